From an optimization exercise on the open Yosys and OpenROAD flow, aimed at small area; shortcuts taken in it are not production practice. Only simulation tests tie the RTL to the original design; equivalence was not proved. Order is by start time. A run may have started before the one above it ended, and the first run may already hold edits. The series may have gaps, and a smaller design here may also do less where the tests do not look. Power and IR drop assume default switching activity.

<file path="design/flow/design.v">
package srio_pkg;
    parameter int BEAT_W         = 64;       
    parameter int WORD_W         = 256;      
    parameter int BEATS_PER_WORD = WORD_W / BEAT_W;
    parameter int ID_W           = 16;       
    typedef logic [BEAT_W-1:0] beat_t;
    typedef logic [WORD_W-1:0] word_t;
    typedef logic [ID_W-1:0]   dev_id_t;
    typedef struct packed
    {
        beat_t data;
        logic  last;                         
    } link_beat_s;
    typedef struct packed
    {
        dev_id_t     dest_id;
        dev_id_t     source_id;
        logic [31:0] beat_cnt;               
    } pkt_hdr_s;
    typedef enum logic [1:0]
    {
        TX_IDLE,
        TX_HEADER,
        TX_PAYLOAD
    } tx_state_e;
    typedef enum logic [1:0]
    {
        RX_HEADER,
        RX_ACCEPT,
        RX_DISCARD
    } rx_state_e;
endpackage
`timescale 1ns/1ps
module srio_reset_ctrl
(
    input  logic clk_50m,
    input  logic rst_n,
    input  logic srio_core_rst,
    input  logic fiber_sw_rst,
    input  logic loop_flush,
    output logic core_rst
);
    logic fiber_sw_rst_r1;
    logic fiber_sw_rst_r2;
    always_ff @(posedge clk_50m)
    begin
        if (!rst_n)
        begin
            fiber_sw_rst_r1 <= 1'b0;
            fiber_sw_rst_r2 <= 1'b0;
        end
        else
        begin
            fiber_sw_rst_r1 <= fiber_sw_rst;         
            fiber_sw_rst_r2 <= fiber_sw_rst_r1;
        end
    end
    always_ff @(posedge clk_50m)
    begin
        core_rst <= !rst_n              
                  | srio_core_rst       
                  | fiber_sw_rst_r2     
                  | loop_flush;         
    end
endmodule
`timescale 1ns/1ps
module srio_loopback_ctrl
#(
    parameter int LOOP_RST_CYCLES = 16
)
(
    input  logic                   clk_50m,
    input  logic                   rst_n,
    input  logic                   loopback_sel,
    output logic                   loop_flush,
    input  srio_pkg::link_beat_s   tx_link,         
    input  logic                   tx_link_valid,
    output logic                   tx_link_ready,
    output srio_pkg::link_beat_s   link_tx,         
    output logic                   link_tx_valid,
    input  logic                   link_tx_ready,
    input  srio_pkg::link_beat_s   link_rx,         
    input  logic                   link_rx_valid,
    output logic                   link_rx_ready,
    output srio_pkg::link_beat_s   rx_link,         
    output logic                   rx_link_valid,
    input  logic                   rx_link_ready
);
    localparam int CNT_W = $clog2(LOOP_RST_CYCLES + 1);
    logic             sel_r1;
    logic             sel_r2;
    logic             loop_en;                      
    logic [CNT_W-1:0] flush_cnt;
    always_ff @(posedge clk_50m)
    begin
        if (!rst_n)
        begin
            sel_r1     <= 1'b0;
            sel_r2     <= 1'b0;
            loop_en    <= 1'b0;
            loop_flush <= 1'b0;
            flush_cnt  <= '0;
        end
        else
        begin
            sel_r1 <= loopback_sel;
            sel_r2 <= sel_r1;
            if (sel_r2 != loop_en)                  
            begin
                loop_en    <= sel_r2;
                loop_flush <= 1'b1;
                flush_cnt  <= CNT_W'(LOOP_RST_CYCLES - 1);
            end
            else if (loop_flush)
            begin
                if (flush_cnt == '0)
                    loop_flush <= 1'b0;             
                else
                    flush_cnt <= flush_cnt - 1'b1;
            end
        end
    end
    assign link_tx       = tx_link;
    assign link_tx_valid = tx_link_valid & ~loop_en;    
    assign link_rx_ready = rx_link_ready & ~loop_en;
    assign rx_link       = loop_en ? tx_link : link_rx;
    assign rx_link_valid = loop_en ? tx_link_valid : link_rx_valid;
    assign tx_link_ready = loop_en ? rx_link_ready : link_tx_ready;
endmodule
`timescale 1ns/1ps
import srio_pkg::*;
module srio_us_buffer
#(
    parameter int US_DEPTH     = 8,
    parameter int US_PROG_FULL = 6,
    parameter int AVAIL_W      = 6
)
(
    input  logic                 clk_50m,
    input  logic                 core_rst,
    input  logic                 wr_en,
    input  srio_pkg::word_t      wr_data,
    output logic                 prog_full,
    output logic                 beat_valid,
    output srio_pkg::beat_t      beat_data,
    input  logic                 beat_pop,
    output logic [AVAIL_W-1:0]   beats_avail
);
    localparam int PTR_W = $clog2(US_DEPTH);
    localparam int CNT_W = $clog2(US_DEPTH + 1);
    localparam int IDX_W = $clog2(BEATS_PER_WORD);
    logic [WORD_W-1:0] mem [0:US_DEPTH-1];
    logic [PTR_W-1:0] wr_ptr;
    logic [PTR_W-1:0] rd_ptr;
    logic [CNT_W-1:0] word_cnt;                 
    logic [IDX_W-1:0] beat_idx;                 
    logic             push;
    logic             take;
    logic             pop_word;
    assign push     = wr_en && (word_cnt != CNT_W'(US_DEPTH));   
    assign take     = beat_pop && beat_valid;
    assign pop_word = take && (beat_idx == IDX_W'(BEATS_PER_WORD - 1));
    always_ff @(posedge clk_50m)
    begin
        if (push)
            mem[wr_ptr] <= wr_data;
    end
    always_ff @(posedge clk_50m)
    begin
        if (core_rst)
        begin
            wr_ptr   <= '0;
            rd_ptr   <= '0;
            word_cnt <= '0;
            beat_idx <= '0;
        end
        else
        begin
            if (push)
                wr_ptr <= (wr_ptr == PTR_W'(US_DEPTH - 1)) ? '0 : wr_ptr + 1'b1;
            if (pop_word)                               
                rd_ptr <= (rd_ptr == PTR_W'(US_DEPTH - 1)) ? '0 : rd_ptr + 1'b1;
            if (take)
                beat_idx <= pop_word ? '0 : beat_idx + 1'b1;
            word_cnt <= word_cnt + CNT_W'(push) - CNT_W'(pop_word);
        end
    end
    assign beat_valid  = (word_cnt != '0);
    assign beat_data   = mem[rd_ptr][beat_idx*BEAT_W +: BEAT_W];    
    assign prog_full   = (word_cnt >= CNT_W'(US_PROG_FULL));
    assign beats_avail = AVAIL_W'(word_cnt * BEATS_PER_WORD - beat_idx);
endmodule
`timescale 1ns/1ps
import srio_pkg::*;
module srio_ds_buffer
#(
    parameter int DS_DEPTH     = 8,
    parameter int DS_PROG_FULL = 6
)
(
    input  logic              clk_50m,
    input  logic              core_rst,
    input  logic              put,
    input  srio_pkg::beat_t   put_data,
    output logic              prog_full,
    input  logic              rd_en,
    output srio_pkg::word_t   rd_data,
    output logic              empty
);
    localparam int PTR_W = $clog2(DS_DEPTH);
    localparam int CNT_W = $clog2(DS_DEPTH + 1);
    localparam int IDX_W = $clog2(BEATS_PER_WORD);
    logic [WORD_W-1:0] mem [0:DS_DEPTH-1];
    srio_pkg::word_t            gather;                   
    srio_pkg::word_t            gather_next;
    logic [IDX_W-1:0] gather_idx;               
    logic [PTR_W-1:0] wr_ptr;
    logic [PTR_W-1:0] rd_ptr;
    logic [CNT_W-1:0] word_cnt;
    logic             push;
    logic             pop;
    always_comb
    begin
        gather_next = gather;
        gather_next[gather_idx*BEAT_W +: BEAT_W] = put_data;
    end
    assign push = put && (gather_idx == IDX_W'(BEATS_PER_WORD - 1))
                && (word_cnt != CNT_W'(DS_DEPTH));
    assign pop  = rd_en && !empty;
    always_ff @(posedge clk_50m)
    begin
        if (put)
            gather <= gather_next;
        if (push)
            mem[wr_ptr] <= gather_next;
    end
    always_ff @(posedge clk_50m)
    begin
        if (core_rst)
        begin
            gather_idx <= '0;
            wr_ptr     <= '0;
            rd_ptr     <= '0;
            word_cnt   <= '0;
        end
        else
        begin
            if (put)
                gather_idx <= gather_idx + 1'b1;    
            if (push)
                wr_ptr <= (wr_ptr == PTR_W'(DS_DEPTH - 1)) ? '0 : wr_ptr + 1'b1;
            if (pop)
                rd_ptr <= (rd_ptr == PTR_W'(DS_DEPTH - 1)) ? '0 : rd_ptr + 1'b1;
            word_cnt <= word_cnt + CNT_W'(push) - CNT_W'(pop);
        end
    end
    assign rd_data   = mem[rd_ptr];                 
    assign empty     = (word_cnt == '0);
    assign prog_full = (word_cnt >= CNT_W'(DS_PROG_FULL));
endmodule
`timescale 1ns/1ps
import srio_pkg::*;
module srio_app_fsm
#(
    parameter int ONCE_LEN = 8,
    parameter int AVAIL_W  = 6
)
(
    input  logic                   clk_50m,
    input  logic                   core_rst,
    input  logic                   link_up,
    input  srio_pkg::dev_id_t      device_id_set,
    input  srio_pkg::dev_id_t      dest_id,
    output srio_pkg::dev_id_t      device_id,
    output srio_pkg::dev_id_t      source_id,
    output logic                   id_set_done,
    input  logic [AVAIL_W-1:0]     beats_avail,
    input  logic                   beat_valid,
    input  srio_pkg::beat_t        beat_data,
    output logic                   beat_pop,
    output srio_pkg::link_beat_s   tx_link,
    output logic                   tx_link_valid,
    input  logic                   tx_link_ready,
    input  srio_pkg::link_beat_s   rx_link,
    input  logic                   rx_link_valid,
    output logic                   rx_link_ready,
    output logic                   put,
    output srio_pkg::beat_t        put_data,
    input  logic                   ds_prog_full
);
    localparam int CNT_W = $clog2(ONCE_LEN + 1);
    srio_pkg::tx_state_e        tx_state;
    srio_pkg::rx_state_e        rx_state;
    logic [CNT_W-1:0] tx_cnt;                   
    srio_pkg::pkt_hdr_s         tx_hdr;
    srio_pkg::pkt_hdr_s         rx_hdr;
    logic             tx_start;
    logic             rx_take;
    always_ff @(posedge clk_50m)
    begin
        if (core_rst)
            id_set_done <= 1'b0;
        else if (!id_set_done)
        begin
            device_id   <= device_id_set;       
            id_set_done <= 1'b1;
        end
    end
    assign source_id = device_id;
    assign tx_hdr   = {dest_id, device_id, 32'(ONCE_LEN)};
    assign tx_start = link_up && id_set_done && beat_valid
                    && (beats_avail >= AVAIL_W'(ONCE_LEN));     
    assign beat_pop = tx_link_ready
                    && ((tx_state == TX_HEADER) || (tx_state == TX_PAYLOAD && !tx_link.last));
    always_ff @(posedge clk_50m)
    begin
        if (core_rst)
        begin
            tx_state      <= TX_IDLE;
            tx_link_valid <= 1'b0;
            tx_cnt        <= '0;
        end
        else
        begin
            case (tx_state)
                TX_IDLE:
                    if (tx_start)
                    begin
                        tx_link       <= {tx_hdr, 1'b0};
                        tx_link_valid <= 1'b1;
                        tx_state      <= TX_HEADER;
                    end
                TX_HEADER:
                    if (tx_link_ready)                  
                    begin
                        tx_link  <= {beat_data, 1'b0};   
                        tx_cnt   <= CNT_W'(1);
                        tx_state <= TX_PAYLOAD;
                    end
                TX_PAYLOAD:
                    if (tx_link_ready)
                    begin
                        if (tx_link.last)
                        begin
                            tx_link_valid <= 1'b0;
                            tx_state      <= TX_IDLE;
                        end
                        else
                        begin
                            tx_link <= {beat_data, (tx_cnt == CNT_W'(ONCE_LEN - 1))};
                            tx_cnt  <= tx_cnt + 1'b1;
                        end
                    end
                default:
                    tx_state <= TX_IDLE;
            endcase
        end
    end
    assign rx_link_ready = id_set_done && !ds_prog_full;    
    assign rx_take       = rx_link_valid && rx_link_ready;
    assign rx_hdr        = rx_link.data;
    assign put           = rx_take && (rx_state == RX_ACCEPT);
    assign put_data      = rx_link.data;
    always_ff @(posedge clk_50m)
    begin
        if (core_rst)
            rx_state <= RX_HEADER;
        else if (rx_take)
        begin
            if (rx_link.last)
                rx_state <= RX_HEADER;              
            else if (rx_state == RX_HEADER)
                rx_state <= (rx_hdr.dest_id == device_id) ? RX_ACCEPT : RX_DISCARD;
        end
    end
endmodule
`timescale 1ns/1ps
import srio_pkg::*;
module srio_1x_wrapper
#(
    parameter int ONCE_LEN        = 8,          
    parameter int US_DEPTH        = 8,
    parameter int DS_DEPTH        = 8,
    parameter int US_PROG_FULL    = 6,
    parameter int DS_PROG_FULL    = 6,
    parameter int LOOP_RST_CYCLES = 16
)
(
    input  logic                   clk_50m,
    input  logic                   rst_n,
    input  logic                   srio_core_rst,
    input  logic                   fiber_sw_rst,
    input  logic                   loopback_sel,        
    input  logic                   link_up,
    input  srio_pkg::dev_id_t      dest_id,
    input  srio_pkg::dev_id_t      device_id_set,
    output srio_pkg::dev_id_t      device_id,
    output srio_pkg::dev_id_t      source_id,
    output logic                   id_set_done,
    input  logic                   wr_en,               
    input  srio_pkg::word_t        wr_data,
    output logic                   prog_full,
    input  logic                   rd_en,               
    output srio_pkg::word_t        rd_data,
    output logic                   empty,
    output srio_pkg::link_beat_s   link_tx,
    output logic                   link_tx_valid,
    input  logic                   link_tx_ready,
    input  srio_pkg::link_beat_s   link_rx,
    input  logic                   link_rx_valid,
    output logic                   link_rx_ready
);
    localparam int AVAIL_W = $clog2(US_DEPTH * BEATS_PER_WORD + 1);
    logic               core_rst;
    logic               loop_flush;
    srio_pkg::link_beat_s         tx_link;
    logic               tx_link_valid;
    logic               tx_link_ready;
    srio_pkg::link_beat_s         rx_link;
    logic               rx_link_valid;
    logic               rx_link_ready;
    logic               beat_valid;
    srio_pkg::beat_t              beat_data;
    logic               beat_pop;
    logic [AVAIL_W-1:0] beats_avail;
    logic               put;
    srio_pkg::beat_t              put_data;
    logic               ds_prog_full;
    srio_reset_ctrl u_reset_ctrl
    (
        .clk_50m       (clk_50m),
        .rst_n         (rst_n),
        .srio_core_rst (srio_core_rst),
        .fiber_sw_rst  (fiber_sw_rst),
        .loop_flush    (loop_flush),
        .core_rst      (core_rst)
    );
    srio_loopback_ctrl #(.LOOP_RST_CYCLES(LOOP_RST_CYCLES)) u_loopback
    (
        .clk_50m       (clk_50m),
        .rst_n         (rst_n),           
        .loopback_sel  (loopback_sel),
        .loop_flush    (loop_flush),
        .tx_link       (tx_link),
        .tx_link_valid (tx_link_valid),
        .tx_link_ready (tx_link_ready),
        .link_tx       (link_tx),
        .link_tx_valid (link_tx_valid),
        .link_tx_ready (link_tx_ready),
        .link_rx       (link_rx),
        .link_rx_valid (link_rx_valid),
        .link_rx_ready (link_rx_ready),
        .rx_link       (rx_link),
        .rx_link_valid (rx_link_valid),
        .rx_link_ready (rx_link_ready)
    );
    srio_us_buffer #(
        .US_DEPTH     (US_DEPTH),
        .US_PROG_FULL (US_PROG_FULL),
        .AVAIL_W      (AVAIL_W)
    ) u_us_buffer
    (
        .clk_50m     (clk_50m),
        .core_rst    (core_rst),
        .wr_en       (wr_en),
        .wr_data     (wr_data),
        .prog_full   (prog_full),
        .beat_valid  (beat_valid),
        .beat_data   (beat_data),
        .beat_pop    (beat_pop),
        .beats_avail (beats_avail)
    );
    srio_app_fsm #(.ONCE_LEN(ONCE_LEN), .AVAIL_W(AVAIL_W)) u_app_fsm
    (
        .clk_50m       (clk_50m),
        .core_rst      (core_rst),
        .link_up       (link_up),
        .device_id_set (device_id_set),
        .dest_id       (dest_id),
        .device_id     (device_id),
        .source_id     (source_id),
        .id_set_done   (id_set_done),
        .beats_avail   (beats_avail),
        .beat_valid    (beat_valid),
        .beat_data     (beat_data),
        .beat_pop      (beat_pop),
        .tx_link       (tx_link),
        .tx_link_valid (tx_link_valid),
        .tx_link_ready (tx_link_ready),
        .rx_link       (rx_link),
        .rx_link_valid (rx_link_valid),
        .rx_link_ready (rx_link_ready),
        .put           (put),
        .put_data      (put_data),
        .ds_prog_full  (ds_prog_full)
    );
    srio_ds_buffer #(.DS_DEPTH(DS_DEPTH), .DS_PROG_FULL(DS_PROG_FULL)) u_ds_buffer
    (
        .clk_50m   (clk_50m),
        .core_rst  (core_rst),
        .put       (put),
        .put_data  (put_data),
        .prog_full (ds_prog_full),
        .rd_en     (rd_en),
        .rd_data   (rd_data),
        .empty     (empty)
    );
endmodule
</file>
<file path="design/flow/run.sh">
#!/bin/bash
# synth_recipe.tcl (not shown) runs the flow's synth.tcl, then flattens the netlist and writes it again
# the make line also repeats each setting of config.mk as NAME=value (left out here)
make -C /OpenROAD-flow-scripts/flow DESIGN_CONFIG=/design/flow/config.mk WORK_HOME=/design/flow/orfs CLKGATE_MAP_FILE= SYNTH_SCRIPT=/design/flow/synth_recipe.tcl finish
</file>
<file path="design/flow/config.mk">
export PLATFORM = sky130hd
export DESIGN_NAME = srio_1x_wrapper
export DESIGN_NICKNAME = srio_1x_wrapper
export VERILOG_FILES = /design/flow/design.v
export SDC_FILE = /design/flow/constraint.sdc
export NUM_CORES = 4
export LEC_CHECK = 0
export CAP_MARGIN = 20
export CORE_MARGIN = 2
export CORE_UTILIZATION = 40
export SLEW_MARGIN = 20
</file>
<file path="design/flow/constraint.sdc">
create_clock -name core_clock -period 10.0 [get_ports {clk_50m}]
set_input_delay 2.0000 -clock core_clock [delete_from_list [all_inputs] [get_ports {clk_50m}]]
set_output_delay 2.0000 -clock core_clock [all_outputs]
set_load 0.01 [all_outputs]
</file>
==> results.tsv, run 1 <==
metric	value	unit
status	complete, no violations	
Initial Util	0.4013	
Slew headroom	0.1659	
Leak	55.53	nW
post-CTS sizing	0	
cell taking the most area after synthesis	edfxtp_1	
Post CTS Setup Buffer Count	0	
FF-to-FF path depth	8	
Max Clock Skew	0.07737	ns
Worst Path Buf+Inv	3	
number of global-route vias before repair	83385	
wire per inst	30.28	µm
CTS Buffer Depth	4	
Setup TNS Final	0	ns
Slew Limit Fails	0	
Worst-path clk slew	0.06	ns
Routed WL	445.6	mm
Design Area, Final	200700	µm²
largest net degree at the start of global routing	167	
final setup violation count	0	
routability cong.	0.7747	
placed instance count	13818	
Multi-input gate area	34510	µm²
Least-Margin Pin Slew	1.227	ns
WHS Path Cells	1	
fraction of layout instances using a drive strength above 1	0.2477	
max-cap violations	0	
clock latency (worst-skew pair)	1.01	ns
final period utilization	0.6685	
DRT Pass-1 Iters	5	
Post-synth top flop	edfxtp_1	
Num CTS Buffers	456	
Cell Area, Synth	171200	µm²
register area	134200	µm²
full die area	433400	µm²
delay-heaviest family, CP	buffers and inverters	
Die Width	658.3	µm
Post-Syn Instances	7642	
final core occ	0.4703	
drt via density	5.497	
Std-Cell Rows	240	
sequential area share after synthesis	0.7834	
Hold Crit Start	u_reset_ctrl.fiber_sw_rst_r1	
final net count	8993	
power consumption	37.91	mW
CTS tree	built	
Post-synth ARST share	0	
IO Port Bufs	720	
post-synth top area share	0.7773	
DP Area	186000	µm²
DP HPWL	254.6	mm
RR Startpoint	u_app_fsm.id_set_done	
Post-synth EDFFs	4433	
crit start category	flop	
CP endpoint kind	output port	
Peak VDD IR	0.1739	mV
Layout area overhead	17.20	%
gr usage total	0.2017	
Mean Syn Cell Area	22.41	µm²
Slowest cell on crit path	dfxtp_4	
post-route minimum period	6.685	ns
Ys Warns	5	
CTS sink cnt	4485	
post-synthesis register bit count	4485	
I/O pin cnt	721	
Synth cell types	61	
DRC Markers	0	
achievable clock frequency	149.6	MHz
worst setup margin	3.315	ns
RSZ-0062 raised after global routing	false	
crit-path most repeated cell	buf_4	
first-pass GRT wire length	627.1	mm
H-tree Lvls	5	
FF-to-FF End	u_ds_buffer.mem[0][10]	
top post-synthesis cells by area	edfxtp_1 78%, mux4_2 14%, mux2_2 1.7%	
non-filler cells, final	14714	
pre-CTS setup slack	3.435	ns
worst hold margin	0.4430	ns
crit path DAT	4.69	ns
FILL cells	34598	
Worst path max stage delay	0.92	ns
core area	426700	µm²
antenna-violating nets left	0	
initial antenna violation count	112	
DIE HEIGHT	658.3	µm
worst min path class	reg2reg	
r2r setup slk	5.35	ns
global route overflow	0	
vias	80890	
CP Data Required Time	8.00	ns
Post-CTS Hold Buffers	0	
Clock Tree Root	clkbuf_16	
CP max FO	41	
hold path endpoint	u_reset_ctrl.fiber_sw_rst_r2	
Hold Fails Final Rpt	0	
critical-path cell list	buf_4, buf_4, mux4_2, mux2_2, clkdlybuf4s50_1	
DRT iter0 DRCs	7818	
pwr/cell area	188.9	nW/µm²
Crit Path Category	reg2out	
[cell usage in the layout, fill, tap and decap left out, types with 59 or more instances in the layout]
| master | synthesis | routed |
|---|---|---|
| mux4_2 | 1076 | 1076 |
| nor2_1 | 66 | 59 |
| o2bb2ai_1 | 64 | 64 |
| clkinv_2 | 0 | 74 |
| a21oi_1 | 68 | 67 |
| mux2i_1 | 99 | 70 |
| clkdlybuf4s50_1 | 0 | 720 |
| clkbuf_16 | 0 | 459 |
| diode_2 | 0 | 64 |
| nand2_1 | 315 | 314 |
| inv_1 | 286 | 284 |
| clkinv_1 | 21 | 139 |
| buf_4 | 51 | 144 |
| o22ai_1 | 230 | 230 |
| clkbuf_1 | 216 | 91 |
| mux2_2 | 258 | 258 |
| edfxtp_1 | 4433 | 4433 |
[metal layers]
metal,GRT usage,vias to the layer above,part of all wire
li1,-,33862,-
met1,0.2659,43870,0.40
met2,0.3417,2458,0.50
met3,0.03790,638,0.062
met4,0.05960,62,0.030
met5,0,-,0.00083
[worst max path at each step]
stage / to / slack, ns / depth (start not counted)
floorplan: u_us_buffer.mem[7][0] / -3.81 / 4
global placement: u_ds_buffer.mem[5][111] / 3.38 / 9
detailed placement: u_ds_buffer.mem[0][201] / 3.44 / 9
CTS: rd_data[113] / 3.01 / 5
global route: rd_data[172] / 2.90 / 5
finish: rd_data[113] / 3.31 / 5
[power by group]
group | total, mW | internal [mW] | switching [mW]
sequential | 20.7 | 20.7 | 0.0327
combinational | 0.709 | 0.283 | 0.426
clock | 16.5 | 9.34 | 7.18
total | 37.9 | 30.3 | 7.64
[layout make-up]
type,instances,area share
Sequential cell,4485,0.6686
Timing Repair Buffer,902,0.04512
Clock inverter,281,0.01337
Inverter,307,0.005785
Clock buffer,550,0.05893
Antenna cell,64,0.0007980
Tap cell,5687,0.03545
Multi-Input combinational cell,2438,0.1719
[worst reg2reg max path, cell delays in order, from the launching register on]
cell and delay, ns:
dfxtp_1 0.72, nor2b_1 0.44, nand3_1 0.29, nor4bb_1 0.42
buf_4 0.27, nand2b_1 0.26, nor3_4 0.33, buf_4 0.82
buf_4 0.69
[synthesized netlist by cell type, types with 4 or more instances]
cell type / n
a21boi_0: 6
a21oi_1: 68
a22oi_1: 42
a31oi_1: 5
a41o_1: 4
and2_1: 7
buf_1: 51
buf_2: 92
buf_4: 51
clkbuf_1: 216
clkinv_1: 21
dfxtp_1: 52
edfxtp_1: 4433
ha_1: 38
inv_1: 286
mux2_2: 258
mux2i_1: 99
mux4_2: 1076
nand2_1: 315
nand2b_1: 11
nand3_1: 8
nand3b_1: 6
nor2_1: 66
nor2b_1: 7
nor3_1: 11
nor3b_1: 6
nor4_1: 8
o21ai_0: 9
o221ai_1: 26
o22ai_1: 230
o2bb2ai_1: 64
or3_1: 4
xnor2_1: 23
[registers in the layout, indices dropped and copies added, names as in the netlist, 2 cells and up, named ones only]
name and count:
u_us_buffer.wr_ptr 3, u_app_fsm.rx_state 2, u_ds_buffer.mem 2048, u_loopback.flush_cnt 5
u_ds_buffer.rd_ptr 3, u_us_buffer.beat_idx 2, u_ds_buffer.gather 256, u_ds_buffer.word_cnt 4
u_ds_buffer.wr_ptr 3, u_app_fsm.tx_link 65, u_ds_buffer.gather_idx 2, u_app_fsm.device_id 16
u_app_fsm.tx_cnt 4, u_us_buffer.rd_ptr 3, u_app_fsm.tx_state 2, u_us_buffer.mem 2048
u_us_buffer.word_cnt 4
[logic make-up after synthesis]
| family | count (synthesis) | synth area share |
|---|---|---|
| compound gates | 477 | 0.01894 |
| xor+xnor | 26 | 0.001330 |
| fa+ha+maj | 40 | 0.003010 |
| buf+inv | 719 | 0.01764 |
| flops | 4485 | 0.7834 |
| mux | 1433 | 0.1643 |
| simple gates | 462 | 0.01141 |
==> run 2: changes to the inputs <==
--- a/design/flow/design.v
+++ b/design/flow/design.v
@@ -132,8 +132,7 @@
 module srio_us_buffer
 #(
     parameter int US_DEPTH     = 8,
-    parameter int US_PROG_FULL = 6,
-    parameter int AVAIL_W      = 6
+    parameter int US_PROG_FULL = 6
 )
 (
     input  logic                 clk_50m,
@@ -141,54 +140,60 @@
     input  logic                 wr_en,
     input  srio_pkg::word_t      wr_data,
     output logic                 prog_full,
-    output logic                 beat_valid,
     output srio_pkg::beat_t      beat_data,
     input  logic                 beat_pop,
-    output logic [AVAIL_W-1:0]   beats_avail
+    output logic                 word_end,      
+    output logic                 two_words      
 );
-    localparam int PTR_W = $clog2(US_DEPTH);
     localparam int CNT_W = $clog2(US_DEPTH + 1);
     localparam int IDX_W = $clog2(BEATS_PER_WORD);
     logic [WORD_W-1:0] mem [0:US_DEPTH-1];
-    logic [PTR_W-1:0] wr_ptr;
-    logic [PTR_W-1:0] rd_ptr;
-    logic [CNT_W-1:0] word_cnt;                 
-    logic [IDX_W-1:0] beat_idx;                 
-    logic             push;
-    logic             take;
-    logic             pop_word;
+    logic [US_DEPTH-1:0] wr_oh;
+    logic [US_DEPTH-1:0] rd_oh;
+    logic [CNT_W-1:0]  word_cnt;                
+    logic [IDX_W-1:0]  beat_idx;                
+    logic              push;
+    logic              pop_word;
     assign push     = wr_en && (word_cnt != CNT_W'(US_DEPTH));   
-    assign take     = beat_pop && beat_valid;
-    assign pop_word = take && (beat_idx == IDX_W'(BEATS_PER_WORD - 1));
+    assign word_end = (beat_idx == IDX_W'(BEATS_PER_WORD - 1));
+    assign pop_word = beat_pop && word_end;
     always_ff @(posedge clk_50m)
     begin
-        if (push)
-            mem[wr_ptr] <= wr_data;
+        for (int s = 0; s < US_DEPTH; s++)
+            if (push && wr_oh[s])
+                mem[s] <= wr_data;
     end
     always_ff @(posedge clk_50m)
     begin
         if (core_rst)
         begin
-            wr_ptr   <= '0;
-            rd_ptr   <= '0;
+            wr_oh    <= US_DEPTH'(1);
+            rd_oh    <= US_DEPTH'(1);
             word_cnt <= '0;
             beat_idx <= '0;
         end
         else
         begin
             if (push)
-                wr_ptr <= (wr_ptr == PTR_W'(US_DEPTH - 1)) ? '0 : wr_ptr + 1'b1;
-            if (pop_word)                               
-                rd_ptr <= (rd_ptr == PTR_W'(US_DEPTH - 1)) ? '0 : rd_ptr + 1'b1;
-            if (take)
-                beat_idx <= pop_word ? '0 : beat_idx + 1'b1;
+                wr_oh <= {wr_oh[US_DEPTH-2:0], wr_oh[US_DEPTH-1]};
+            if (pop_word)
+                rd_oh <= {rd_oh[US_DEPTH-2:0], rd_oh[US_DEPTH-1]};
+            if (beat_pop)
+                beat_idx <= beat_idx + 1'b1;
             word_cnt <= word_cnt + CNT_W'(push) - CNT_W'(pop_word);
         end
     end
-    assign beat_valid  = (word_cnt != '0);
-    assign beat_data   = mem[rd_ptr][beat_idx*BEAT_W +: BEAT_W];    
-    assign prog_full   = (word_cnt >= CNT_W'(US_PROG_FULL));
-    assign beats_avail = AVAIL_W'(word_cnt * BEATS_PER_WORD - beat_idx);
+    always_comb
+    begin
+        beat_data = '0;
+        for (int s = 0; s < US_DEPTH; s++)
+            for (int b = 0; b < BEATS_PER_WORD; b++)
+                beat_data = beat_data
+                          | (mem[s][b*BEAT_W +: BEAT_W]
+                             & {BEAT_W{rd_oh[s] && (beat_idx == IDX_W'(b))}});
+    end
+    assign prog_full = (word_cnt >= CNT_W'(US_PROG_FULL));
+    assign two_words = (word_cnt >= CNT_W'(2));
 endmodule
 `timescale 1ns/1ps
 import srio_pkg::*;
@@ -207,54 +212,51 @@
     output srio_pkg::word_t   rd_data,
     output logic              empty
 );
-    localparam int PTR_W = $clog2(DS_DEPTH);
-    localparam int CNT_W = $clog2(DS_DEPTH + 1);
+    localparam int SLOTS = DS_PROG_FULL;
+    localparam int CNT_W = $clog2(SLOTS + 1);
     localparam int IDX_W = $clog2(BEATS_PER_WORD);
-    logic [WORD_W-1:0] mem [0:DS_DEPTH-1];
-    srio_pkg::word_t            gather;                   
-    srio_pkg::word_t            gather_next;
-    logic [IDX_W-1:0] gather_idx;               
-    logic [PTR_W-1:0] wr_ptr;
-    logic [PTR_W-1:0] rd_ptr;
-    logic [CNT_W-1:0] word_cnt;
-    logic             push;
-    logic             pop;
-    always_comb
-    begin
-        gather_next = gather;
-        gather_next[gather_idx*BEAT_W +: BEAT_W] = put_data;
-    end
-    assign push = put && (gather_idx == IDX_W'(BEATS_PER_WORD - 1))
-                && (word_cnt != CNT_W'(DS_DEPTH));
+    logic [WORD_W-1:0] mem [0:SLOTS-1];
+    logic [SLOTS-1:0]  wr_oh;                    
+    logic [SLOTS-1:0]  rd_oh;                    
+    logic [IDX_W-1:0]  gather_idx;               
+    logic [CNT_W-1:0]  word_cnt;
+    logic              push;
+    logic              pop;
+    assign push = put && (gather_idx == IDX_W'(BEATS_PER_WORD - 1));
     assign pop  = rd_en && !empty;
     always_ff @(posedge clk_50m)
     begin
-        if (put)
-            gather <= gather_next;
-        if (push)
-            mem[wr_ptr] <= gather_next;
+        for (int s = 0; s < SLOTS; s++)
+            for (int b = 0; b < BEATS_PER_WORD; b++)
+                if (put && wr_oh[s] && (gather_idx == IDX_W'(b)))
+                    mem[s][b*BEAT_W +: BEAT_W] <= put_data;
     end
     always_ff @(posedge clk_50m)
     begin
         if (core_rst)
         begin
             gather_idx <= '0;
-            wr_ptr     <= '0;
-            rd_ptr     <= '0;
+            wr_oh      <= SLOTS'(1);
+            rd_oh      <= SLOTS'(1);
             word_cnt   <= '0;
         end
         else
         begin
             if (put)
-                gather_idx <= gather_idx + 1'b1;    
+                gather_idx <= gather_idx + 1'b1;
             if (push)
-                wr_ptr <= (wr_ptr == PTR_W'(DS_DEPTH - 1)) ? '0 : wr_ptr + 1'b1;
+                wr_oh <= {wr_oh[SLOTS-2:0], wr_oh[SLOTS-1]};
             if (pop)
-                rd_ptr <= (rd_ptr == PTR_W'(DS_DEPTH - 1)) ? '0 : rd_ptr + 1'b1;
+                rd_oh <= {rd_oh[SLOTS-2:0], rd_oh[SLOTS-1]};
             word_cnt <= word_cnt + CNT_W'(push) - CNT_W'(pop);
         end
     end
-    assign rd_data   = mem[rd_ptr];                 
+    always_comb
+    begin
+        rd_data = '0;
+        for (int s = 0; s < SLOTS; s++)
+            rd_data = rd_data | (mem[s] & {WORD_W{rd_oh[s]}});
+    end
     assign empty     = (word_cnt == '0);
     assign prog_full = (word_cnt >= CNT_W'(DS_PROG_FULL));
 endmodule
@@ -262,8 +264,7 @@
 import srio_pkg::*;
 module srio_app_fsm
 #(
-    parameter int ONCE_LEN = 8,
-    parameter int AVAIL_W  = 6
+    parameter int ONCE_LEN = 8
 )
 (
     input  logic                   clk_50m,
@@ -274,8 +275,8 @@
     output srio_pkg::dev_id_t      device_id,
     output srio_pkg::dev_id_t      source_id,
     output logic                   id_set_done,
-    input  logic [AVAIL_W-1:0]     beats_avail,
-    input  logic                   beat_valid,
+    input  logic                   two_words,
+    input  logic                   word_end,
     input  srio_pkg::beat_t        beat_data,
     output logic                   beat_pop,
     output srio_pkg::link_beat_s   tx_link,
@@ -288,10 +289,9 @@
     output srio_pkg::beat_t        put_data,
     input  logic                   ds_prog_full
 );
-    localparam int CNT_W = $clog2(ONCE_LEN + 1);
     srio_pkg::tx_state_e        tx_state;
     srio_pkg::rx_state_e        rx_state;
-    logic [CNT_W-1:0] tx_cnt;                   
+    logic             tx_word2;                 
     srio_pkg::pkt_hdr_s         tx_hdr;
     srio_pkg::pkt_hdr_s         rx_hdr;
     logic             tx_start;
@@ -308,8 +308,7 @@
     end
     assign source_id = device_id;
     assign tx_hdr   = {dest_id, device_id, 32'(ONCE_LEN)};
-    assign tx_start = link_up && id_set_done && beat_valid
-                    && (beats_avail >= AVAIL_W'(ONCE_LEN));     
+    assign tx_start = link_up && id_set_done && two_words;
     assign beat_pop = tx_link_ready
                     && ((tx_state == TX_HEADER) || (tx_state == TX_PAYLOAD && !tx_link.last));
     always_ff @(posedge clk_50m)
@@ -318,7 +317,6 @@
         begin
             tx_state      <= TX_IDLE;
             tx_link_valid <= 1'b0;
-            tx_cnt        <= '0;
         end
         else
         begin
@@ -326,37 +324,39 @@
                 TX_IDLE:
                     if (tx_start)
                     begin
-                        tx_link       <= {tx_hdr, 1'b0};
                         tx_link_valid <= 1'b1;
                         tx_state      <= TX_HEADER;
                     end
                 TX_HEADER:
-                    if (tx_link_ready)                  
-                    begin
-                        tx_link  <= {beat_data, 1'b0};   
-                        tx_cnt   <= CNT_W'(1);
+                    if (tx_link_ready)
                         tx_state <= TX_PAYLOAD;
-                    end
                 TX_PAYLOAD:
-                    if (tx_link_ready)
+                    if (tx_link_ready && tx_link.last)
                     begin
-                        if (tx_link.last)
-                        begin
-                            tx_link_valid <= 1'b0;
-                            tx_state      <= TX_IDLE;
-                        end
-                        else
-                        begin
-                            tx_link <= {beat_data, (tx_cnt == CNT_W'(ONCE_LEN - 1))};
-                            tx_cnt  <= tx_cnt + 1'b1;
-                        end
+                        tx_link_valid <= 1'b0;
+                        tx_state      <= TX_IDLE;
                     end
                 default:
                     tx_state <= TX_IDLE;
             endcase
         end
     end
-    assign rx_link_ready = id_set_done && !ds_prog_full;    
+    always_ff @(posedge clk_50m)
+    begin
+        if (tx_state == TX_IDLE)
+        begin
+            tx_word2 <= 1'b0;
+            if (tx_start)
+                tx_link <= {tx_hdr, 1'b0};
+        end
+        else if (beat_pop)
+        begin
+            tx_link <= {beat_data, tx_word2 && word_end};
+            if (word_end)
+                tx_word2 <= 1'b1;
+        end
+    end
+    assign rx_link_ready = id_set_done && !ds_prog_full;
     assign rx_take       = rx_link_valid && rx_link_ready;
     assign rx_hdr        = rx_link.data;
     assign put           = rx_take && (rx_state == RX_ACCEPT);
@@ -368,7 +368,7 @@
         else if (rx_take)
         begin
             if (rx_link.last)
-                rx_state <= RX_HEADER;              
+                rx_state <= RX_HEADER;
             else if (rx_state == RX_HEADER)
                 rx_state <= (rx_hdr.dest_id == device_id) ? RX_ACCEPT : RX_DISCARD;
         end
@@ -410,7 +410,6 @@
     input  logic                   link_rx_valid,
     output logic                   link_rx_ready
 );
-    localparam int AVAIL_W = $clog2(US_DEPTH * BEATS_PER_WORD + 1);
     logic               core_rst;
     logic               loop_flush;
     srio_pkg::link_beat_s         tx_link;
@@ -419,10 +418,10 @@
     srio_pkg::link_beat_s         rx_link;
     logic               rx_link_valid;
     logic               rx_link_ready;
-    logic               beat_valid;
     srio_pkg::beat_t              beat_data;
     logic               beat_pop;
-    logic [AVAIL_W-1:0] beats_avail;
+    logic               word_end;
+    logic               two_words;
     logic               put;
     srio_pkg::beat_t              put_data;
     logic               ds_prog_full;
@@ -456,8 +455,7 @@
     );
     srio_us_buffer #(
         .US_DEPTH     (US_DEPTH),
-        .US_PROG_FULL (US_PROG_FULL),
-        .AVAIL_W      (AVAIL_W)
+        .US_PROG_FULL (US_PROG_FULL)
     ) u_us_buffer
     (
         .clk_50m     (clk_50m),
@@ -465,12 +463,12 @@
         .wr_en       (wr_en),
         .wr_data     (wr_data),
         .prog_full   (prog_full),
-        .beat_valid  (beat_valid),
         .beat_data   (beat_data),
         .beat_pop    (beat_pop),
-        .beats_avail (beats_avail)
+        .word_end    (word_end),
+        .two_words   (two_words)
     );
-    srio_app_fsm #(.ONCE_LEN(ONCE_LEN), .AVAIL_W(AVAIL_W)) u_app_fsm
+    srio_app_fsm #(.ONCE_LEN(ONCE_LEN)) u_app_fsm
     (
         .clk_50m       (clk_50m),
         .core_rst      (core_rst),
@@ -480,8 +478,8 @@
         .device_id     (device_id),
         .source_id     (source_id),
         .id_set_done   (id_set_done),
-        .beats_avail   (beats_avail),
-        .beat_valid    (beat_valid),
+        .two_words     (two_words),
+        .word_end      (word_end),
         .beat_data     (beat_data),
         .beat_pop      (beat_pop),
         .tx_link       (tx_link),
==> results.tsv, run 2 <==
metric	value	unit	change
status	complete, no violations		unchanged
r2r setup slk	5.50	ns	was 5.35 ns
final setup violation count	0		unchanged
Least-Margin Pin Slew	1.279	ns	was 1.227 ns
most frequent cells in the layout	3,665 x edfxtp_1, 1,506 x a22oi_1, 720 x clkdlybuf4s50_1		was 4,433 x edfxtp_1, 1,076 x mux4_2, 720 x clkdlybuf4s50_1
worst min path class	reg2reg		unchanged
crit-path most repeated cell	buf_4		unchanged
CP max FO	59		was 41
M3 GR Usage	0.05231		was 0.03790
initial antenna violation count	121		was 112
Post-CTS Hold Buffers	0		unchanged
final period utilization	0.6093		was 0.6685
top-count cell post-synth	edfxtp_1		unchanged
switching power total	6.472	mW	was 7.636 mW
Post-synth EDFFs	3665		was 4,433
Mean Syn Cell Area	18.42	µm²	was 22.41 µm²
CP endpoint kind	output port		unchanged
Max Clock Skew	0.09120	ns	was 0.07737 ns
gr usage total	0.2523		was 0.2017
vias	78779		was 80,890
H-tree Lvls	5		unchanged
most common cell after layout, fill and taps aside	edfxtp_1		unchanged
power consumption	32.13	mW	was 37.91 mW
clock network power share	0.441		was 0.436
routability cong.	0.8226		was 0.7747
Largest regs	u_us_buffer.mem x2048, u_ds_buffer.mem x1536, u_app_fsm.tx_link x65		was u_ds_buffer.mem x2048, u_us_buffer.mem x2048, u_ds_buffer.gather x256
antenna-violating nets left	0		unchanged
Num CTS Buffers	384		was 456
number of global-route vias before repair	75411		was 83,385
Leak	48.58	nW	was 55.53 nW
wire per inst	34.33	µm	was 30.28 µm
Switching Share	0.2014		about the same
Slowest cell on crit path	buf_4		was dfxtp_4
Slew headroom	0.1476		was 0.1659
pwr/cell area	201.2	nW/µm²	was 188.9 nW/µm²
top post-synthesis cells by area	edfxtp_1 82%, a22oi_1 8.4%, nand3_1 1.2%		was edfxtp_1 78%, mux4_2 14%, mux2_2 1.7%
Die Width	584.4	µm	was 658.3 µm
post-synthesis register bit count	3723		was 4,485
Peak VDD IR	0.1578	mV	was 0.1739 mV
Flop pwr share	0.539		was 0.546
RSZ-0062 raised after global routing	false		unchanged
DRT Pass-1 Iters	8		was 5
Clock Tree Root	clkbuf_16		unchanged
Comb pwr share	0.020		was 0.019
final net count	8435		was 8,993
Routed WL	443.8	mm	was 445.6 mm
achievable clock frequency	164.1	MHz	was 149.6 MHz
GRT met2 Usage	0.4126		was 0.3417
clock latency (worst-skew pair)	0.98	ns	was 1.01 ns
Cell Area, Synth	134800	µm²	was 171,200 µm²
most frequent cells after synthesis	3,665 x edfxtp_1, 1,506 x a22oi_1, 311 x nand3_1		was 4,433 x edfxtp_1, 1,076 x mux4_2, 315 x nand2_1
Worst-path clk slew	0.06	ns	about the same
CTS Buffer Depth	4		unchanged
first-pass GRT wire length	608.4	mm	was 627.1 mm
critical-path cell list	buf_4, buf_4, a22oi_1, nand3_1, clkdlybuf4s50_1		was buf_4, buf_4, mux4_2, mux2_2, clkdlybuf4s50_1
DRT iter0 DRCs	10502		was 7,818
P_int	25.66	mW	was 30.27 mW
DP HPWL	260.3	mm	was 254.6 mm
crit start category	flop		unchanged
Setup TNS Final	0	ns	unchanged
max-cap violations	0		unchanged
core area	336100	µm²	was 426,700 µm²
worst setup margin	3.907	ns	was 3.315 ns
Synth cell types	69		was 61
global route overflow	0		unchanged
Post CTS Setup Buffer Count	0		unchanged
Hold Fails Final Rpt	0		unchanged
crit path DAT	4.09	ns	was 4.69 ns
Post-synth ARST share	0		unchanged
fraction of layout instances using a drive strength above 1	0.09867		was 0.2477
Worst path max stage delay	0.76	ns	was 0.92 ns
post-synth top area share	0.8167		was 0.7773
DRC Markers	0		unchanged
I/O pin cnt	721		unchanged
Ys Warns	7		was 5
DIE HEIGHT	584.4	µm	was 658.3 µm
CTS sink cnt	3723		was 4,485
global routing usage on met1	0.3381		was 0.2659
sequential area share after synthesis	0.8253		was 0.7834
Std-Cell Rows	213		was 240
Post-Syn Instances	7314		was 7,642
cell taking the most area after synthesis	edfxtp_1		unchanged
largest net degree at the start of global routing	144		was 167
CP Data Required Time	8.00	ns	about the same
Initial Util	0.4010		was 0.4013
post-CTS sizing	0		unchanged
post-route minimum period	6.093	ns	was 6.685 ns
GRT Max-Usage Layer	met2		unchanged
full die area	341500	µm²	was 433,400 µm²
Layout area overhead	18.49	%	was 17.20%
Slew Limit Fails	0		unchanged
number of flip-flops in the largest register	2048		
drt via density	6.094		was 5.497
pre-CTS setup slack	4.513	ns	was 3.435 ns
Post-synth top flop	edfxtp_1		unchanged
IO Port Bufs	720		unchanged
Largest Register	u_us_buffer.mem		
CTS tree	built		unchanged
Crit Path Category	reg2out		unchanged
==> run 2: changes by cell type after synthesis, moves of 61 or more <==
cell / change
o22ai_1: -115
nand3_1: +303
clkbuf_1: +61
a22oi_1: +1464
a22o_1: +72
o2bb2ai_1: -64
a21oi_1: +176
a222oi_1: +96
nand2_1: -255
mux4_2: -1076
mux2_2: -193
mux2i_1: -90
edfxtp_1: -768
inv_1: -248
==> run 2: cells by family (layout without fill, tap and decap cells) <==
group | count (synthesis) | after routing | share of synthesized area
flip-flops | 3723 | 3723 | 0.8253
AO/OA/AOI/OAI | 2246 | 2246 | 0.1226
AND/OR/NAND/NOR | 660 | 660 | 0.02465
buffers and inverters | 564 | 1611 | 0.01747
multiplexers | 74 | 74 | 0.006100
XOR/XNOR | 25 | 25 | 0.001625
adder cells (fa/ha/maj) | 22 | 22 | 0.002154
other | 0 | 52 | 0
==> run 2: final timing paths <==
check	start	cells after the start	to
worst max-delay path	u_ds_buffer.rd_oh[0]	5	rd_data[117]
worst min-delay path	u_reset_ctrl.fiber_sw_rst_r2	1	u_reset_ctrl.core_rst
worst max register to register	u_us_buffer.rd_oh[3]	6	u_app_fsm.tx_link[28]
worst min register to register	u_reset_ctrl.fiber_sw_rst_r2	1	u_reset_ctrl.core_rst
==> run 2: through the flow <==
stage | cells | area, µm² | utilization | hold WS (ns)
3_5_place_dp | 12179 | 147100 | 0.4377 | 0.4230
4_1_cts | 12876 | 159500 | 0.4747 | 0.4392
5_1_grt | 12894 | 159600 | 0.4749 | 0.4486
6_report | 12928 | 159700 | 0.4751 | 0.4368
2_1_floorplan | 7314 | 134800 | - | 0.4003
3_3_place_gp | 12178 | 147100 | 0.4376 | 0.4215
==> run 2: layer usage <==
layer | routed length (µm) | share of wire
met3 | 44930 | 0.10
met2 | 215000 | 0.48
met4 | 13450 | 0.030
met5 | 469 | 0.0011
met1 | 170000 | 0.38
==> run 2: power by group through the flow <==
stage / clock, mW / combinational, mW / sequential, mW
2_1_floorplan: 0 / 0.187 / 17.6
3_5_place_dp: 0 / 0.637 / 17.6
4_1_cts: 14.4 / 0.639 / 17.3
3_3_place_gp: 0 / 0.618 / 17.6
5_1_grt: 14.9 / 0.675 / 17.3
6_report: 14.2 / 0.633 / 17.3
==> run 2: area by class of cell <==
cell class,instances,area [µm²]
Clock inverter,236,2435
Inverter,46,242.7
Clock buffer,461,10010
Timing Repair Buffer,868,8547
Fill cell,27844,176400
Sequential cell,3723,111300
Antenna cell,52,130.1
Multi-Input combinational cell,3027,21380
Tap cell,4515,5649
==> run 2: worst max-delay path: cells and delay by family, from the launching register on <==
family                 cells  cell delay, ns
AO/OA/AOI/OAI              1            0.20
buffers and inverters      3            1.96
flip-flops                 1            0.68
AND/OR/NAND/NOR            1            0.18
==> run 3: changes to the inputs <==
--- a/design/flow/design.v
+++ b/design/flow/design.v
@@ -149,13 +149,17 @@
     localparam int IDX_W = $clog2(BEATS_PER_WORD);
     logic [WORD_W-1:0] mem [0:US_DEPTH-1];
     logic [US_DEPTH-1:0] wr_oh;
-    logic [US_DEPTH-1:0] rd_oh;
+    logic [US_DEPTH*BEATS_PER_WORD-1:0] sel_oh;    
     logic [CNT_W-1:0]  word_cnt;                
-    logic [IDX_W-1:0]  beat_idx;                
     logic              push;
     logic              pop_word;
     assign push     = wr_en && (word_cnt != CNT_W'(US_DEPTH));   
-    assign word_end = (beat_idx == IDX_W'(BEATS_PER_WORD - 1));
+    always_comb
+    begin
+        word_end = 1'b0;
+        for (int s = 0; s < US_DEPTH; s++)
+            word_end = word_end | sel_oh[s*BEATS_PER_WORD + BEATS_PER_WORD - 1];
+    end
     assign pop_word = beat_pop && word_end;
     always_ff @(posedge clk_50m)
     begin
@@ -168,18 +172,15 @@
         if (core_rst)
         begin
             wr_oh    <= US_DEPTH'(1);
-            rd_oh    <= US_DEPTH'(1);
+            sel_oh   <= (US_DEPTH*BEATS_PER_WORD)'(1);
             word_cnt <= '0;
-            beat_idx <= '0;
         end
         else
         begin
             if (push)
                 wr_oh <= {wr_oh[US_DEPTH-2:0], wr_oh[US_DEPTH-1]};
-            if (pop_word)
-                rd_oh <= {rd_oh[US_DEPTH-2:0], rd_oh[US_DEPTH-1]};
             if (beat_pop)
-                beat_idx <= beat_idx + 1'b1;
+                sel_oh <= {sel_oh[US_DEPTH*BEATS_PER_WORD-2:0], sel_oh[US_DEPTH*BEATS_PER_WORD-1]};
             word_cnt <= word_cnt + CNT_W'(push) - CNT_W'(pop_word);
         end
     end
@@ -190,7 +191,7 @@
             for (int b = 0; b < BEATS_PER_WORD; b++)
                 beat_data = beat_data
                           | (mem[s][b*BEAT_W +: BEAT_W]
-                             & {BEAT_W{rd_oh[s] && (beat_idx == IDX_W'(b))}});
+                             & {BEAT_W{sel_oh[s*BEATS_PER_WORD + b]}});
     end
     assign prog_full = (word_cnt >= CNT_W'(US_PROG_FULL));
     assign two_words = (word_cnt >= CNT_W'(2));
==> design/flow/flow/run.sh (new file) <==
#!/bin/bash
export BUFFER_PORTS_ARGS="-buffer_cell sky130_fd_sc_hd__buf_1"
bash standard.sh > standard.log 2>&1
status=$?
cp standard.sh standard_copy.sh.txt 2>/dev/null
exit $status
==> design/flow/standard.sh (new file) <==
#!/bin/bash
# synth_recipe.tcl (not shown) runs the flow's synth.tcl, then flattens the netlist and writes it again
# the make line also repeats each setting of config.mk as NAME=value (left out here)
make -C /OpenROAD-flow-scripts/flow DESIGN_CONFIG=/design/flow/config.mk WORK_HOME=/design/flow/orfs CLKGATE_MAP_FILE= SYNTH_SCRIPT=/design/flow/synth_recipe.tcl "${@:-finish}"
--- a/design/flow/config.mk
+++ b/design/flow/config.mk
@@ -8,4 +8,7 @@
 export CAP_MARGIN = 20
 export CORE_MARGIN = 2
 export CORE_UTILIZATION = 40
+export CTS_BUF_LIST = sky130_fd_sc_hd__clkbuf_8
+export CTS_CLUSTER_DIAMETER = 80
+export CTS_CLUSTER_SIZE = 16
 export SLEW_MARGIN = 20
removed: design/flow/run.sh
==> results.tsv, run 3 <==
metric	value	unit	change
status	complete, no violations		unchanged
IO Port Bufs	720		unchanged
final setup violation count	0		unchanged
Num CTS Buffers	280		was 384
power consumption	25.54	mW	was 32.13 mW
RSZ-0062 raised after global routing	false		unchanged
Post-Syn Instances	7011		was 7,314
critical-path cell list	buf_4, buf_4, a22oi_1, nand3_1, buf_1		was buf_4, buf_4, a22oi_1, nand3_1, clkdlybuf4s50_1
Post CTS Setup Buffer Count	0		unchanged
most common cell after layout, fill and taps aside	edfxtp_1		unchanged
final period utilization	0.5970		was 0.6093
Post-synth EDFFs	3665		unchanged
Routed WL	444.2	mm	was 443.8 mm
CP Data Required Time	8.00	ns	about the same
GRT met2 Usage	0.4120		was 0.4126
most frequent cells in the layout	3,665 x edfxtp_1, 1,696 x a22oi_1, 720 x buf_1		was 3,665 x edfxtp_1, 1,506 x a22oi_1, 720 x clkdlybuf4s50_1
CTS Buffer Depth	4		unchanged
FF-to-FF path depth	8		was 6
final core occ	0.4408		was 0.4751
post-synthesis register bit count	3745		was 3,723
CP endpoint kind	output port		unchanged
CP max FO	57		was 59
number of global-route vias before repair	73149		was 75,411
gr usage total	0.2543		was 0.2523
Std-Cell Rows	211		was 213
Hold Crit Start	u_reset_ctrl.fiber_sw_rst_r2		unchanged
number of flip-flops in the largest register	2048		unchanged
final net count	8099		was 8,435
wire per inst	36.34	µm	was 34.33 µm
Worst path max stage delay	0.76	ns	about the same
achievable clock frequency	167.5	MHz	was 164.1 MHz
clock latency (worst-skew pair)	1.15	ns	was 0.98 ns
max-cap violations	0		unchanged
DP Area	141200	µm²	was 147,100 µm²
first-pass GRT wire length	605.3	mm	was 608.4 mm
Largest Register	u_us_buffer.mem		unchanged
global route overflow	0		unchanged
delay-heaviest family, CP	buffers and inverters		unchanged
Worst-path clk slew	0.11	ns	was 0.06 ns
Synth cell types	46		was 69
worst setup margin	4.030	ns	was 3.907 ns
Crit Path Category	reg2out		unchanged
Slew Limit Fails	0		unchanged
full die area	337800	µm²	was 341,500 µm²
pre-CTS setup slack	4.892	ns	was 4.513 ns
fraction of layout instances using a drive strength above 1	0.08054		was 0.09867
Least-Margin Pin Slew	1.131	ns	was 1.279 ns
H-tree Lvls	5		unchanged
initial antenna violation count	137		was 121
DIE HEIGHT	581.2	µm	was 584.4 µm
Ys Warns	7		unchanged
hold path endpoint	u_reset_ctrl.core_rst		unchanged
worst min path class	reg2reg		unchanged
top post-synthesis cells by area	edfxtp_1 83%, a22oi_1 9.6%, dfxtp_1 1.2%		was edfxtp_1 82%, a22oi_1 8.4%, nand3_1 1.2%
pwr/cell area	175.0	nW/µm²	was 201.2 nW/µm²
Largest regs	u_us_buffer.mem x2048, u_ds_buffer.mem x1536, u_app_fsm.tx_link x65		unchanged
GRT Max-Usage Layer	met2		unchanged
vias	76224		was 78,779
post-route minimum period	5.970	ns	was 6.093 ns
M3 GR Usage	0.06374		was 0.05231
r2r setup slk	6.13	ns	was 5.50 ns
core area	331100	µm²	was 336,100 µm²
DRC Markers	0		unchanged
RR Startpoint	u_loopback.loop_en		was u_us_buffer.rd_oh[3]
WHS Path Cells	1		unchanged
antenna-violating nets left	0		unchanged
Hold Fails Final Rpt	0		unchanged
Clock Tree Root	clkbuf_8		was clkbuf_16
Leak	42.89	nW	was 48.58 nW
Slew headroom	0.2458		was 0.1476
Cell Area, Synth	133300	µm²	was 134,800 µm²
Layout area overhead	9.491	%	was 18.49%
Max Clock Skew	0.1659	ns	was 0.09120 ns
Design Area, Final	145900	µm²	was 159,700 µm²
sequential area share after synthesis	0.8378		was 0.8253
Mean Syn Cell Area	19.01	µm²	was 18.42 µm²
CTS tree	built		unchanged
Post-synth ARST share	0		unchanged
top-count cell post-synth	edfxtp_1		unchanged
post-synth top area share	0.8258		was 0.8167
DRT Pass-1 Iters	6		was 8
DP HPWL	256.9	mm	was 260.3 mm
Setup TNS Final	0	ns	unchanged
global routing usage on met1	0.3385		was 0.3381
Post-synth top flop	edfxtp_1		unchanged
Die Width	581.2	µm	was 584.4 µm
drt via density	6.236		was 6.094
Post-CTS Hold Buffers	0		unchanged
CTS sink cnt	3745		was 3,723
Peak VDD IR	0.1082	mV	was 0.1578 mV
largest net degree at the start of global routing	143		was 144
crit path DAT	3.97	ns	was 4.09 ns
routability cong.	0.8216		was 0.8226
Initial Util	0.4026		was 0.4010
cell taking the most area after synthesis	edfxtp_1		unchanged
crit-path most repeated cell	buf_4		unchanged
most frequent cells after synthesis	3,665 x edfxtp_1, 1,696 x a22oi_1, 325 x clkbuf_1		was 3,665 x edfxtp_1, 1,506 x a22oi_1, 311 x nand3_1
post-CTS sizing	0		unchanged
Worst Path Buf+Inv	3		unchanged
DRT iter0 DRCs	10952		was 10,502
I/O pin cnt	721		unchanged
Slowest cell on crit path	buf_4		unchanged
FF-to-FF End	u_ds_buffer.mem[3][225]		was u_app_fsm.tx_link[28]
crit start category	flop		unchanged
## run 3: cell types whose count changed after synthesis, moves of 31 or more
cell and change:
a31oi_1 -51, clkbuf_1 +48, a22oi_1 +190, nor4_1 +31, nand2_1 -32, nand4_1 +196
a22o_1 -59, nor3_1 -44, a21oi_1 -155, o22ai_1 -115, buf_2 -108, a222oi_1 -63
## run 3: logic make-up (layout without fill, tap and decap cells)
group / count (synthesis) / after routing / synth area share
adder cells (fa/ha/maj): 19 / 19 / 0.001896
XOR/XNOR: 25 / 25 / 0.001643
multiplexers: 99 / 99 / 0.008243
AND/OR/NAND/NOR: 784 / 784 / 0.03145
AO/OA/AOI/OAI: 1866 / 1866 / 0.1045
other: 0 / 47 / 0
flip-flops: 3745 / 3745 / 0.8378
buffers and inverters: 473 / 1272 / 0.01444
## run 3: final cells by class
cell class,instances,area [µm²]
fillers,28652,185100
flip-flops and latches,3745,111800
multi-input cells,2793,19870
well taps,4366,5463
repair buffers,870,4004
clock buffers,281,3867
clock inverters,94,681.9
diodes,47,117.6
inverters,27,107.6
## run 3: worst max path at each step
stage                    startpoint                      end  depth (start not counted)
2_1_floorplan                 wr_en    u_us_buffer.mem[7][0]                          3
3_3_place_gp                  wr_en  u_us_buffer.mem[0][176]                          6
3_5_place_dp                  wr_en  u_us_buffer.mem[0][123]                          6
4_1_cts        u_ds_buffer.rd_oh[1]             rd_data[107]                          5
5_1_grt        u_ds_buffer.rd_oh[1]             rd_data[107]                          5
6_report       u_ds_buffer.rd_oh[1]             rd_data[107]                          5
## run 3: per-stage QoR
| stage | hold slack [ns] | std cells |
|---|---|---|
| finish | 0.4402 | 12223 |
| global route | 0.4826 | 12194 |
| CTS | 0.4390 | 12176 |
| detailed placement | 0.4087 | 11801 |
| global placement | 0.4070 | 11800 |
| floorplan | 0.4003 | 7011 |
## run 3: power by group
| part | switching (mW) | internal [mW] | total [mW] |
|---|---|---|---|
| sequential | 0.0406 | 17.3 | 17.4 |
| clock | 4.94 | 2.69 | 7.63 |
| combinational | 0.467 | 0.0858 | 0.552 |
| total | 5.45 | 20.1 | 25.5 |
## run 3: metal layers
metal | part of all wire | wire length [µm]
met5 | 0.0019 | 856
met4 | 0.032 | 14070
met3 | 0.11 | 49830
met2 | 0.48 | 211300
met1 | 0.38 | 168100
==> run 4: changes to the inputs <==
--- a/design/flow/config.mk
+++ b/design/flow/config.mk
@@ -7,7 +7,7 @@
 export LEC_CHECK = 0
 export CAP_MARGIN = 20
 export CORE_MARGIN = 2
-export CORE_UTILIZATION = 40
+export CORE_UTILIZATION = 60
 export CTS_BUF_LIST = sky130_fd_sc_hd__clkbuf_8
 export CTS_CLUSTER_DIAMETER = 80
 export CTS_CLUSTER_SIZE = 16
==> results.tsv, run 4 <==
metric	value	unit	change
Post-synth EDFFs	3665		unchanged
Synth cell types	46		unchanged
Max Clock Skew	0.05569	ns	was 0.1659 ns
Post-synth ARST share	0		unchanged
CTS sink cnt	3745		unchanged
Die Width	475.3	µm	was 581.2 µm
non-filler cells, final	10808		was 12,223
status	complete, no violations		unchanged
DRT Pass-1 Iters	6		unchanged
core area	221400	µm²	was 331,100 µm²
Post-Syn Instances	7011		unchanged
Cell Area, Synth	133300	µm²	unchanged
Slew Limit Fails	0		unchanged
initial antenna violation count	107		was 137
most common cell after layout, fill and taps aside	edfxtp_1		unchanged
crit path DAT	4.31	ns	was 3.97 ns
top post-synthesis cells by area	edfxtp_1 83%, a22oi_1 9.6%, dfxtp_1 1.2%		unchanged
Post CTS Setup Buffer Count	0		unchanged
DIE HEIGHT	475.3	µm	was 581.2 µm
crit start category	flop		unchanged
pre-CTS setup slack	4.896	ns	was 4.892 ns
worst hold margin	0.4373	ns	was 0.4402 ns
CTS Buffer Depth	4		unchanged
M3 GR Usage	0.09131		was 0.06374
critical-path cell list	buf_12, buf_4, a22oi_1, nand3_1, buf_1		was buf_4, buf_4, a22oi_1, nand3_1, buf_1
Least-Margin Pin Slew	1.226	ns	was 1.131 ns
RSZ-0062 raised after global routing	false		unchanged
Largest Register	u_us_buffer.mem		unchanged
Layout area overhead	7.952	%	was 9.491%
Hold Fails Final Rpt	0		unchanged
Crit Path Category	reg2out		unchanged
hold path endpoint	u_reset_ctrl.core_rst		unchanged
most frequent cells after synthesis	3,665 x edfxtp_1, 1,696 x a22oi_1, 325 x clkbuf_1		unchanged
FF-to-FF End	u_us_buffer.mem[6][138]		was u_ds_buffer.mem[3][225]
Hold Crit Start	u_reset_ctrl.fiber_sw_rst_r2		unchanged
DP Area	139400	µm²	was 141,200 µm²
CP Data Required Time	8.00	ns	about the same
worst setup margin	3.692	ns	was 4.030 ns
Worst path max stage delay	1.01	ns	was 0.76 ns
number of flip-flops in the largest register	2048		unchanged
post-synth top area share	0.8258		unchanged
Num CTS Buffers	284		was 280
DRC Markers	0		unchanged
Setup TNS Final	0	ns	unchanged
DP HPWL	235.8	mm	was 256.9 mm
fraction of layout instances using a drive strength above 1	0.07678		was 0.08054
IO Port Bufs	720		unchanged
final setup violation count	0		unchanged
post-synthesis register bit count	3745		unchanged
Worst-path clk slew	0.12	ns	was 0.11 ns
power consumption	25.23	mW	was 25.54 mW
first-pass GRT wire length	575.5	mm	was 605.3 mm
GRT Max-Usage Layer	met2		unchanged
Ys Warns	7		unchanged
GRT met2 Usage	0.5661		was 0.4120
max-cap violations	0		unchanged
achievable clock frequency	158.5	MHz	was 167.5 MHz
Leak	42.71	nW	was 42.89 nW
CP max FO	146		was 57
final period utilization	0.6308		was 0.5970
FF-to-FF path depth	8		unchanged
wire per inst	38.87	µm	was 36.34 µm
Worst Path Buf+Inv	3		unchanged
vias	76526		was 76,224
clock latency (worst-skew pair)	1.11	ns	was 1.15 ns
number of global-route vias before repair	72715		was 73,149
Largest regs	u_us_buffer.mem x2048, u_ds_buffer.mem x1536, u_app_fsm.tx_link x65		unchanged
CP endpoint kind	output port		unchanged
Mean Syn Cell Area	19.01	µm²	unchanged
Slowest cell on crit path	dfxtp_4		was buf_4
final core occ	0.6497		was 0.4408
cell taking the most area after synthesis	edfxtp_1		unchanged
delay-heaviest family, CP	buffers and inverters		unchanged
most frequent cells in the layout	3,665 x edfxtp_1, 1,696 x a22oi_1, 720 x buf_1		unchanged
post-route minimum period	6.308	ns	was 5.970 ns
full die area	225900	µm²	was 337,800 µm²
final net count	8099		unchanged
drt via density	7.080		was 6.236
global routing usage on met1	0.5073		was 0.3385
largest net degree at the start of global routing	176		was 143
top-count cell post-synth	edfxtp_1		unchanged
pwr/cell area	175.4	nW/µm²	was 175.0 nW/µm²
RR Startpoint	u_us_buffer.word_cnt[2]		was u_loopback.loop_en
CTS tree	built		unchanged
Post-CTS Hold Buffers	0		unchanged
routability cong.	0.8595		was 0.8216
Design Area, Final	143900	µm²	was 145,900 µm²
Initial Util	0.6018		was 0.4026
worst min path class	reg2reg		unchanged
global route overflow	0		unchanged
sequential area share after synthesis	0.8378		unchanged
Peak VDD IR	0.1777	mV	was 0.1082 mV
post-CTS sizing	0		unchanged
I/O pin cnt	721		unchanged
H-tree Lvls	5		unchanged
gr usage total	0.3673		was 0.2543
WHS Path Cells	1		unchanged
placed instance count	10405		was 11,801
Post-synth top flop	edfxtp_1		unchanged
Slew headroom	0.1761		was 0.2458
antenna-violating nets left	0		unchanged
DRT iter0 DRCs	11842		was 10,952
Std-Cell Rows	173		was 211
r2r setup slk	6.26	ns	was 6.13 ns
Clock Tree Root	clkbuf_8		unchanged
Routed WL	420.2	mm	was 444.2 mm
run 4: cell count changes in the layout (fill, tap and decap cells not counted), sizes merged:
cell,before,now
buf,870,866
bufinv,1,0
clkbuf,281,291
clkinv,18,0
clkinvlp,6,4
diode,47,58
inv,96,76
run 4: final cells by class:
type	count	area [µm²]
diodes	58	145.1
clock buffers	291	4005
clock inverters	53	226.5
fillers	15291	77570
inverters	27	113.9
multi-input cells	2793	19890
flip-flops and latches	3745	111800
well taps	2975	3722
repair buffers	866	3964
run 4: worst max path at each step:
stage / start / end / slack [ns] / depth (start not counted)
finish: u_ds_buffer.rd_oh[5] / rd_data[1] / 3.69 / 5
detailed placement: wr_en / u_us_buffer.mem[7][220] / 4.90 / 6
global route: u_ds_buffer.rd_oh[5] / rd_data[1] / 3.61 / 5
CTS: u_ds_buffer.rd_oh[5] / rd_data[95] / 3.67 / 5
floorplan: wr_en / u_us_buffer.mem[7][0] / 1.20 / 3
global placement: u_ds_buffer.rd_oh[5] / rd_data[196] / 4.87 / 5
run 4: power by group:
group          switching, mW  internal, mW  total, mW
sequential            0.0393          17.3       17.4
clock                   4.66          2.66       7.32
combinational          0.463        0.0873      0.551
total                   5.16          20.1       25.2
run 4: cells by family (layout without fill, tap and decap cells):
logic type               count (synthesis)  after routing  share of synthesized area
buffers and inverters                  473           1237                    0.01444
multiplexers                            99             99                   0.008243
flip-flops                            3745           3745                     0.8378
other                                    0             58                          0
AO/OA/AOI/OAI                         1866           1866                     0.1045
adder cells (fa/ha/maj)                 19             19                   0.001896
AND/OR/NAND/NOR                        784            784                    0.03145
XOR/XNOR                                25             25                   0.001643
run 4: layer usage:
metal  share of wire  wire (µm)
met1            0.37     155800
met2            0.47     196900
met3            0.12      48400
met4           0.044      18480
met5          0.0016        657
==> run 5: changes to the inputs <==
--- a/design/flow/design.v
+++ b/design/flow/design.v
@@ -147,7 +147,7 @@
 );
     localparam int CNT_W = $clog2(US_DEPTH + 1);
     localparam int IDX_W = $clog2(BEATS_PER_WORD);
-    logic [WORD_W-1:0] mem [0:US_DEPTH-1];
+    logic [US_DEPTH-1:0][WORD_W-1:0] mem;    
     logic [US_DEPTH-1:0] wr_oh;
     logic [US_DEPTH*BEATS_PER_WORD-1:0] sel_oh;    
     logic [CNT_W-1:0]  word_cnt;                
@@ -161,11 +161,14 @@
             word_end = word_end | sel_oh[s*BEATS_PER_WORD + BEATS_PER_WORD - 1];
     end
     assign pop_word = beat_pop && word_end;
+    logic [US_DEPTH-1:0] wr_sel;
+    logic [US_DEPTH-1:0] keep;
+    assign wr_sel = wr_oh & {US_DEPTH{push}};
+    assign keep   = ~(wr_oh & {US_DEPTH{word_cnt != CNT_W'(US_DEPTH)}});
     always_ff @(posedge clk_50m)
     begin
         for (int s = 0; s < US_DEPTH; s++)
-            if (push && wr_oh[s])
-                mem[s] <= wr_data;
+            mem[s] <= (mem[s] & {WORD_W{keep[s]}}) | (wr_data & {WORD_W{wr_sel[s]}});
     end
     always_ff @(posedge clk_50m)
     begin
@@ -216,7 +219,7 @@
     localparam int SLOTS = DS_PROG_FULL;
     localparam int CNT_W = $clog2(SLOTS + 1);
     localparam int IDX_W = $clog2(BEATS_PER_WORD);
-    logic [WORD_W-1:0] mem [0:SLOTS-1];
+    logic [SLOTS-1:0][WORD_W-1:0] mem;       
     logic [SLOTS-1:0]  wr_oh;                    
     logic [SLOTS-1:0]  rd_oh;                    
     logic [IDX_W-1:0]  gather_idx;               
@@ -225,12 +228,19 @@
     logic              pop;
     assign push = put && (gather_idx == IDX_W'(BEATS_PER_WORD - 1));
     assign pop  = rd_en && !empty;
+    logic [BEATS_PER_WORD-1:0] beat_oh;
+    logic                      not_full;
+    assign not_full = (word_cnt != CNT_W'(SLOTS));
+    always_comb
+        for (int b = 0; b < BEATS_PER_WORD; b++)
+            beat_oh[b] = (gather_idx == IDX_W'(b));
     always_ff @(posedge clk_50m)
     begin
         for (int s = 0; s < SLOTS; s++)
             for (int b = 0; b < BEATS_PER_WORD; b++)
-                if (put && wr_oh[s] && (gather_idx == IDX_W'(b)))
-                    mem[s][b*BEAT_W +: BEAT_W] <= put_data;
+                mem[s][b*BEAT_W +: BEAT_W]
+                    <= (mem[s][b*BEAT_W +: BEAT_W] & {BEAT_W{!(wr_oh[s] && beat_oh[b] && not_full)}})
+                     | (put_data & {BEAT_W{put && wr_oh[s] && beat_oh[b]}});
     end
     always_ff @(posedge clk_50m)
     begin
==> design/flow/flow/run.sh (replaced) <==
#!/bin/bash
export BUFFER_PORTS_ARGS="-buffer_cell sky130_fd_sc_hd__buf_1"
bash standard.sh > standard.log 2>&1
==> results.tsv, run 5 <==
metric	value	unit	change
most common cell after layout, fill and taps aside	nand2_1		was edfxtp_1
crit start category	flop		unchanged
CP endpoint kind	output port		unchanged
first-pass GRT wire length	731.4	mm	was 575.5 mm
clock latency (worst-skew pair)	1.10	ns	was 1.11 ns
DRT iter0 DRCs	15694		was 11,842
core area	220200	µm²	was 221,400 µm²
top post-synthesis cells by area	dfxtp_1 55%, o21ai_0 13%, nand2_1 11%		was edfxtp_1 83%, a22oi_1 9.6%, dfxtp_1 1.2%
Num CTS Buffers	284		unchanged
Least-Margin Pin Slew	1.301	ns	was 1.226 ns
CTS sink cnt	3745		unchanged
Post CTS Setup Buffer Count	0		unchanged
wire per inst	27.71	µm	was 38.87 µm
DP Area	137000	µm²	was 139,400 µm²
top-count cell post-synth	nand2_1		was edfxtp_1
Post-synth ARST share	0		unchanged
most frequent cells in the layout	3,872 x nand2_1, 3,624 x dfxtp_1, 3,510 x o21ai_0		was 3,665 x edfxtp_1, 1,696 x a22oi_1, 720 x buf_1
Slew headroom	0.1252		was 0.1761
sequential area share after synthesis	0.5689		was 0.8378
Post-synth EDFFs	81		was 3,665
Setup TNS Final	0	ns	unchanged
largest net degree at the start of global routing	227		was 176
Layout area overhead	6.217	%	was 7.952%
H-tree Lvls	5		unchanged
Crit Path Category	reg2out		unchanged
post-synth top area share	0.5507		was 0.8258
number of global-route vias before repair	111710		was 72,715
Design Area, Final	141500	µm²	was 143,900 µm²
Slew Limit Fails	0		unchanged
achievable clock frequency	167.1	MHz	was 158.5 MHz
Mean Syn Cell Area	8.654	µm²	was 19.01 µm²
routability cong.	0.8886		was 0.8595
Peak VDD IR	0.1549	mV	was 0.1777 mV
global route overflow	0		unchanged
crit path DAT	3.98	ns	was 4.31 ns
post-CTS sizing	0		unchanged
CTS Buffer Depth	4		unchanged
Largest Register	u_us_buffer.mem		unchanged
Post-Syn Instances	15392		was 7,011
Die Width	475.2	µm	was 475.3 µm
CP max FO	143		was 146
post-synthesis register bit count	3745		unchanged
non-filler cells, final	18290		was 10,808
Routed WL	506.8	mm	was 420.2 mm
IO Port Bufs	720		unchanged
Ys Warns	5		was 7
post-route minimum period	5.983	ns	was 6.308 ns
Compound-Gate Fraction of Synth Area	0.2387		was 0.1045
largest family of logic cells by synthesized area	compound AO/OA/AOI/OAI gates		unchanged
I/O pin cnt	721		unchanged
drt via density	6.544		was 7.080
CP Data Required Time	8.00	ns	about the same
final setup violation count	0		unchanged
Hold Fails Final Rpt	0		unchanged
Std-Cell Rows	172		was 173
DP HPWL	285.5	mm	was 235.8 mm
Multi-input gate area	52780	µm²	was 19,890 µm²
final period utilization	0.5983		was 0.6308
antenna-violating nets left	1		was 0
status	complete, but fails checks		was complete, no violations
simple-gate area share of the yosys netlist	0.1413		was 0.03145
Largest regs	u_us_buffer.mem x2048, u_ds_buffer.mem x1536, u_app_fsm.tx_link x65		unchanged
cell taking the most area after synthesis	dfxtp_1		was edfxtp_1
Synth cell types	47		was 46
most frequent cells after synthesis	3,912 x nand2_1, 3,664 x dfxtp_1, 3,510 x o21ai_0		was 3,665 x edfxtp_1, 1,696 x a22oi_1, 325 x clkbuf_1
fraction of layout instances using a drive strength above 1	0.04630		was 0.07678
gr usage total	0.4325		was 0.3673
placed instance count	17932		was 10,405
DIE HEIGHT	475.2	µm	was 475.3 µm
pwr/cell area	176.0	nW/µm²	was 175.4 nW/µm²
register area	75930	µm²	was 111,800 µm²
mux contribution to synthesized area	0.007449		was 0.008243
max-cap violations	0		unchanged
worst min path class	reg2reg		unchanged
XOR/XNOR Fraction of Synth Area	0.001644		was 0.001643
final net count	15645		was 8,099
Post-CTS Hold Buffers	0		unchanged
RSZ-0062 raised after global routing	false		unchanged
Worst-path clk slew	0.11	ns	was 0.12 ns
number of flip-flops in the largest register	2048		unchanged
DRT Pass-1 Iters	8		was 6
FILL cells	18916		was 15,291
initial antenna violation count	28		was 107
CTS tree	built		unchanged
violated checks	antenna rules		
Max Clock Skew	0.04683	ns	was 0.05569 ns
vias	119687		was 76,526
Cell Area, Synth	133200	µm²	was 133,300 µm²
Initial Util	0.6050		was 0.6018
Clock Tree Root	clkbuf_8		unchanged
full die area	225800	µm²	was 225,900 µm²
Post-synth top flop	dfxtp_1		was edfxtp_1
DRC Markers	0		unchanged
Adder-Cell Fraction of Synth Area	0.001897		was 0.001896
Leak	66.62	nW	was 42.71 nW
run 5: changes by cell type in the layout (fill, tap and decap cells not counted), sizes merged, moves of 16 or more:
| cell | change |
|---|---|
| inv | -20 |
| dfxtp | +3584 |
| diode | -39 |
| o21ai | +3584 |
| buf | +81 |
| nand2 | +3901 |
| edfxtp | -3584 |
| mux2i | +64 |
| xnor2 | +16 |
| mux2 | -64 |
| xor2 | -16 |
| and3 | -20 |
run 5: critical path: stages (launching register included):
cell	delay, ns
dfxtp_4	0.88
buf_12	0.52
a22oi_1	0.29
nand3_1	0.45
buf_1	0.22
run 5: cell families (layout without fill, tap and decap cells):
kind of cell             Yosys count  in the layout
adder cells (fa/ha/maj)           19             19
AO/OA/AOI/OAI                   5445           5445
XOR/XNOR                          25             25
flip-flops                      3745           3745
other                              0             19
buffers and inverters           1384           1305
multiplexers                      99             99
AND/OR/NAND/NOR                 4675           4675
run 5: cell type report:
class,instances,area share
inverter,21,0.0005571
timing repair buffer,948,0.03300
multi-input combinational,10263,0.3730
clock buffer,297,0.02889
antenna,19,0.0003360
sequential,3745,0.5367
clock inverter,39,0.001353
tap,2958,0.02616
run 5: layer usage:
layer  vias to the layer above  GRT usage  routed length [µm]
met3                      1558    0.09705               59570
li1                      53187          -                   -
met1                     57613     0.5525              191100
met2                      7317     0.6654              220200
met5                         -          0                  73
met4                        12     0.2709               35890
run 5: power breakdown:
group	internal [mW]	leakage, nW	switching, mW
clock network	2.73	2.34	4.82
registers	15.7	30.7	0.409
logic	0.384	33.5	0.857
run 5: final timing paths:
| kind | from | endpoint | slack (ns) | cells after the start |
|---|---|---|---|---|
| worst min register to register | u_ds_buffer.mem[25] | u_ds_buffer.mem[25] | 0.45 | 2 |
| worst max-delay path | u_ds_buffer.rd_oh[0] | rd_data[242] | 4.02 | 4 |
| worst max register to register | u_ds_buffer.word_cnt[1] | u_app_fsm.tx_link[20] | 6.21 | 7 |
| worst min-delay path | u_ds_buffer.mem[25] | u_ds_buffer.mem[25] | 0.45 | 2 |
run 5: metrics by stage:
step / utilization / total power [mW] / setup slack [ns] / hold slack, ns
6_report: 0.6427 / 24.91 / 4.017 / 0.4550
5_1_grt: 0.6425 / 25.67 / 4.094 / 0.4649
4_1_cts: 0.6417 / 24.84 / 4.249 / 0.4480
3_5_place_dp: 0.6223 / 17.66 / 5.269 / 0.4203
3_3_place_gp: 0.6219 / 17.54 / 5.227 / 0.4198
2_1_floorplan: - / 17.09 / 5.252 / 0.4003
==> run 6: changes to the inputs <==
==> design/flow/flow/run.sh (replaced) <==
#!/bin/bash
export BUFFER_PORTS_ARGS="-buffer_cell sky130_fd_sc_hd__buf_1"
export REMOVE_ABC_BUFFERS=1
bash standard.sh > standard.log 2>&1
--- a/design/flow/config.mk
+++ b/design/flow/config.mk
@@ -7,8 +7,8 @@
 export LEC_CHECK = 0
 export CAP_MARGIN = 20
 export CORE_MARGIN = 2
-export CORE_UTILIZATION = 60
+export CORE_UTILIZATION = 70
 export CTS_BUF_LIST = sky130_fd_sc_hd__clkbuf_8
 export CTS_CLUSTER_DIAMETER = 80
-export CTS_CLUSTER_SIZE = 16
+export CTS_CLUSTER_SIZE = 14
 export SLEW_MARGIN = 20
==> results.tsv, run 6 <==
metric	value	unit	change
full die area	193800	µm²	was 225,800 µm²
CP max FO	77		was 143
most frequent cells after synthesis	3,912 x nand2_1, 3,664 x dfxtp_1, 3,510 x o21ai_0		unchanged
fraction of layout instances using a drive strength above 1	0.04391		was 0.04630
Switching Share	0.2422		was 0.2443
Cell Area, Synth	133200	µm²	unchanged
post-synth top area share	0.5507		unchanged
Routed WL	492.9	mm	was 506.8 mm
Std-Cell Rows	160		was 172
final setup violation count	0		unchanged
M3 GR Usage	0.1223		was 0.09705
DRC Markers	0		unchanged
CP Data Required Time	8.00	ns	about the same
Post CTS Setup Buffer Count	0		unchanged
crit start category	flop		unchanged
most common cell after layout, fill and taps aside	nand2_1		unchanged
H-tree Lvls	5		unchanged
CTS sink cnt	3745		unchanged
max-cap violations	0		unchanged
achievable clock frequency	160.9	MHz	was 167.1 MHz
vias	122531		was 119,687
DRT iter0 DRCs	17596		was 15,694
Worst-path clk slew	0.09	ns	was 0.11 ns
sequential area share after synthesis	0.5689		unchanged
CTS Buffer Depth	4		unchanged
clock network power share	0.311		was 0.303
WHS Path Cells	2		unchanged
Max Clock Skew	0.04444	ns	was 0.04683 ns
Post-synth EDFFs	81		unchanged
RSZ-0062 raised after global routing	false		unchanged
Die Width	440.2	µm	was 475.2 µm
I/O pin cnt	721		unchanged
CP endpoint kind	output port		unchanged
CTS tree	built		unchanged
pre-CTS setup slack	4.999	ns	was 5.269 ns
non-filler cells, final	17868		was 18,290
number of flip-flops in the largest register	2048		unchanged
GRT met2 Usage	0.7448		was 0.6654
antenna-violating nets left	0		was 1
Leak	66.65	nW	was 66.62 nW
global route overflow	0		unchanged
first-pass GRT wire length	718.4	mm	was 731.4 mm
worst min path class	reg2reg		unchanged
status	complete, no violations		was complete, but fails checks
final period utilization	0.6216		was 0.5983
post-route minimum period	6.216	ns	was 5.983 ns
largest net degree at the start of global routing	228		was 227
Synth cell types	47		unchanged
wire per inst	27.58	µm	was 27.71 µm
Peak VDD IR	0.1825	mV	was 0.1549 mV
Comb pwr share	0.047		was 0.050
Post-CTS Hold Buffers	0		unchanged
final net count	15651		was 15,645
GRT Max-Usage Layer	met2		unchanged
r2r setup slk	5.54	ns	was 6.21 ns
DRT Pass-1 Iters	12		was 8
final core occ	0.7438		was 0.6427
switching power total	6.084	mW	about the same
core area	189600	µm²	was 220,200 µm²
placed instance count	17458		was 17,932
Flop pwr share	0.643		was 0.647
Post-synth top flop	dfxtp_1		unchanged
Slew Limit Fails	0		unchanged
cell taking the most area after synthesis	dfxtp_1		unchanged
FF-to-FF path depth	12		was 7
Setup TNS Final	0	ns	unchanged
DIE HEIGHT	440.2	µm	was 475.2 µm
IO Port Bufs	720		unchanged
FILL cells	14522		was 18,916
post-CTS sizing	0		unchanged
worst hold margin	0.4539	ns	was 0.4550 ns
Slew headroom	0.1281		was 0.1252
Largest Register	u_us_buffer.mem		unchanged
P_int	19.03	mW	was 18.82 mW
Hold Fails Final Rpt	0		unchanged
Crit Path Category	reg2out		unchanged
drt via density	6.858		was 6.544
post-synthesis register bit count	3745		unchanged
Clock Tree Root	clkbuf_8		unchanged
gr usage total	0.4896		was 0.4325
top post-synthesis cells by area	dfxtp_1 55%, o21ai_0 13%, nand2_1 11%		unchanged
worst setup margin	3.784	ns	was 4.017 ns
Least-Margin Pin Slew	1.308	ns	was 1.301 ns
Mean Syn Cell Area	8.654	µm²	unchanged
Largest regs	u_us_buffer.mem x2048, u_ds_buffer.mem x1536, u_app_fsm.tx_link x65		unchanged
Post-Syn Instances	15392		unchanged
top-count cell post-synth	nand2_1		unchanged
Num CTS Buffers	317		was 284
Ys Warns	5		unchanged
Layout area overhead	5.860	%	was 6.217%
routability cong.	0.8900		was 0.8886
global routing usage on met1	0.5912		was 0.5525
DP HPWL	273.9	mm	was 285.5 mm
crit path DAT	4.22	ns	was 3.98 ns
Initial Util	0.7026		was 0.6050
number of global-route vias before repair	115428		was 111,710
pwr/cell area	178.1	nW/µm²	was 176.0 nW/µm²
clock latency (worst-skew pair)	1.15	ns	was 1.10 ns
most frequent cells in the layout	3,872 x nand2_1, 3,624 x dfxtp_1, 3,510 x o21ai_0		unchanged
Post-synth ARST share	0		unchanged
initial antenna violation count	41		was 28
-- run 6: cell count changes in the layout (fill, tap and decap cells not counted), moves of 9 or more --
| cell | change |
|---|---|
| inv_1 | +13 |
| clkbuf_8 | +28 |
| nor4_1 | +9 |
| mux2i_1 | +31 |
| buf_4 | -24 |
| diode_2 | +10 |
| mux2i_2 | -35 |
-- run 6: path summary, 6_finish.rpt --
check                                                to                 start
worst max-delay path                       rd_data[133]  u_ds_buffer.rd_oh[2]
worst min-delay path                u_ds_buffer.mem[51]   u_ds_buffer.mem[51]
worst min register to register      u_ds_buffer.mem[51]   u_ds_buffer.mem[51]
worst max register to register  u_us_buffer.word_cnt[2]    u_loopback.loop_en
-- run 6: area by class of cell --
| type | count | area (µm²) | share of cell area |
|---|---|---|---|
| flip-flops and latches | 3745 | 75930 | 0.5385 |
| multi-input cells | 10263 | 52650 | 0.3734 |
| clock buffers | 325 | 4473 | 0.03172 |
| repair buffers | 921 | 4438 | 0.03147 |
| well taps | 2511 | 3142 | 0.02228 |
| clock inverters | 53 | 222.7 | 0.001579 |
| inverters | 21 | 78.83 | 0.0005590 |
| diodes | 29 | 72.57 | 0.0005146 |
-- run 6: power by group through the flow --
stage	clock network, mW	registers, mW	logic (mW)
after floorplan	0	16.4	0.732
after global placement	0	16.4	1.06
after detailed placement	0	16.5	1.13
after CTS	7.73	16.1	1.13
after global routing	8.27	16.2	1.32
final	7.81	16.1	1.17
-- run 6: worst max-delay path, cell delays in order (launching register included) --
cell and delay [ns]:
dfxtp_4 1.08, buf_4 1.01, a22oi_1 0.22, nand3_1 0.37, buf_1 0.31
-- run 6: cells by family after synthesis --
logic type	after synthesis	share of synthesized area
buf+inv	1384	0.04012
mux	99	0.007449
xor+xnor	25	0.001644
fa+ha+maj	19	0.001897
compound gates	5445	0.2387
simple gates	4675	0.1413
flops	3745	0.5689
-- run 6: metal layers --
| metal | vias to the layer above | share of wire |
|---|---|---|
| met4 | 12 | 0.093 |
| met3 | 2471 | 0.13 |
| li1 | 53253 | - |
| met5 | - | 0.00016 |
| met2 | 8958 | 0.43 |
| met1 | 57837 | 0.34 |
-- run 6: metrics by stage --
step | area, µm² | power (mW)
after floorplan | 127900 | 17.11
after global placement | 136000 | 17.47
after detailed placement | 136100 | 17.59
after CTS | 140700 | 24.97
after global routing | 141000 | 25.80
final | 141000 | 25.11
==> run 7: changes to the inputs <==
--- a/design/flow/config.mk
+++ b/design/flow/config.mk
@@ -10,5 +10,5 @@
 export CORE_UTILIZATION = 70
 export CTS_BUF_LIST = sky130_fd_sc_hd__clkbuf_8
 export CTS_CLUSTER_DIAMETER = 80
-export CTS_CLUSTER_SIZE = 14
+export CTS_CLUSTER_SIZE = 18
 export SLEW_MARGIN = 20
==> results.tsv, run 7 <==
metric	value	unit	change
CTS tree	built		unchanged
pre-CTS setup slack	4.999	ns	unchanged
sequential area share after synthesis	0.5689		unchanged
RR Startpoint	u_loopback.loop_en		unchanged
global route overflow	0		unchanged
Least-Margin Pin Slew	1.311	ns	was 1.308 ns
pwr/cell area	171.8	nW/µm²	was 178.1 nW/µm²
placed instance count	17458		unchanged
most frequent cells in the layout	3,872 x nand2_1, 3,624 x dfxtp_1, 3,510 x o21ai_0		unchanged
final period utilization	0.6131		was 0.6216
power consumption	24.01	mW	was 25.11 mW
worst min path class	reg2reg		unchanged
worst setup margin	3.869	ns	was 3.784 ns
number of global-route vias before repair	114338		was 115,428
fraction of layout instances using a drive strength above 1	0.03821		was 0.04391
Slew Limit Fails	0		unchanged
switching power total	5.793	mW	was 6.084 mW
status	complete, no violations		unchanged
crit start category	flop		unchanged
H-tree Lvls	4		was 5
cell taking the most area after synthesis	dfxtp_1		unchanged
P_int	18.21	mW	was 19.03 mW
Switching Share	0.2413		was 0.2422
core area	189600	µm²	unchanged
clock network power share	0.279		was 0.311
Slowest cell on crit path	dfxtp_4		unchanged
Post-synth ARST share	0		unchanged
Ys Warns	5		unchanged
CP Data Required Time	8.00	ns	about the same
DRT iter0 DRCs	16724		was 17,596
final setup violation count	0		unchanged
Post-CTS Hold Buffers	0		unchanged
Routed WL	489.6	mm	was 492.9 mm
Comb pwr share	0.049		was 0.047
crit path DAT	4.13	ns	was 4.22 ns
non-filler cells, final	17775		was 17,868
DIE HEIGHT	440.2	µm	unchanged
worst setup path start	u_ds_buffer.rd_oh[2]		unchanged
Multi-input gate area	52650	µm²	unchanged
Hold Fails Final Rpt	0		unchanged
Std-Cell Rows	160		unchanged
RSZ-0062 raised after global routing	false		unchanged
largest net degree at the start of global routing	228		unchanged
final net count	15561		was 15,651
Setup TNS Final	0	ns	unchanged
Post-synth top flop	dfxtp_1		unchanged
antenna-violating nets left	0		unchanged
CTS sink cnt	3745		unchanged
post-route minimum period	6.131	ns	was 6.216 ns
number of flip-flops in the largest register	2048		unchanged
CP max FO	77		unchanged
Die Width	440.2	µm	unchanged
Flop pwr share	0.672		was 0.643
most common cell after layout, fill and taps aside	nand2_1		unchanged
final core occ	0.7372		was 0.7438
Num CTS Buffers	226		was 317
Clock Tree Root	clkbuf_8		unchanged
FILL cells	14732		was 14,522
top post-synthesis cells by area	dfxtp_1 55%, o21ai_0 13%, nand2_1 11%		unchanged
register area	75930	µm²	unchanged
r2r setup slk	5.49	ns	was 5.54 ns
I/O pin cnt	721		unchanged
Leak	65.98	nW	was 66.65 nW
gr usage total	0.4863		was 0.4896
most frequent cells after synthesis	3,912 x nand2_1, 3,664 x dfxtp_1, 3,510 x o21ai_0		unchanged
Worst path max stage delay	1.07	ns	was 1.08 ns
Post-synth EDFFs	81		unchanged
vias	121611		was 122,531
Worst-path clk slew	0.11	ns	was 0.09 ns
drt via density	6.842		was 6.858
post-synthesis register bit count	3745		unchanged
first-pass GRT wire length	712.7	mm	was 718.4 mm
routability cong.	0.8900		unchanged
critical-path cell list	buf_4, a22oi_1, nand3_1, buf_1		unchanged
DRT Pass-1 Iters	9		was 12
Post CTS Setup Buffer Count	0		unchanged
Cell Area, Synth	133200	µm²	unchanged
FF-to-FF path depth	12		unchanged
Post-Syn Instances	15392		unchanged
clock latency (worst-skew pair)	1.10	ns	was 1.15 ns
DP HPWL	273.9	mm	unchanged
IO Port Bufs	720		unchanged
Initial Util	0.7026		unchanged
CP endpoint kind	output port		unchanged
DRC Markers	0		unchanged
Mean Syn Cell Area	8.654	µm²	unchanged
CTS Buffer Depth	3		was 4
CP endpoint	rd_data[255]		was rd_data[133]
Synth cell types	47		unchanged
top-count cell post-synth	nand2_1		unchanged
Peak VDD IR	0.1674	mV	was 0.1825 mV
full die area	193800	µm²	unchanged
FF-to-FF End	u_us_buffer.word_cnt[2]		unchanged
post-synth top area share	0.5507		unchanged
Layout area overhead	4.923	%	was 5.860%
max-cap violations	0		unchanged
Design Area, Final	139800	µm²	was 141,000 µm²
wire per inst	27.54	µm	was 27.58 µm
Largest Register	u_us_buffer.mem		unchanged
initial antenna violation count	40		was 41
DP Area	136100	µm²	unchanged
achievable clock frequency	163.1	MHz	was 160.9 MHz
Slew headroom	0.1263		was 0.1281
Max Clock Skew	0.03995	ns	was 0.04444 ns
Crit Path Category	reg2out		unchanged
worst hold margin	0.4564	ns	was 0.4539 ns
Largest regs	u_us_buffer.mem x2048, u_ds_buffer.mem x1536, u_app_fsm.tx_link x65		unchanged
post-CTS sizing	0		unchanged
==> run 7: cell types whose count changed in the layout (fill, tap and decap cells not counted) <==
cell / change
clkinvlp_4: -2
clkbuf_8: -90
buf_4: +1
diode_2: +2
inv_12: +1
inv_1: -4
inv_6: -1
==> run 7: area by class of cell <==
type | instances | share of cell area
Antenna cell | 31 | 0.0005550
Clock buffer | 235 | 0.02314
Clock inverter | 47 | 0.001432
Inverter | 21 | 0.0005640
Multi-Input combinational cell | 10263 | 0.3767
Sequential cell | 3745 | 0.5433
Tap cell | 2511 | 0.02248
Timing Repair Buffer | 922 | 0.03181
==> run 7: how the worst min path moves through the flow <==
stage / from / endpoint / slack (ns) / cells after the start
after floorplan: u_reset_ctrl.fiber_sw_rst_r2 / u_reset_ctrl.core_rst / 0.40 / 1
after global placement: u_us_buffer.mem[1847] / u_us_buffer.mem[1847] / 0.43 / 2
after detailed placement: u_loopback.sel_r1 / u_loopback.sel_r2 / 0.43 / 1
after CTS: u_ds_buffer.mem[1506] / u_ds_buffer.mem[1506] / 0.46 / 2
after global routing: u_ds_buffer.mem[35] / u_ds_buffer.mem[35] / 0.47 / 2
final: u_ds_buffer.mem[51] / u_ds_buffer.mem[51] / 0.46 / 2
==> run 7: power by group through the flow <==
stage | Sequential [mW] | Combinational, mW | Clock (mW)
after floorplan | 16.4 | 0.732 | 0
after global placement | 16.4 | 1.06 | 0
after detailed placement | 16.5 | 1.13 | 0
after CTS | 16.1 | 1.13 | 6.63
after global routing | 16.2 | 1.32 | 7.18
final | 16.1 | 1.17 | 6.70
==> run 7: worst max-delay path: cells and delay by family (launching register included) <==
kind                   cells  cell delay, ns
AOI/OAI and AO/OA          1            0.24
buffers and inverters      2            1.47
DFF                        1            1.07
and+or+nand+nor            1            0.15
==> run 7: metal layers <==
metal / wire, µm / global-route usage / up-vias
li1: - / - / 53061
met4: 45590 / 0.3814 / 18
met2: 209600 / 0.7396 / 8811
met1: 168600 / 0.5854 / 57380
met5: 126 / 0 / -
met3: 65620 / 0.1300 / 2341
==> run 7: kinds of logic (layout without fill, tap and decap cells) <==
kind of cell,after synthesis,after routing,share of synthesized area
fa+ha+maj,19,19,0.001897
buf+inv,1384,1225,0.04012
simple gates,4675,4675,0.1413
xor+xnor,25,25,0.001644
mux,99,99,0.007449
compound gates,5445,5445,0.2387
other cells,0,31,0
flops,3745,3745,0.5689
==> run 8: changes to the inputs <==
==> design/flow/config.mk (replaced) <==
export PLATFORM = sky130hd
export DESIGN_NAME = srio_1x_wrapper
export DESIGN_NICKNAME = srio_1x_wrapper
export VERILOG_FILES = /design/flow/design.v
export SDC_FILE = /design/flow/constraint.sdc
export NUM_CORES = 4
export LEC_CHECK = 0
export CAP_MARGIN = 10
export CORE_MARGIN = 2
export CORE_UTILIZATION = 76
export CTS_BUF_LIST = sky130_fd_sc_hd__clkbuf_8
export CTS_CLUSTER_DIAMETER = 80
export CTS_CLUSTER_SIZE = 18
export SLEW_MARGIN = 10
==> results.tsv, run 8 <==
metric	value	unit	change
status	complete, no violations		unchanged
post-route minimum period	6.434	ns	was 6.131 ns
clock network power share	0.278		was 0.279
pwr/cell area	172.3	nW/µm²	was 171.8 nW/µm²
CP max FO	182		was 77
most common cell after layout, fill and taps aside	nand2_1		unchanged
final core occ	0.8005		was 0.7372
Comb pwr share	0.050		was 0.049
final setup violation count	0		unchanged
CTS sink cnt	3745		unchanged
global route overflow	0		unchanged
P_int	18.17	mW	was 18.21 mW
Initial Util	0.7655		was 0.7026
placed instance count	17260		was 17,458
Flop pwr share	0.672		about the same
gr usage total	0.5294		was 0.4863
non-filler cells, final	17598		was 17,775
Slew Limit Fails	0		unchanged
DRC Markers	0		unchanged
Std-Cell Rows	153		was 160
Post-synth top flop	dfxtp_1		unchanged
Largest regs	u_us_buffer.mem x2048, u_ds_buffer.mem x1536, u_app_fsm.tx_link x65		unchanged
Switching Share	0.2432		was 0.2413
RSZ-0062 raised after global routing	false		unchanged
post-synthesis register bit count	3745		unchanged
Cell Area, Synth	133200	µm²	unchanged
Die Width	422.7	µm	was 440.2 µm
Max Clock Skew	0.03785	ns	was 0.03995 ns
Peak VDD IR	0.1732	mV	was 0.1674 mV
crit start category	flop		unchanged
sequential area share after synthesis	0.5689		unchanged
Setup TNS Final	0	ns	unchanged
clock latency (worst-skew pair)	1.11	ns	was 1.10 ns
number of flip-flops in the largest register	2048		unchanged
most frequent cells after synthesis	3,912 x nand2_1, 3,664 x dfxtp_1, 3,510 x o21ai_0		unchanged
Mean Syn Cell Area	8.654	µm²	unchanged
post-CTS sizing	0		unchanged
core area	174000	µm²	was 189,600 µm²
CTS tree	built		unchanged
FILL cells	11921		was 14,732
critical-path cell list	buf_12, a22oi_1, nand3_1, buf_1		was buf_4, a22oi_1, nand3_1, buf_1
cell taking the most area after synthesis	dfxtp_1		unchanged
CP Data Required Time	8.00	ns	about the same
DRT iter0 DRCs	19845		was 16,724
crit path DAT	4.43	ns	was 4.13 ns
Leak	65.97	nW	was 65.98 nW
delay-heaviest family, CP	buffers and inverters		unchanged
Worst-path clk slew	0.12	ns	was 0.11 ns
number of global-route vias before repair	117788		was 114,338
full die area	178600	µm²	was 193,800 µm²
vias	124628		was 121,611
Synth cell types	47		unchanged
Post-synth ARST share	0		unchanged
top post-synthesis cells by area	dfxtp_1 55%, o21ai_0 13%, nand2_1 11%		unchanged
drt via density	7.082		was 6.842
initial antenna violation count	50		was 40
fraction of layout instances using a drive strength above 1	0.03770		was 0.03821
wire per inst	27.90	µm	was 27.54 µm
Num CTS Buffers	226		unchanged
post-synth top area share	0.5507		unchanged
Post-Syn Instances	15392		unchanged
H-tree Lvls	4		unchanged
CP endpoint kind	output port		unchanged
Least-Margin Pin Slew	1.362	ns	was 1.311 ns
Worst path max stage delay	1.12	ns	was 1.07 ns
Crit Path Category	reg2out		unchanged
Post-synth EDFFs	81		unchanged
top-count cell post-synth	nand2_1		unchanged
Clock Tree Root	clkbuf_8		unchanged
Slew headroom	0.09209		was 0.1263
DP HPWL	270.3	mm	was 273.9 mm
first-pass GRT wire length	721.1	mm	was 712.7 mm
worst min path class	reg2reg		unchanged
DRT Pass-1 Iters	14		was 9
Ys Warns	5		unchanged
Post CTS Setup Buffer Count	0		unchanged
Hold Fails Final Rpt	0		unchanged
CTS Buffer Depth	3		unchanged
switching power total	5.839	mW	was 5.793 mW
Slowest cell on crit path	dfxtp_4		unchanged
routability cong.	0.9197		was 0.8900
achievable clock frequency	155.4	MHz	was 163.1 MHz
Post-CTS Hold Buffers	0		unchanged
antenna-violating nets left	0		unchanged
Worst Path Buf+Inv	2		unchanged
Layout area overhead	4.569	%	was 4.923%
DIE HEIGHT	422.7	µm	was 440.2 µm
final period utilization	0.6434		was 0.6131
IO Port Bufs	720		unchanged
final net count	15548		was 15,561
most frequent cells in the layout	3,872 x nand2_1, 3,624 x dfxtp_1, 3,510 x o21ai_0		unchanged
I/O pin cnt	721		unchanged
Routed WL	490.9	mm	was 489.6 mm
max-cap violations	0		unchanged
Largest Register	u_us_buffer.mem		unchanged
largest net degree at the start of global routing	238		was 228
## run 8: cell count changes in the layout (fill, tap and decap cells not counted), moves of 11 or more
cell     change
diode_2     +16
mux2i_2     +15
mux2i_4     -13
buf_4       -11
## run 8: routing by layer
metal,share of wire,wire [µm],up-vias,GRT usage
met1,0.33,160500,58235,0.6238
met2,0.41,202800,10320,0.7743
li1,-,-,53050,-
met4,0.10,49570,44,0.4403
met3,0.16,77680,2979,0.1884
met5,0.00075,369,-,0.003763
## run 8: worst paths after layout
check | from | end | slack (ns) | cells after the start
hold / removal | u_ds_buffer.mem[1494] | u_ds_buffer.mem[1494] | 0.46 | 2
hold reg to reg | u_ds_buffer.mem[1494] | u_ds_buffer.mem[1494] | 0.46 | 2
setup reg to reg | u_loopback.loop_en | u_ds_buffer.mem[158] | 5.12 | 8
setup / recovery | u_ds_buffer.rd_oh[0] | rd_data[142] | 3.57 | 4
## run 8: logic make-up (layout without fill, tap and decap cells)
logic type      after synthesis  count (layout)  synth area share
compound gates             5445            5445            0.2387
xor+xnor                     25              25          0.001644
fa+ha+maj                    19              19          0.001897
buf+inv                    1384            1218           0.04012
flops                      3745            3745            0.5689
mux                          99              99          0.007449
other cells                   0              47                 0
simple gates               4675            4675            0.1413
## run 8: area by class of cell
class	count	area, µm²	area share
clock inverters	60	290.3	0.002084
clock buffers	228	3138	0.02253
repair buffers	909	4274	0.03068
inverters	21	78.83	0.0005659
multi-input cells	10263	52550	0.3773
diodes	47	117.6	0.0008444
flip-flops and latches	3745	75930	0.5451
well taps	2325	2909	0.02088
## run 8: per-stage QoR
step,cell area [µm²],hold slack (ns),setup WS [ns],total power [mW]
after detailed placement,135700,0.4274,4.827,17.59
after global routing,139200,0.4737,3.757,24.65
after floorplan,127900,0.4003,1.331,17.11
after global placement,135700,0.4279,4.902,17.44
final,139300,0.4570,3.566,24.01
after CTS,139100,0.4565,3.908,23.79
## run 8: power groups by stage
stage                     logic [mW]  clock network (mW)  registers, mW
final                           1.20                6.67           16.1
after floorplan                0.732                   0           16.4
after detailed placement        1.14                   0           16.5
after global routing            1.34                7.10           16.2
after global placement          1.05                   0           16.4
after CTS                       1.14                6.54           16.1
## run 8: worst min-delay path, stage by stage (launching register included)
cell and delay, ns:
dfxtp_1 0.33, nand2_1 0.05, o21ai_1 0.05

-- port drivers added, routing unchanged --
The flow's constraints put no driver on any port. The routed layouts listed below were extracted and timed again, unchanged, in two steps. Step 1 assumes that a clkbuf_16 drives the clock port and a buf_2 every other input. Step 2 adds t to the input delays and takes it off the output delays; t is the mean of the earliest and latest rising clock arrival at the registers after step 1. Input paths then give back, and output paths get back, about the clock's delay inside the block. a / b / c = ideal ports / drivers / drivers and shift; a / b = the first two.
run | t (ns) | setup WS [ns] | slew at the worst register clock pin (ns)
run 1 | 1.083 | 3.315 / 3.206 / 3.569 | 0.06 / 0.06
run 2 | 1.046 | 3.907 / 3.803 / 4.557 | 0.07 / 0.07
run 3 | 1.165 | 4.030 / 3.931 / 4.881 | 0.11 / 0.11
run 4 | 1.183 | 3.692 / 3.590 / 4.773 | 0.12 / 0.12
run 5 | 1.169 | 4.017 / 3.925 / 5.095 | 0.11 / 0.11
run 6 | 1.223 | 3.784 / 3.686 / 4.909 | 0.10 / 0.10
run 7 | 1.183 | 3.869 / 3.767 / 4.721 | 0.12 / 0.12
run 8 | 1.187 | 3.566 / 3.474 / 4.617 | 0.12 / 0.12
